Context: an optimization exercise on an open-source flow, tuned for small area, a short achievable clock period and few clock cycles. The choices shown serve that exercise and are no tape-out recipe.
The RTL was checked by simulation tests, not by an equivalence proof against the original design.
Runs are listed by start time; runs that overlapped did not see each other's results, and the first one shown may already differ from the original design.
The series may have gaps, and a smaller design here may also do less where the tests do not look.
Power and IR drop assume default switching activity.

[flow/constraint.sdc]
create_clock -name core_clock -period 9.0 [get_ports {CLK}]
set_input_delay 1.8000 -clock core_clock [delete_from_list [all_inputs] [get_ports {CLK}]]
set_output_delay 1.8000 -clock core_clock [all_outputs]
set_load 0.01 [all_outputs]
[flow/design.v]
package rank_order_encoder_pkg;
  localparam int unsigned IMAGE_SIZE     = 256;
  localparam int unsigned PIXEL_BITS     = 8;
  localparam int unsigned AXI_DATA_WIDTH = 32;
  typedef logic [2:0] state_t;
  localparam state_t ST_LOAD   = 3'd0;
  localparam state_t ST_SCAN   = 3'd1;
  localparam state_t ST_REQ_HI = 3'd2;
  localparam state_t ST_REQ_LO = 3'd3;
  localparam state_t ST_FINISH = 3'd4;
endpackage
module rank_order_img_buf #(
  parameter int unsigned IMAGE_SIZE     = rank_order_encoder_pkg::IMAGE_SIZE,
  parameter int unsigned PIXEL_BITS     = rank_order_encoder_pkg::PIXEL_BITS,
  parameter int unsigned AXI_DATA_WIDTH = rank_order_encoder_pkg::AXI_DATA_WIDTH
) (
  input  logic                                                          clk,
  input  logic                                                          we,
  input  logic [$clog2(IMAGE_SIZE/(AXI_DATA_WIDTH/PIXEL_BITS))-1:0]     waddr,
  input  logic [AXI_DATA_WIDTH-1:0]                                     wdata,
  input  logic [$clog2(IMAGE_SIZE)-1:0]                                 raddr,
  output logic [PIXEL_BITS-1:0]                                         rdata
);
  localparam int unsigned PPW = AXI_DATA_WIDTH / PIXEL_BITS;
  localparam int unsigned SW  = $clog2(PPW);
  logic [PIXEL_BITS-1:0] mem [IMAGE_SIZE];
  always_ff @(posedge clk) begin
    if (we) begin
      for (int k = 0; k < int'(PPW); k++) begin
        mem[{waddr, SW'(k)}] <= wdata[k*PIXEL_BITS +: PIXEL_BITS];
      end
    end
  end
  always_comb begin
    rdata = mem[raddr];
  end
endmodule
module rank_order_encoder #(
  parameter int unsigned IMAGE_SIZE     = rank_order_encoder_pkg::IMAGE_SIZE,
  parameter int unsigned PIXEL_BITS     = rank_order_encoder_pkg::PIXEL_BITS,
  parameter int unsigned AXI_DATA_WIDTH = rank_order_encoder_pkg::AXI_DATA_WIDTH
) (
  input  logic                          CLK,
  input  logic                          RST_N,
  input  logic [AXI_DATA_WIDTH-1:0]     S_TDATA,
  input  logic                          S_TVALID,
  output logic                          S_TREADY,
  input  logic                          S_TLAST,
  input  logic [$clog2(IMAGE_SIZE)-1:0] EVT_LIMIT,
  output logic [$clog2(IMAGE_SIZE)-1:0] AEROUT_ADDR,
  output logic                          AEROUT_REQ,
  input  logic                          AEROUT_ACK,
  output logic                          BUSY,
  output logic                          DONE,
  output logic                          FRAME_ERR
);
  localparam int unsigned PPW   = AXI_DATA_WIDTH / PIXEL_BITS;
  localparam int unsigned WORDS = IMAGE_SIZE / PPW;
  localparam int unsigned AW    = $clog2(IMAGE_SIZE);
  localparam int unsigned WAW   = $clog2(WORDS);
  localparam logic [WAW-1:0]        LAST_WORD = WAW'(WORDS - 1);
  localparam logic [AW-1:0]         LAST_ADDR = AW'(IMAGE_SIZE - 1);
  localparam logic [PIXEL_BITS-1:0] LEVEL_ONE = PIXEL_BITS'(1);
  localparam logic [AW:0]           CNT_ONE   = (AW + 1)'(1);
  rank_order_encoder_pkg::state_t state_q, state_d;
  logic [WAW-1:0]        word_cnt_q, word_cnt_d;
  logic [PIXEL_BITS-1:0] max_q, max_d;
  logic [PIXEL_BITS-1:0] level_q, level_d;
  logic [AW-1:0]         addr_q, addr_d;
  logic [AW:0]           evt_cnt_q, evt_cnt_d;
  logic [AW-1:0]         limit_q, limit_d;
  logic [AW-1:0]         aer_addr_q, aer_addr_d;
  logic                  aer_req_q;
  logic                  frame_err_q, frame_err_d;
  logic                  xfer;
  logic [PIXEL_BITS-1:0] word_max;
  logic [PIXEL_BITS-1:0] new_max;
  logic [PIXEL_BITS-1:0] pix;
  logic [AW-1:0]         adv_addr;
  logic [PIXEL_BITS-1:0] adv_level;
  logic                  adv_done;
  logic [AW:0]           evt_next;
  assign xfer = S_TVALID && (state_q == rank_order_encoder_pkg::ST_LOAD);
  rank_order_img_buf #(
    .IMAGE_SIZE     (IMAGE_SIZE),
    .PIXEL_BITS     (PIXEL_BITS),
    .AXI_DATA_WIDTH (AXI_DATA_WIDTH)
  ) u_img_buf (
    .clk   (CLK),
    .we    (xfer),
    .waddr (word_cnt_q),
    .wdata (S_TDATA),
    .raddr (addr_q),
    .rdata (pix)
  );
  always_comb begin
    word_max = '0;
    for (int k = 0; k < int'(PPW); k++) begin
      if (S_TDATA[k*PIXEL_BITS +: PIXEL_BITS] > word_max) begin
        word_max = S_TDATA[k*PIXEL_BITS +: PIXEL_BITS];
      end
    end
    new_max = (word_max > max_q) ? word_max : max_q;
  end
  always_comb begin
    adv_addr  = addr_q + AW'(1);
    adv_level = level_q;
    adv_done  = 1'b0;
    if (addr_q == LAST_ADDR) begin
      adv_addr  = '0;
      adv_level = level_q - LEVEL_ONE;
      adv_done  = (level_q == LEVEL_ONE);
    end
    evt_next = evt_cnt_q + CNT_ONE;
  end
  always_comb begin
    state_d     = state_q;
    word_cnt_d  = word_cnt_q;
    max_d       = max_q;
    level_d     = level_q;
    addr_d      = addr_q;
    evt_cnt_d   = evt_cnt_q;
    limit_d     = limit_q;
    aer_addr_d  = aer_addr_q;
    frame_err_d = 1'b0;
    case (state_q)
      rank_order_encoder_pkg::ST_LOAD: begin
        if (xfer) begin
          if (S_TLAST && (word_cnt_q == LAST_WORD)) begin
            limit_d    = EVT_LIMIT;
            level_d    = new_max;
            addr_d     = '0;
            word_cnt_d = '0;
            max_d      = '0;
            state_d    = (new_max == '0) ? rank_order_encoder_pkg::ST_FINISH : rank_order_encoder_pkg::ST_SCAN;
          end else if (S_TLAST || (word_cnt_q == LAST_WORD)) begin
            frame_err_d = 1'b1;
            word_cnt_d  = '0;
            max_d       = '0;
          end else begin
            word_cnt_d = word_cnt_q + WAW'(1);
            max_d      = new_max;
          end
        end
      end
      rank_order_encoder_pkg::ST_SCAN: begin
        if (pix == level_q) begin
          aer_addr_d = addr_q;
          state_d    = rank_order_encoder_pkg::ST_REQ_HI;
        end else begin
          addr_d  = adv_addr;
          level_d = adv_level;
          if (adv_done) state_d = rank_order_encoder_pkg::ST_FINISH;
        end
      end
      rank_order_encoder_pkg::ST_REQ_HI: begin
        if (AEROUT_ACK) state_d = rank_order_encoder_pkg::ST_REQ_LO;
      end
      rank_order_encoder_pkg::ST_REQ_LO: begin
        if (!AEROUT_ACK) begin
          evt_cnt_d = evt_next;
          if ((limit_q != '0) && (evt_next == {1'b0, limit_q})) begin
            state_d = rank_order_encoder_pkg::ST_FINISH;
          end else begin
            addr_d  = adv_addr;
            level_d = adv_level;
            state_d = adv_done ? rank_order_encoder_pkg::ST_FINISH : rank_order_encoder_pkg::ST_SCAN;
          end
        end
      end
      rank_order_encoder_pkg::ST_FINISH: begin
        evt_cnt_d  = '0;
        word_cnt_d = '0;
        max_d      = '0;
        addr_d     = '0;
        level_d    = '0;
        state_d    = rank_order_encoder_pkg::ST_LOAD;
      end
      default: state_d = rank_order_encoder_pkg::ST_LOAD;
    endcase
  end
  always_ff @(posedge CLK) begin
    if (!RST_N) begin
      state_q     <= rank_order_encoder_pkg::ST_LOAD;
      word_cnt_q  <= '0;
      max_q       <= '0;
      level_q     <= '0;
      addr_q      <= '0;
      evt_cnt_q   <= '0;
      limit_q     <= '0;
      aer_addr_q  <= '0;
      aer_req_q   <= 1'b0;
      frame_err_q <= 1'b0;
    end else begin
      state_q     <= state_d;
      word_cnt_q  <= word_cnt_d;
      max_q       <= max_d;
      level_q     <= level_d;
      addr_q      <= addr_d;
      evt_cnt_q   <= evt_cnt_d;
      limit_q     <= limit_d;
      aer_addr_q  <= aer_addr_d;
      aer_req_q   <= (state_d == rank_order_encoder_pkg::ST_REQ_HI);
      frame_err_q <= frame_err_d;
    end
  end
  always_comb begin
    S_TREADY    = (state_q == rank_order_encoder_pkg::ST_LOAD);
    BUSY        = (state_q != rank_order_encoder_pkg::ST_LOAD);
    DONE        = (state_q == rank_order_encoder_pkg::ST_FINISH);
    AEROUT_REQ  = aer_req_q;
    AEROUT_ADDR = aer_addr_q;
    FRAME_ERR   = frame_err_q;
  end
endmodule
[flow/config.mk]
export PLATFORM = sky130hd
export DESIGN_NAME = rank_order_encoder
export DESIGN_NICKNAME = rank_order_encoder
export VERILOG_FILES = /design/flow/design.v
export SDC_FILE = /design/flow/constraint.sdc
export NUM_CORES = 4
export LEC_CHECK = 0
export CAP_MARGIN = 20
export CORE_MARGIN = 2
export CORE_UTILIZATION = 40
export SLEW_MARGIN = 20
[flow/run.sh]
#!/bin/bash
# synth_recipe.tcl (not shown) runs the flow's synth.tcl, then flattens the netlist and writes it again
# the make line also repeats each setting of config.mk as NAME=value (left out here)
make -C /OpenROAD-flow-scripts/flow DESIGN_CONFIG=/design/flow/config.mk WORK_HOME=/design/flow/orfs CLKGATE_MAP_FILE= SYNTH_SCRIPT=/design/flow/synth_recipe.tcl finish
==> results.tsv, run 1 <==
stage	metric	value	unit
hold_path	HP Class	reg2reg	
clocking	CTS clk-pin slew, worst paths	0.06	ns
sta	setup tns final	0	ns
global_routing	All-Layer GR Usage	0.220	
sta	Max Clk Rate	121	MHz
cells_and_area	share of cells above drive strength 1	0.251	
job	max-cap violations	0	
global_routing	antenna violations before repair	17	
cells_and_area	most common cell after layout, fill and taps aside	edfxtp_1	
yosys	Synth area leaders	edfxtp_1 (73%), mux4_2 (13%), mux2i_1 (1.8%), dfxtp_1 (1.6%), a22oi_1 (0.90%)	
critical_path	CP required	9.75	ns
cells_and_area	Layout Cells excl Fill	7387	
critical_path	crit start category	input port	
yosys	Synth top area share	0.733	
yosys	gate count after technology mapping	4137	
yosys	Async S/R FF share, synth	0	
floorplanning	Top Ports	58	
global_routing	largest net degree at the start of global routing	95	
routing	Final ANT Viol Nets	0	
place	# port buffers	57	
yosys	Most used DFF post-synth	edfxtp_1	
pwr	Leak	29.2	nW
global_routing	first-pass GRT wire length	332000	um
sta	Worst Tran Pin Value	1.11	ns
critical_path	critical path class	in2reg	
clocking	TritonCTS Sinks	2116	
sta	final period utilization	0.920	
routing	Vias/cell	5.92	
place	HPWL Detailed	140000	um
critical_path	Worst path slowest cell	or3b_2	
yosys	Seq/Total Area, Yosys	0.749	
clocking	worst skew pair latency	0.86	ns
clocking	TritonCTS buffer count	212	
clocking	clock root cell	clkbuf_16	
clocking	TritonCTS clock tree	built	
hold_path	Hold Startpoint	aer_addr_q[5]	
place	post-place instance area	0.0886	mm^2
floorplanning	total core area	0.209	mm^2
routing	DR pass1 iterations	5	
global_routing	final global-route overflow total	0	
sta	setup violators final	0	
floorplanning	die height	462	um
routing	DRC Markers	0	
yosys	syn_area_per_cell	20.3	um^2
critical_path	Crit Path Max Fanout	7	
critical_path	most numerous cell on the critical path	o21a_1	
yosys	Post-synth EDFFs	2048	
global_routing	vias in the first global route	43600	
floorplanning	Initial Util	0.402	
yosys	Yosys warning count	2	
critical_path	R2R Setup Slk	3.06	ns
clocking	hold_buf cts	0	
sta	relative slew slack	0.255	
floorplanning	Die ar.	0.213	mm^2
yosys	synthesized area	0.0839	mm^2
place	GP Congestion	0.882	
place	Placed Cells	6975	
sta	clk_skew	0.0481	ns
yosys	Synth cell types	89	
sta	Hold Fails Final Rpt	0	
critical_path	Worst EP arrival	9.03	ns
clocking	Gates resized, CTS repair	0	
routing	DR vias	43700	
floorplanning	row count	168	
yosys	Seq cells post-synth	2116	
sta	max-slew violations	0	
critical_path	CP endpoint kind	register	
sta	unrepaired setup endpoints after global routing	false	
pwr	Power Density	210	mW/mm^2
critical_path	Worst Setup SP	S_TDATA[1]	
routing	1st-iter DRT viols	5998	
sta	post-route minimum period	8.28	ns
floorplanning	chip width	462	um
critical_path	crit-path max cell delay	0.51	ns
cells_and_area	Area growth, synth to finish	14.1	%
clocking	H-tree depth	4	
routing	Post-Route WL	236000	um
cells_and_area	# nets final	4491	
cells_and_area	commonest non-fill, non-tap cells in the layout	edfxtp_1 (2048), mux4_2 (472), buf_4 (223), clkbuf_16 (215), mux2i_1 (148)	
pwr	Peak VDD IR	0.197	mV
yosys	Yosys top cell by area	edfxtp_1	
cells_and_area	post-route cell area	0.0957	mm^2
clocking	setup bufs post-CTS	0	
routing	Routed WL per cell	31.9	um
yosys	Mapped Nets	4219	
run_status	outcome	complete, no violations	
clocking	Clock Tree Buf Depth	3	
[critical path, delay by kind of cell]
kind | cells | cell delay (ns)
mux | 1 | 0.23
buf+inv | 5 | 0.77
compound gates | 21 | 3.24
fa+ha+maj | 4 | 1.11
simple gates | 8 | 1.82
[sequential cells by signal, summed over array words and instances, names as in the netlist, named ones only]
signal	count
level_q	8
addr_q	8
u_img_buf.mem	2048
aer_addr_q	8
frame_err_q	1
max_q	8
limit_q	8
state_q	3
aer_req_q	1
word_cnt_q	6
evt_cnt_q	9
[path summary, 6_finish.rpt]
path / depth (start not counted) / to
min reg2reg: 2 / aer_addr_q[5]
max reg2reg: 11 / aer_addr_q[2]
min: 2 / aer_addr_q[5]
max: 39 / state_q[0]
[final cells by class]
type	instances	area [um^2]
antenna	5	12.5
clock buffer	269	5580
clock inverter	113	970
fill	17600	113000
inverter	48	180
multi-input combinational	1746	19800
sequential	2116	62900
tap	2805	3510
timing repair buffer	285	2730
[cells by family after synthesis]
logic type | count (synthesis) | synth area share
adder cells (fa/ha/maj) | 37 | 0.00552
flip-flops | 2116 | 0.749
multiplexers | 657 | 0.151
AO/OA/AOI/OAI | 472 | 0.0397
AND/OR/NAND/NOR | 558 | 0.0327
buffers and inverters | 275 | 0.0195
XOR/XNOR | 22 | 0.00230
[power by group]
part | internal, mW | switching, mW | total, mW
combinational | 0.281 | 0.539 | 0.820
clock | 4.70 | 3.73 | 8.43
sequential | 10.8 | 0.0103 | 10.8
[through the flow]
stage	total power, mW	hold slack [ns]	utilization	setup slack (ns)
final	20.1	0.497	0.458	0.723
after global routing	20.6	0.528	0.458	0.303
after floorplan	11.3	0.461	-	0.0397
after global placement	11.8	0.471	0.424	-0.0983
after detailed placement	11.8	0.487	0.424	-0.150
after CTS	20.2	0.495	0.455	0.764
[routing by layer]
layer / wire [um] / GRT usage
met4: 7960 / 0.0716
met1: 95700 / 0.304
met3: 18900 / 0.0374
met2: 113000 / 0.356
met5: 0 / 0
[synthesized netlist by cell type (all sizes together) (51+ instances only)]
cell    count
a22oi     101
edfxtp   2048
clkbuf     73
mux2i     148
dfxtp      68
nand3      51
a21oi      81
nor2      168
mux4      482
o21ai      53
nand2     120
buf       154
Testbench counts, summed over its fixed seeds: cycles 2,010,546.
==> run 2, diff against run 1 <==
==> flow/design.v (replaced) <==
package rank_order_encoder_pkg;
  localparam int unsigned IMAGE_SIZE     = 256;
  localparam int unsigned PIXEL_BITS     = 8;
  localparam int unsigned AXI_DATA_WIDTH = 32;
endpackage
module rank_order_img_buf (
  input  logic          clk,
  input  logic          we,
  input  logic [5:0]    waddr,
  input  logic [31:0]   wdata,
  output logic [2047:0] img
);
  always_ff @(posedge clk) begin
    for (int w = 0; w < 64; w++) begin
      if (we && (waddr == 6'(w))) img[w*32 +: 32] <= wdata;
    end
  end
endmodule
module rank_order_encoder (
  input  logic        CLK,
  input  logic        RST_N,
  input  logic [31:0] S_TDATA,
  input  logic        S_TVALID,
  output logic        S_TREADY,
  input  logic        S_TLAST,
  input  logic [7:0]  EVT_LIMIT,
  output logic [7:0]  AEROUT_ADDR,
  output logic        AEROUT_REQ,
  input  logic        AEROUT_ACK,
  output logic        BUSY,
  output logic        DONE,
  output logic        FRAME_ERR
);
  function automatic logic [9:0] find_low(input logic [255:0] v);
    logic [255:0]   val, mul;
    logic [2047:0]  idx;
    val = v;
    mul = '0;
    idx = '0;
    for (int l = 0; l < 8; l++) begin
      for (int i = 0; i < (128 >> l); i++) begin
        idx[i*8 +: 8] = val[2*i] ? idx[2*i*8 +: 8] : (idx[(2*i+1)*8 +: 8] | 8'(1 << l));
        mul[i]        = mul[2*i] | mul[2*i+1] | (val[2*i] & val[2*i+1]);
        val[i]        = val[2*i] | val[2*i+1];
      end
    end
    find_low = {mul[0], val[0], idx[7:0]};
  endfunction
  function automatic logic [8:0] find_high(input logic [255:0] v);
    logic [255:0]   val;
    logic [2047:0]  idx;
    val = v;
    idx = '0;
    for (int l = 0; l < 8; l++) begin
      for (int i = 0; i < (128 >> l); i++) begin
        idx[i*8 +: 8] = val[2*i+1] ? (idx[(2*i+1)*8 +: 8] | 8'(1 << l)) : idx[2*i*8 +: 8];
        val[i]        = val[2*i] | val[2*i+1];
      end
    end
    find_high = {val[0], idx[7:0]};
  endfunction
  function automatic logic [255:0] gt_mask(input logic [7:0] x);
    logic [15:0] hgt, heq, lgt;
    for (int j = 0; j < 16; j++) begin
      hgt[j] = 4'(j) > x[7:4];
      heq[j] = 4'(j) == x[7:4];
      lgt[j] = 4'(j) > x[3:0];
    end
    for (int i = 0; i < 256; i++) gt_mask[i] = hgt[i/16] | (heq[i/16] & lgt[i%16]);
  endfunction
  function automatic logic [255:0] lt_mask(input logic [7:0] x);
    logic [15:0] hlt, heq, llt;
    for (int j = 0; j < 16; j++) begin
      hlt[j] = 4'(j) < x[7:4];
      heq[j] = 4'(j) == x[7:4];
      llt[j] = 4'(j) < x[3:0];
    end
    for (int i = 0; i < 256; i++) lt_mask[i] = hlt[i/16] | (heq[i/16] & llt[i%16]);
  endfunction
  logic [5:0]   wcnt_q;      
  logic         busy_q;      
  logic         srch_q;      
  logic         init_q;      
  logic         top_q;       
  logic         mv_q;        
  logic         first_q;     
  logic         more_q;      
  logic         fin_q;       
  logic [7:0]   cur_q;       
  logic [7:0]   nxt_q;       
  logic         nv_q;        
  logic [7:0]   last_q;      
  logic [255:0] match_q;     
  logic [7:0]   rem_q;       
  logic [255:0] lvl_map_q;   
  logic         pend_q;      
  logic         armed_q;     
  logic [7:0]   addr_q;      
  logic         ferr_q;
  logic [2047:0] img;
  logic xfer, last_word, first_word;
  assign S_TREADY   = !busy_q || (fin_q && (wcnt_q != 6'd63));
  assign xfer       = S_TVALID && S_TREADY;
  assign last_word  = (wcnt_q == 6'd63);
  assign first_word = (wcnt_q == 6'd0);
  rank_order_img_buf u_img_buf (
    .clk   (CLK),
    .we    (xfer),
    .waddr (wcnt_q),
    .wdata (S_TDATA),
    .img   (img)
  );
  logic [255:0] hits;
  always_comb begin
    hits = '0;
    for (int k = 0; k < 4; k++) hits[S_TDATA[k*8 +: 8]] = 1'b1;
  end
  always_ff @(posedge CLK) begin
    lvl_map_q <= (lvl_map_q & {256{!(xfer && first_word)}}) | (hits & {256{xfer}});
  end
  logic [255:0] cand, lower, eqv;
  logic [9:0]   low_r;
  logic [8:0]   high_r;
  always_comb begin
    lower    = lvl_map_q & (lt_mask(cur_q) | {256{top_q}});
    lower[0] = 1'b0;
    high_r   = find_high(lower);
    cand     = match_q & (gt_mask(last_q) | {256{first_q}});
    low_r    = find_low(cand);
    for (int i = 0; i < 256; i++) eqv[i] = (img[i*8 +: 8] == nxt_q);
  end
  logic ack_ev, avail, take, step, run;
  assign ack_ev = pend_q && armed_q && AEROUT_ACK;
  assign avail  = !pend_q || ack_ev;
  assign run    = srch_q && !init_q;
  assign step   = run && (!mv_q || !more_q);             
  assign take   = run && mv_q && more_q && avail;        
  assign DONE = busy_q && fin_q && !pend_q && !AEROUT_ACK;
  always_ff @(posedge CLK) begin
    if (!RST_N) begin
      wcnt_q  <= '0;
      busy_q  <= 1'b0;
      srch_q  <= 1'b0;
      fin_q   <= 1'b0;
      pend_q  <= 1'b0;
      armed_q <= 1'b0;
      ferr_q  <= 1'b0;
    end else begin
      ferr_q <= 1'b0;
      if (xfer) begin
        if (S_TLAST && last_word) begin
          wcnt_q <= '0;
          busy_q <= 1'b1;
          srch_q <= 1'b1;
          fin_q  <= 1'b0;
        end else if (S_TLAST || last_word) begin
          wcnt_q <= '0;
          ferr_q <= 1'b1;
        end else begin
          wcnt_q <= wcnt_q + 6'd1;
        end
      end
      if (DONE) begin
        busy_q <= 1'b0;
        fin_q  <= 1'b0;
      end
      if ((step && !nv_q) || (take && (rem_q == 8'd1))) begin
        srch_q <= 1'b0;
        fin_q  <= 1'b1;
      end
      if (take) begin
        pend_q  <= 1'b1;
        armed_q <= 1'b0;
      end else if (ack_ev) begin
        pend_q  <= 1'b0;
        armed_q <= 1'b0;
      end else if (pend_q && !AEROUT_ACK) begin
        armed_q <= 1'b1;
      end
    end
  end
  always_ff @(posedge CLK) begin
    nxt_q  <= high_r[7:0];
    nv_q   <= high_r[8];
    init_q <= 1'b0;
    if (xfer && S_TLAST && last_word) begin
      init_q <= 1'b1;
      top_q  <= 1'b1;
      mv_q   <= 1'b0;
      rem_q  <= EVT_LIMIT;
    end
    if (step) begin
      match_q <= eqv;
      cur_q   <= nxt_q;
      top_q   <= 1'b0;
      mv_q    <= 1'b1;
      first_q <= 1'b1;
      more_q  <= 1'b1;                                   
    end
    if (take) begin
      addr_q  <= low_r[7:0];
      last_q  <= low_r[7:0];
      first_q <= 1'b0;
      more_q  <= low_r[9];
      if (rem_q != 8'd0) rem_q <= rem_q - 8'd1;
    end
  end
  assign AEROUT_REQ  = pend_q && !AEROUT_ACK;
  assign AEROUT_ADDR = addr_q;
  assign BUSY        = busy_q;
  assign FRAME_ERR   = ferr_q;
endmodule
--- a/flow/config.mk
+++ b/flow/config.mk
@@ -6,6 +6,8 @@
 export NUM_CORES = 4
 export LEC_CHECK = 0
+export ABC_CLOCK_PERIOD_IN_PS = 4000
 export CAP_MARGIN = 20
 export CORE_MARGIN = 2
 export CORE_UTILIZATION = 40
+export SETUP_SLACK_MARGIN = 4.6
 export SLEW_MARGIN = 20
==> run 2 against run 1 <==
Compared with the run above:
- clock-buffer cell count increased by 92
- via count rose by 120%
- critical endpoint is now lvl_map_q[233]
- register-to-register slack better by 1.4 ns
- clock skew rose by 0.055 ns
- still clean on timing, DRC and antenna
- maximum frequency up 80%
- critical path type unchanged
- synthesized cell count grew 140%
- synthesized area increased by 48%
- clock power is about 40% higher
- final cell count is 99% higher
- flip-flop and latch count increased by 493
==> results.tsv, run 2 <==
stage	metric	value	unit	change
yosys	Post-synth EDFFs	2321		+13%
cells_and_area	share of cells above drive strength 1	0.123		-0.129
routing	Vias/cell	6.41		+8.4%
clocking	TritonCTS clock tree	built		
global_routing	All-Layer GR Usage	0.355		+0.135
yosys	simple-gate share of the synthesized area	0.0973		+0.0647
floorplanning	chip width	562	um	+22%
yosys	Synth cell types	109		+22%
yosys	compound-gate portion of the synthesized area	0.123		+0.0833
critical_path	Reg-to-Reg Start	last_q[3]		
cells_and_area	# nets final	10400		+130%
place	HPWL Detailed	392000	um	+180%
sta	max-slew violations	0		unchanged
critical_path	worst r2r path cells	12		+1
sta	relative slew slack	0.161		-0.0937
critical_path	Worst Setup SP	S_TDATA[24]		
yosys	Yosys warning count	2		unchanged
critical_path	CP endpoint	lvl_map_q[233]		
yosys	post-synthesis adder-cell area fraction	0.00239		-0.00312
critical_path	CP required	9.81	ns	+0.06 ns
routing	DR pass1 iterations	12		+7
sta	setup tns final	0	ns	unchanged
yosys	Mapped Nets	10200		+140%
yosys	cell with the most instances after synthesis	edfxtp_1		
cells_and_area	most common cell after layout, fill and taps aside	edfxtp_1		
pwr	sequential share of power	0.401		-0.138
sta	Worst Tran Pin Value	1.26	ns	+0.152 ns
place	GP Congestion	1.12		+27%
pwr	Leak	42.9	nW	+47%
critical_path	Crit Path Max Fanout	24		+17
sta	clk_skew	0.103	ns	+0.0553 ns
cells_and_area	Biggest register	u_img_buf.img		
sta	Max Clk Rate	218	MHz	+80%
global_routing	antenna violations before repair	78		+61
yosys	Synth area leaders	edfxtp_1 (56%), xnor2_1 (15%), dfxtp_1 (4.6%), nand4_1 (2.8%), o21ai_0 (2.4%)		
clocking	worst skew pair latency	0.95	ns	+0.09 ns
floorplanning	Initial Util	0.402		+0.000939
routing	Routed WL per cell	39.3	um	+23%
cells_and_area	Area growth, synth to finish	14.8	%	
hold_path	HP Class	reg2reg		
yosys	Yosys top cell by area	edfxtp_1		
floorplanning	total core area	0.309	mm^2	+48%
pwr	Power Density	238	mW/mm^2	+13%
run_status	outcome	complete, no violations		
critical_path	CP endpoint kind	register		
yosys	largest family of logic cells by synthesized area	XOR/XNOR gates		
clocking	clock root cell	clkbuf_16		
routing	Final ANT Viol Nets	0		unchanged
yosys	Async S/R FF share, synth	0		unchanged
sta	post-route minimum period	4.59	ns	-3.69 ns
clocking	TritonCTS buffer count	291		+37%
global_routing	gr busiest metal	met2		
pwr	Total Power	33.9	mW	+69%
pwr	Logic pwr share	0.250		+0.209
routing	DR vias	94100		+120%
critical_path	reg2reg end	more_q		
yosys	post-synthesis mux area share	0.000322		-0.151
sta	Hold Fails Final Rpt	0		unchanged
global_routing	first-pass GRT wire length	769000	um	+130%
floorplanning	row count	204		+21%
pwr	Peak VDD IR	0.240	mV	+22%
yosys	Most used DFF post-synth	edfxtp_1		
floorplanning	Die ar.	0.315	mm^2	+48%
critical_path	R2R Setup Slk	4.42	ns	+1.36 ns
global_routing	met2 Track Usage GR	0.519		+0.163
yosys	xor/xnor share of the synthesized area	0.146		+0.144
critical_path	Worst EP arrival	5.40	ns	-3.63 ns
global_routing	grt met3 use	0.106		+0.0684
sta	setup violators final	0		unchanged
yosys	synthesized area	0.124	mm^2	+48%
floorplanning	die height	562	um	+22%
yosys	syn_area_per_cell	12.3	um^2	-39%
sta	unrepaired setup endpoints after global routing	true		
critical_path	critical path class	in2reg		
yosys	gate count after technology mapping	10100		+140%
cells_and_area	max FFs per register	2048		unchanged
pwr	Internal	23.2	mW	+47%
global_routing	met1 usage	0.491		+0.187
floorplanning	Top Ports	58		unchanged
clocking	CTS clk-pin slew, worst paths	0.06	ns	about the same
pwr	clock power share	0.349		-0.071
global_routing	largest net degree at the start of global routing	110		+16%
yosys	Synth top area share	0.560		-0.173
sta	final period utilization	0.510		-0.410
pwr	switch share	0.315		+0.102
yosys	Synth top cells by count	edfxtp_1 (2321), xnor2_1 (2065), nand2_1 (659)		
cells_and_area	largest registers	u_img_buf.img (2048), match_q (256), lvl_map_q (255)		
critical_path	crit start category	input port		
place	# port buffers	57		unchanged
clocking	Clock Tree Buf Depth	4		+1
clocking	TritonCTS Sinks	2609		+23%
routing	1st-iter DRT viols	15000		+150%
pwr	Net Switching	10.7	mW	+150%
cells_and_area	commonest non-fill, non-tap cells in the layout	edfxtp_1 (2321), xnor2_1 (2063), nand2_1 (620), nand4_1 (547), nor2_1 (544)		
job	max-cap violations	0		unchanged
routing	Post-Route WL	577000	um	+140%
global_routing	vias in the first global route	87300		+100%
yosys	Seq/Total Area, Yosys	0.607		-0.143
global_routing	final global-route overflow total	0		unchanged
routing	DRC Markers	0		unchanged
clocking	H-tree depth	5		+1
yosys	Seq cells post-synth	2609		+23%
## run 2: changes by cell type after synthesis, moves of 472 or more
cell / delta
mux4_2: -472
nand2_1: +540
nand4_1: +534
nor2_1: +476
o21ai_0: +539
xnor2_1: +2049
## run 2: cell families (layout without fill, tap and decap cells)
logic type	after synthesis	count (layout)
compound gates	2226	2227
buf+inv	745	1149
xor+xnor	2080	2080
mux	4	4
fa+ha+maj	24	24
flops	2609	2609
other cells	0	23
simple gates	2432	2442
## run 2: how the worst min path moves through the flow
stage / startpoint / to / slack (ns) / cells past startpoint
2_1_floorplan: nxt_q[0] / cur_q[0] / 0.41 / 0
3_3_place_gp: lvl_map_q[203] / lvl_map_q[203] / 0.43 / 2
3_5_place_dp: lvl_map_q[11] / lvl_map_q[11] / 0.43 / 2
4_1_cts: lvl_map_q[11] / lvl_map_q[11] / 0.44 / 2
5_1_grt: lvl_map_q[11] / lvl_map_q[11] / 0.46 / 2
6_report: lvl_map_q[11] / lvl_map_q[11] / 0.44 / 2
## run 2: through the flow
stage | area (um^2) | hold WS (ns) | instances | util | worst slack, ns
floorplan | 125000 | 0.406 | 10100 | - | 4.11
global placement | 131000 | 0.434 | 14000 | 0.424 | 2.40
detailed placement | 131000 | 0.435 | 14000 | 0.424 | 2.61
CTS | 142000 | 0.443 | 14600 | 0.459 | 4.43
global route | 143000 | 0.461 | 14700 | 0.462 | 4.51
finish | 143000 | 0.443 | 14700 | 0.462 | 4.41
## run 2: power groups by stage
stage / clock network, mW / logic (mW) / registers, mW
after CTS: 12.0 / 8.46 / 13.6
after global routing: 12.4 / 8.98 / 13.6
after detailed placement: 0 / 8.39 / 13.8
final: 11.8 / 8.49 / 13.6
after global placement: 0 / 8.21 / 13.8
after floorplan: 0 / 5.99 / 13.5
## run 2: repair_timing
action / 4_1_cts / 5_1_grt
setup buffers: 56 / 28
cloned: 10 / 3
setup endpoints to repair: 594 / 281
hold buffers: 0 / 0
pin swaps: 29 / 21
gates resized for setup: 196 / 174
## run 2: metal layers
layer,part of all wire,wire (um)
met1,0.41,234000
met2,0.42,243000
met3,0.12,70400
met4,0.051,29300
met5,0.00039,223
## run 2: cell type report
| type | instances | area [um^2] |
|---|---|---|
| Clock buffer | 361 | 7710 |
| Tap cell | 4120 | 5150 |
| Clock inverter | 153 | 1690 |
| Timing Repair Buffer | 507 | 4300 |
| Multi-Input combinational cell | 6777 | 47900 |
| Inverter | 128 | 484 |
| Antenna cell | 23 | 57.6 |
| Sequential cell | 2609 | 75500 |
| Fill cell | 27400 | 166000 |
## run 2: critical path, stage by stage
cell       delay [ns]
buf_4            0.08
buf_4            0.45
inv_1            0.16
ha_2             0.27
nor3_1           0.18
a21o_1           0.15
o2bb2ai_2        0.11
buf_4            0.29
nand2_1          0.22
nor3_1           0.92
a211oi_1         0.40
o21ai_0          0.23
Testbench counts for the RTL of run 2, summed over its fixed seeds: cycles 14,357.
==> run 3, diff against run 2 <==
==> flow/design.v (replaced) <==
package rank_order_encoder_pkg;
  localparam int unsigned IMAGE_SIZE     = 256;
  localparam int unsigned PIXEL_BITS     = 8;
  localparam int unsigned AXI_DATA_WIDTH = 32;
endpackage
module rank_order_img_buf (
  input  logic          clk,
  input  logic [63:0]   wsel,
  input  logic [31:0]   wdata,
  output logic [2047:0] img
);
  always_ff @(posedge clk) begin
    for (int w = 0; w < 64; w++) begin
      if (wsel[w]) img[w*32 +: 32] <= wdata;
    end
  end
endmodule
module rank_order_encoder (
  input  logic        CLK,
  input  logic        RST_N,
  input  logic [31:0] S_TDATA,
  input  logic        S_TVALID,
  output logic        S_TREADY,
  input  logic        S_TLAST,
  input  logic [7:0]  EVT_LIMIT,
  output logic [7:0]  AEROUT_ADDR,
  output logic        AEROUT_REQ,
  input  logic        AEROUT_ACK,
  output logic        BUSY,
  output logic        DONE,
  output logic        FRAME_ERR
);
  function automatic logic [9:0] find_low(input logic [255:0] v);
    logic [255:0]   val, mul;
    logic [2047:0]  idx;
    val = v;
    mul = '0;
    idx = '0;
    for (int l = 0; l < 8; l++) begin
      for (int i = 0; i < (128 >> l); i++) begin
        idx[i*8 +: 8] = val[2*i] ? idx[2*i*8 +: 8] : (idx[(2*i+1)*8 +: 8] | 8'(1 << l));
        mul[i]        = mul[2*i] | mul[2*i+1] | (val[2*i] & val[2*i+1]);
        val[i]        = val[2*i] | val[2*i+1];
      end
    end
    find_low = {mul[0], val[0], idx[7:0]};
  endfunction
  function automatic logic [7:0] find_high(input logic [127:0] v);
    logic [127:0]   val;
    logic [895:0]   idx;
    val = v;
    idx = '0;
    for (int l = 0; l < 7; l++) begin
      for (int i = 0; i < (64 >> l); i++) begin
        idx[i*7 +: 7] = val[2*i+1] ? (idx[(2*i+1)*7 +: 7] | 7'(1 << l)) : idx[2*i*7 +: 7];
        val[i]        = val[2*i] | val[2*i+1];
      end
    end
    find_high = {val[0], idx[6:0]};
  endfunction
  logic [5:0]   wcnt_q;      
  logic         busy_q;      
  logic         srch_q;      
  logic         init_q;      
  logic         mv_q;        
  logic         more_q;      
  logic         odd_q;       
  logic         even_q;      
  logic         fin_q;       
  logic [6:0]   nxt_q;       
  logic         nv_q;        
  logic [255:0] match_q;     
  logic [7:0]   rem_q;       
  logic [127:0] lvl_map_q;   
  logic         pend_q;      
  logic         armed_q;     
  logic [7:0]   addr_q;      
  logic         clr_q;       
  logic         ferr_q;
  logic         rdy_q;       
  logic [63:0]  wsel_q;      
  logic         drdy_q;      
  logic [2047:0] img;
  logic xfer, last_word, first_word;
  assign S_TREADY   = rdy_q;
  assign xfer       = S_TVALID && rdy_q;
  assign last_word  = (wcnt_q == 6'd63);
  assign first_word = (wcnt_q == 6'd0);
  rank_order_img_buf u_img_buf (
    .clk   (CLK),
    .wsel  (wsel_q),
    .wdata (S_TDATA),
    .img   (img)
  );
  logic [127:0] hits;
  logic [15:0]  dec_h [4];
  logic [7:0]   dec_l [4];
  always_comb begin
    for (int k = 0; k < 4; k++) begin
      for (int j = 0; j < 16; j++) dec_h[k][j] = (S_TDATA[k*8+4 +: 4] == 4'(j));
      for (int j = 0; j < 8; j++)  dec_l[k][j] = (S_TDATA[k*8+1 +: 3] == 3'(j));
    end
    for (int j = 0; j < 128; j++) begin
      hits[j] = 1'b0;
      for (int k = 0; k < 4; k++) begin
        hits[j] = hits[j] | (dec_h[k][j/8] & dec_l[k][j%8] & ((j != 0) | S_TDATA[k*8]));
      end
    end
  end
  logic [255:0] cand, eqv, lsb, taken;
  logic [127:0] used;
  logic [9:0]   low_r;
  logic [7:0]   high_r;
  logic         any_odd, any_even;
  always_comb begin
    high_r = find_high(lvl_map_q);
    for (int i = 0; i < 256; i++) begin
      lsb[i] = img[i*8];
      eqv[i] = (img[i*8+1 +: 7] == nxt_q);
    end
    any_odd  = |(eqv & lsb);
    any_even = |(eqv & ~lsb) && (nxt_q != 7'd0);      
    cand     = match_q & (lsb | {256{!odd_q}});
    low_r    = find_low(cand);
    for (int i = 0; i < 256; i++) taken[i] = clr_q && (addr_q == 8'(i));
    for (int j = 0; j < 128; j++) used[j]  = (nxt_q == 7'(j));
  end
  logic ack_ev, avail, take, step, load, run;
  assign ack_ev = pend_q && armed_q && AEROUT_ACK;
  assign avail  = !pend_q || ack_ev;
  assign run    = srch_q && !init_q;
  assign step   = run && (!mv_q || !more_q);             
  assign load   = step && !(mv_q && even_q);             
  assign take   = run && mv_q && more_q && avail;        
  assign DONE = drdy_q && !AEROUT_ACK;
  logic [5:0] wcnt_d;
  logic       busy_d, srch_d, fin_d, pend_d, armed_d, ferr_d, rdy_d;
  always_comb begin
    wcnt_d  = wcnt_q;
    busy_d  = busy_q;
    srch_d  = srch_q;
    fin_d   = fin_q;
    pend_d  = pend_q;
    armed_d = armed_q;
    ferr_d  = 1'b0;
    if (xfer) begin
      if (S_TLAST && last_word) begin
        wcnt_d = '0;
        busy_d = 1'b1;
        srch_d = 1'b1;
        fin_d  = 1'b0;
      end else if (S_TLAST || last_word) begin
        wcnt_d = '0;
        ferr_d = 1'b1;
      end else begin
        wcnt_d = wcnt_q + 6'd1;
      end
    end
    if (DONE) begin
      busy_d = 1'b0;
      fin_d  = 1'b0;
    end
    if ((load && !nv_q) || (take && (rem_q == 8'd1))) begin
      srch_d = 1'b0;
      fin_d  = 1'b1;
    end
    if (take) begin
      pend_d  = 1'b1;
      armed_d = 1'b0;
    end else if (ack_ev) begin
      pend_d  = 1'b0;
      armed_d = 1'b0;
    end else if (pend_q && !AEROUT_ACK) begin
      armed_d = 1'b1;
    end
    rdy_d = !busy_d || (fin_d && (wcnt_d != 6'd63));
  end
  always_ff @(posedge CLK) begin
    if (!RST_N) begin
      wcnt_q  <= '0;
      busy_q  <= 1'b0;
      srch_q  <= 1'b0;
      fin_q   <= 1'b0;
      pend_q  <= 1'b0;
      armed_q <= 1'b0;
      ferr_q  <= 1'b0;
      rdy_q   <= 1'b1;
      wsel_q  <= 64'd1;
      drdy_q  <= 1'b0;
    end else begin
      wcnt_q  <= wcnt_d;
      busy_q  <= busy_d;
      srch_q  <= srch_d;
      fin_q   <= fin_d;
      pend_q  <= pend_d;
      armed_q <= armed_d;
      ferr_q  <= ferr_d;
      rdy_q   <= rdy_d;
      for (int w = 0; w < 64; w++) wsel_q[w] <= rdy_d && (wcnt_d == 6'(w));
      drdy_q  <= busy_d && fin_d && !pend_d;
    end
  end
  always_ff @(posedge CLK) begin
    lvl_map_q <= (lvl_map_q & ~{128{xfer && first_word}} & ~(used & {128{load}}))
               | (hits & {128{xfer}});
  end
  always_ff @(posedge CLK) begin
    if (load) match_q <= eqv;
    else      match_q <= match_q & ~taken;
  end
  always_ff @(posedge CLK) begin
    nxt_q  <= high_r[6:0];
    nv_q   <= high_r[7];
    init_q <= 1'b0;
    clr_q  <= take;
    if (xfer && S_TLAST && last_word) begin
      init_q <= 1'b1;
      mv_q   <= 1'b0;
      rem_q  <= EVT_LIMIT;
    end
    if (step && !load) begin                           
      odd_q  <= 1'b0;
      even_q <= 1'b0;
      more_q <= 1'b1;
    end else if (load) begin
      mv_q   <= 1'b1;
      odd_q  <= any_odd;
      even_q <= any_odd && any_even;
      more_q <= 1'b1;                                  
    end
    if (take) begin
      addr_q <= low_r[7:0];
      more_q <= low_r[9];
      if (rem_q != 8'd0) rem_q <= rem_q - 8'd1;
    end
  end
  assign AEROUT_REQ  = pend_q && !AEROUT_ACK;
  assign AEROUT_ADDR = addr_q;
  assign BUSY        = busy_q;
  assign FRAME_ERR   = ferr_q;
endmodule
--- a/flow/config.mk
+++ b/flow/config.mk
@@ -7,7 +7,9 @@
 export LEC_CHECK = 0
 export ABC_CLOCK_PERIOD_IN_PS = 4000
-export CAP_MARGIN = 20
+export CAP_MARGIN = 30
 export CORE_MARGIN = 2
-export CORE_UTILIZATION = 40
-export SETUP_SLACK_MARGIN = 4.6
-export SLEW_MARGIN = 20
+export CORE_UTILIZATION = 55
+export CTS_CLUSTER_DIAMETER = 80
+export CTS_CLUSTER_SIZE = 30
+export SETUP_SLACK_MARGIN = 5.0
+export SLEW_MARGIN = 30
==> run 3 against run 2 <==
Compared with the run above:
- still clean on timing, DRC and antenna
- clock-buffer cell count down 194
- global-route usage up 16 points
- combinational power down 0.8%
- critical path depth down 3
- clock power down 36%
- flip-flop and latch count down 69
- register-to-register slack better by 0.24 ns
- clock skew down 0.042 ns
- synthesized area down 7.2%
- largest cell class unchanged
- largest power group unchanged
==> results.tsv, run 3 <==
stage	metric	value	unit	change
sta	Hold Fails Final Rpt	0		unchanged
floorplanning	Die ar.	0.214	mm^2	-32%
global_routing	vias in the first global route	82100		-5.9%
floorplanning	Top Ports	58		unchanged
critical_path	CP endpoint kind	register		
clocking	TritonCTS clock tree	built		
sta	clk_skew	0.0615	ns	-0.0418 ns
cells_and_area	Area growth, synth to finish	10.9	%	
routing	DRC Markers	0		unchanged
clocking	hold_buf cts	0		unchanged
yosys	Post-synth EDFFs	2057		-11%
place	GP Congestion	1.21		+8.0%
global_routing	All-Layer GR Usage	0.515		+0.160
cells_and_area	commonest non-fill, non-tap cells in the layout	edfxtp_1 (2057), xor2_1 (1034), xnor2_1 (764), o21ai_0 (689), nand2_1 (483)		
yosys	syn_area_per_cell	12.4	um^2	+1.3%
run_status	outcome	complete, no violations		
critical_path	critical path class	reg2reg		
yosys	synthesized area	0.115	mm^2	-7.2%
yosys	Yosys warning count	4		+2
cells_and_area	most common cell after layout, fill and taps aside	edfxtp_1		
yosys	Async S/R FF share, synth	0		unchanged
yosys	Synth top area share	0.535		-0.0252
routing	DR vias	92200		-2.0%
hold_path	HP Class	reg2reg		
cells_and_area	# nets final	9564		-7.9%
place	dpl ws	3.66	ns	+1.06 ns
critical_path	Worst EP arrival	4.85	ns	-0.55 ns
routing	Post-Route WL	565000	um	-2.1%
cells_and_area	sequential standard cell area	0.0715	mm^2	-5.3%
yosys	Seq cells post-synth	2540		-2.6%
clocking	TritonCTS Sinks	2540		-2.6%
clocking	CTS clk-pin slew, worst paths	0.11	ns	+0.05 ns
routing	Routed WL per cell	45.3	um	+15%
yosys	Synth top cells by count	edfxtp_1 (2057), xor2_1 (1034), xnor2_1 (764)		
yosys	cell with the most instances after synthesis	edfxtp_1		
cells_and_area	post-route cell area	0.128	mm^2	-10%
global_routing	antenna violations before repair	75		-3.8%
yosys	Yosys top cell by area	edfxtp_1		
cells_and_area	share of cells above drive strength 1	0.0970		-0.0258
yosys	Seq/Total Area, Yosys	0.619		+0.0122
yosys	Synth cell types	74		-32%
global_routing	largest net degree at the start of global routing	133		+21%
floorplanning	Initial Util	0.552		+0.150
floorplanning	row count	168		-18%
sta	post-route minimum period	4.34	ns	-0.248 ns
yosys	gate count after technology mapping	9274		-8.4%
floorplanning	total core area	0.209	mm^2	-32%
clocking	worst skew pair latency	0.93	ns	-0.02 ns
clocking	Clock Tree Buf Depth	3		-1
cells_and_area	largest registers	u_img_buf.img (2048), match_q (256), lvl_map_q (128)		
sta	Max Clk Rate	230	MHz	+5.7%
clocking	H-tree depth	4		-1
place	HPWL Detailed	376000	um	-4.1%
place	post-place instance area	0.119	mm^2	-9.0%
sta	Worst Tran Pin Value	1.25	ns	-0.00339 ns
critical_path	Crit Path Max Fanout	41		+71%
job	max-cap violations	0		unchanged
cells_and_area	max FFs per register	2048		unchanged
critical_path	CP required	9.50	ns	-0.31 ns
floorplanning	chip width	462	um	-18%
sta	max-slew violations	0		unchanged
cells_and_area	Biggest register	u_img_buf.img		
sta	Setup WS post-layout	4.66	ns	+0.248 ns
pwr	Leak	41.5	nW	-3.3%
clocking	clock root cell	clkbuf_16		
sta	setup tns final	0	ns	unchanged
pwr	Peak VDD IR	0.281	mV	+17%
floorplanning	die height	462	um	-18%
routing	DR pass1 iterations	9		-3
cells_and_area	multi-input logic area	0.0410	mm^2	-15%
sta	relative slew slack	0.156		-0.00471
clocking	TritonCTS buffer count	134		-54%
routing	Final ANT Viol Nets	0		unchanged
cells_and_area	fill cell count	15500		-44%
sta	final period utilization	0.482		-0.0275
global_routing	first-pass GRT wire length	732000	um	-4.8%
routing	Vias/cell	7.39		+15%
sta	unrepaired setup endpoints after global routing	true		
yosys	Synth area leaders	edfxtp_1 (54%), dfxtp_1 (8.4%), xor2_1 (7.8%), xnor2_1 (5.8%), o21ai_0 (3.1%)		
global_routing	final global-route overflow total	0		unchanged
pwr	Power Density	224	mW/mm^2	-5.5%
sta	setup violators final	0		unchanged
critical_path	crit start category	register		
routing	1st-iter DRT viols	18900		+26%
place	# port buffers	57		unchanged
yosys	Mapped Nets	9323		-8.5%
yosys	Most used DFF post-synth	edfxtp_1		
run 3: cell count changes after synthesis, moves of 195 or more:
cell | previous run | this run
xnor2_1 | 2065 | 764
xor2_1 | 15 | 1034
nor4_1 | 45 | 381
o211ai_1 | 120 | 404
nand4_1 | 547 | 305
dfxtp_1 | 288 | 483
nor2_1 | 643 | 364
edfxtp_1 | 2321 | 2057
run 3: logic make-up (layout without fill, tap and decap cells):
family          Yosys count  in the layout  share of synthesized area
compound gates         2309           2309                      0.128
flops                  2540           2540                      0.619
xor+xnor               1798           1798                      0.136
buf+inv                 760           1105                     0.0346
other cells               0             61                          0
mux                       1              1                  0.0000975
fa+ha+maj                 5              5                   0.000520
simple gates           1861           1861                     0.0812
run 3: report_power, final:
part / leakage [nW] / switching (mW) / internal, mW
clock network: 2.25 / 4.35 / 3.15
logic: 16.8 / 5.48 / 2.94
registers: 22.4 / 0.0779 / 12.7
run 3: layout make-up:
class | instances | share of cell area
Sequential cell | 2540 | 0.558
Multi-Input combinational cell | 5974 | 0.320
Timing Repair Buffer | 561 | 0.0476
Clock buffer | 167 | 0.0277
Tap cell | 2805 | 0.0274
Inverter | 304 | 0.00893
Clock inverter | 73 | 0.00873
Antenna cell | 61 | 0.00119
run 3: final timing paths:
check	from	endpoint	depth (start not counted)	slack, ns
hold reg to reg	lvl_map_q[112]	lvl_map_q[112]	2	0.51
hold / removal	lvl_map_q[112]	lvl_map_q[112]	2	0.51
setup reg to reg	odd_q	more_q	9	4.66
setup / recovery	odd_q	more_q	9	4.66
run 3: critical path, stage by stage (launching register included):
cell and delay [ns]:
dfxtp_4 0.54, buf_16 0.29, buf_6 0.35, a21oi_1 0.33, nor4_2 0.62, nand4_1 0.31, nor4_1 0.42, nand3_1 0.30
nor3_1 0.30, nand4_1 0.37
run 3: what timing repair did:
action,CTS,global route
cloned,18,5
setup buffers,146,55
endpoints found under the setup margin,116,91
pin swaps,57,45
resized for setup,141,83
run 3: layer usage:
layer | track usage | wire (um) | vias up
met3 | 0.188 | 91200 | 2130
met1 | 0.652 | 188000 | 45200
met4 | 0.369 | 52200 | 45
li1 | - | - | 35400
met2 | 0.730 | 233000 | 9481
met5 | 0 | 392 | -
run 3: through the flow:
stage	hold WS, ns	cells	total power, mW	util
finish	0.505	12500	28.7	0.612
global placement	0.480	12000	19.5	0.569
detailed placement	0.489	12000	19.8	0.570
global route	0.545	12400	29.2	0.611
floorplan	0.454	9274	18.1	-
CTS	0.507	12400	28.1	0.605
Testbench counts for the RTL of run 3, summed over its fixed seeds: cycles 14,357.
==> run 4, diff against run 3 <==
--- a/flow/design.v
+++ b/flow/design.v
@@ -79,9 +79,10 @@
   logic         ferr_q;
   logic         rdy_q;       
-  logic [63:0]  wsel_q;      
   logic         drdy_q;      
   logic [2047:0] img;
   logic xfer, last_word, first_word;
+  logic [63:0] wsel;
   assign S_TREADY   = rdy_q;
+  always_comb for (int w = 0; w < 64; w++) wsel[w] = rdy_q && (wcnt_q == 6'(w));
   assign xfer       = S_TVALID && rdy_q;
   assign last_word  = (wcnt_q == 6'd63);
@@ -89,5 +90,5 @@
   rank_order_img_buf u_img_buf (
     .clk   (CLK),
-    .wsel  (wsel_q),
+    .wsel  (wsel),
     .wdata (S_TDATA),
     .img   (img)
@@ -186,5 +187,4 @@
       ferr_q  <= 1'b0;
       rdy_q   <= 1'b1;
-      wsel_q  <= 64'd1;
       drdy_q  <= 1'b0;
     end else begin
@@ -197,5 +197,4 @@
       ferr_q  <= ferr_d;
       rdy_q   <= rdy_d;
-      for (int w = 0; w < 64; w++) wsel_q[w] <= rdy_d && (wcnt_d == 6'(w));
       drdy_q  <= busy_d && fin_d && !pend_d;
     end
--- a/flow/config.mk
+++ b/flow/config.mk
@@ -6,8 +6,9 @@
 export NUM_CORES = 4
 export LEC_CHECK = 0
+export ABC_AREA = 1
 export ABC_CLOCK_PERIOD_IN_PS = 4000
 export CAP_MARGIN = 30
 export CORE_MARGIN = 2
-export CORE_UTILIZATION = 55
+export CORE_UTILIZATION = 65
 export CTS_CLUSTER_DIAMETER = 80
 export CTS_CLUSTER_SIZE = 30
==> run 4 against run 3 <==
Compared with the run above:
- still clean
- maximum frequency rose by 1.2%
- sequential power barely moved
- clock power fell by 12%
- cell area fell by 2.3%
- critical path depth rose by 2
- first-iteration DRC count fell by 12%
- clock skew fell by 0.022 ns
- power fell by 2.9%
- critical endpoint unchanged
- largest cell class unchanged
==> results.tsv, run 4 <==
stage	metric	value	unit	change
run_status	outcome	complete, no violations		
clocking	worst skew pair latency	0.85	ns	-0.08 ns
clocking	CTS clk-pin slew, worst paths	0.11	ns	about the same
clocking	TritonCTS Sinks	2476		-2.5%
critical_path	crit path cell chain	inv_8 -> o21ai_0 -> nand2_1 -> inv_1 -> o21ai_0 -> a221oi_1 -> nand4_1 -> nor2_1 -> nand2_1 -> nor2_1 -> nand3_2		
critical_path	crit start category	register		
routing	DRC Markers	0		unchanged
yosys	synthesized area	0.116	mm^2	+0.84%
pwr	switch share	0.350		+0.00540
pwr	Net Switching	9.77	mW	-1.4%
global_routing	final global-route overflow total	0		unchanged
place	GP Congestion	1.09		-10%
place	HPWL Detailed	272000	um	-28%
pwr	Leak	43.7	nW	+5.2%
floorplanning	Die ar.	0.183	mm^2	-15%
sta	clk_skew	0.0396	ns	-0.0219 ns
floorplanning	Top Ports	58		unchanged
critical_path	CP endpoint kind	register		
floorplanning	Initial Util	0.653		+0.101
routing	Vias/cell	6.74		-8.8%
pwr	Peak VDD IR	0.277	mV	-1.4%
pwr	Internal	18.1	mW	-3.7%
global_routing	vias in the first global route	83400		+1.6%
yosys	syn_area_per_cell	10.7	um^2	-14%
routing	highest metal used	met5		
yosys	Synth top cells by count	edfxtp_1 (2057), nand2_1 (1979), xnor2_1 (1444)		
cells_and_area	Area growth, synth to finish	7.46	%	
sta	max-slew violations	0		unchanged
yosys	cell with the most instances after synthesis	edfxtp_1		
floorplanning	chip width	427	um	-7.6%
yosys	Yosys top cell by area	edfxtp_1		
critical_path	crit-path max cell delay	1.03	ns	+0.41 ns
critical_path	Worst EP arrival	4.79	ns	-0.06 ns
critical_path	WP buf/inv	2		unchanged
clocking	clock root cell	clkbuf_16		
yosys	Synth area leaders	edfxtp_1 (53%), xnor2_1 (11%), dfxtp_1 (7.2%), nand2_1 (6.4%), o21ai_0 (3.4%)		
cells_and_area	share of cells above drive strength 1	0.0685		-0.0285
cells_and_area	most common cell after layout, fill and taps aside	edfxtp_1		
clocking	TritonCTS clock tree	built		
clocking	hold_buf cts	0		unchanged
sta	Max Clk Rate	233	MHz	+1.2%
routing	DR vias	89900		-2.6%
pwr	Logic pwr share	0.310		+0.017
sta	post-route minimum period	4.29	ns	-0.0494 ns
yosys	gate count after technology mapping	10900		+17%
critical_path	critical path class	reg2reg		
yosys	Seq cells post-synth	2476		-2.5%
sta	Worst Tran Pin Value	1.24	ns	-0.0126 ns
pwr	Power Density	223	mW/mm^2	-0.68%
critical_path	cell family with most CP delay	compound AO/OA/AOI/OAI gates		
routing	wire length on met3	68400	um	-25%
global_routing	antenna violations before repair	34		-55%
sta	Hold Fails Final Rpt	0		unchanged
global_routing	largest net degree at the start of global routing	171		+29%
sta	setup tns final	0	ns	unchanged
routing	met2 WL	185000	um	-20%
yosys	Async S/R FF share, synth	0		unchanged
cells_and_area	Layout Cells excl Fill	13300		+6.9%
yosys	Seq/Total Area, Yosys	0.603		-0.0161
critical_path	CP required	9.50	ns	about the same
place	# port buffers	57		unchanged
global_routing	All-Layer GR Usage	0.469		-0.0460
job	max-cap violations	0		unchanged
routing	Post-Route WL	437000	um	-23%
routing	DR pass1 iterations	10		+1
cells_and_area	commonest non-fill, non-tap cells in the layout	edfxtp_1 (2057), nand2_1 (1978), xnor2_1 (1444), nor2_1 (995), o21ai_0 (719)		
pwr	clock power share	0.236		-0.025
yosys	Synth top area share	0.531		-0.00444
critical_path	Crit Path Max Fanout	96		+130%
sta	final period utilization	0.477		-0.00549
routing	Final ANT Viol Nets	0		unchanged
routing	Routed WL per cell	32.7	um	-28%
sta	unrepaired setup endpoints after global routing	true		
floorplanning	total core area	0.178	mm^2	-15%
cells_and_area	largest registers	u_img_buf.img (2048), match_q (256), lvl_map_q (128)		
yosys	Post-synth EDFFs	2057		unchanged
place	Placed Cells	13100		+9.3%
sta	relative slew slack	0.163		+0.00661
pwr	sequential share of power	0.454		+0.008
routing	met1 wire length	147000	um	-22%
clocking	H-tree depth	3		-1
cells_and_area	# nets final	10900		+14%
hold_path	HP Class	reg2reg		
yosys	Mapped Nets	10900		+17%
yosys	Yosys warning count	4		unchanged
routing	1st-iter DRT viols	16700		-12%
yosys	Synth cell types	56		-24%
critical_path	Worst path slowest cell	o21ai_0		
yosys	Most used DFF post-synth	edfxtp_1		
floorplanning	die height	427	um	-7.6%
floorplanning	row count	155		-7.7%
cells_and_area	Biggest register	u_img_buf.img		
clocking	TritonCTS buffer count	113		-16%
sta	setup violators final	0		unchanged
clocking	Clock Tree Buf Depth	3		unchanged
cells_and_area	max FFs per register	2048		unchanged
global_routing	first-pass GRT wire length	601000	um	-18%
==> run 4: changes by cell type after synthesis, moves of 166 or more <==
cell,before,now
xor2_1,1034,316
o211ai_1,404,238
nand4_1,305,9
nor2_1,364,1062
xnor2_1,764,1444
inv_1,303,524
nor4_1,381,7
nand2_1,505,1979
buf_2,35,217
nand3b_1,11,185
nand3_1,76,579
==> run 4: timing repair <==
| action | CTS | global route |
|---|---|---|
| setup buffers | 6 | 6 |
| endpoints found under the hold margin | 0 | 0 |
| endpoints found under the setup margin | 12 | 34 |
| cloned | 0 | 3 |
| pin swaps | 4 | 4 |
| gates resized for setup | 120 | 76 |
==> run 4: power by group through the flow <==
| stage | Sequential [mW] | Clock, mW | Combinational, mW |
|---|---|---|---|
| 3_5_place_dp | 13.0 | 0 | 8.09 |
| 4_1_cts | 12.7 | 6.53 | 8.28 |
| 5_1_grt | 12.7 | 6.91 | 9.10 |
| 6_report | 12.7 | 6.59 | 8.63 |
| 3_3_place_gp | 13.0 | 0 | 7.81 |
| 2_1_floorplan | 12.7 | 0 | 5.98 |
==> run 4: cell families after synthesis <==
group           count (synthesis)  synth area share
fa+ha+maj                       6          0.000645
flops                        2476             0.603
buf+inv                       979            0.0353
compound gates               1684            0.0848
mux                             2          0.000172
simple gates                 3966             0.144
xor+xnor                     1760             0.132
==> run 4: path summary, 6_finish.rpt <==
check | start | endpoint | slack (ns) | cells past startpoint
worst min-delay path | match_q[184] | match_q[184] | 0.47 | 2
worst max register to register | odd_q | more_q | 4.71 | 11
worst min register to register | match_q[184] | match_q[184] | 0.47 | 2
worst max-delay path | odd_q | more_q | 4.71 | 11
==> run 4: through the flow <==
step	util	power, mW	setup slack (ns)	hold WS (ns)	cell area, um^2
after floorplan	-	18.7	5.20	0.439	116000
after global placement	0.672	20.8	4.03	0.448	120000
after detailed placement	0.673	21.1	4.11	0.454	120000
after CTS	0.697	27.5	5.02	0.471	124000
after global routing	0.701	28.7	4.86	0.499	125000
final	0.702	27.9	4.71	0.472	125000
==> run 4: layout make-up <==
type	count	area (um^2)
repair buffers	267	2740
clock buffers	154	3110
inverters	571	2170
fillers	12300	53100
flip-flops and latches	2476	70200
multi-input cells	7418	43000
clock inverters	62	833
well taps	2355	2950
diodes	40	100
==> run 4: worst register-to-register path: stages (launching register included) <==
cell and delay [ns]:
dfxtp_1 0.46, inv_8 0.28, o21ai_0 1.13, nand2_1 0.25, inv_1 0.13, o21ai_0 0.35, a221oi_1 0.50, nand4_1 0.21
nor2_1 0.19, nand2_1 0.07, nor2_1 0.12, nand3_2 0.26
==> run 4: per-layer routing <==
metal,track usage,vias up
li1,-,37300
met1,0.612,42700
met2,0.682,7996
met3,0.135,1851
met4,0.318,6
met5,0,-
Testbench counts for the RTL of run 4, summed over its fixed seeds: cycles 14,357.
==> run 5, diff against run 4 <==
--- a/flow/config.mk
+++ b/flow/config.mk
@@ -10,7 +10,7 @@
 export CAP_MARGIN = 30
 export CORE_MARGIN = 2
-export CORE_UTILIZATION = 65
-export CTS_CLUSTER_DIAMETER = 80
-export CTS_CLUSTER_SIZE = 30
+export CORE_UTILIZATION = 60
+export CTS_CLUSTER_DIAMETER = 60
+export CTS_CLUSTER_SIZE = 25
 export SETUP_SLACK_MARGIN = 5.0
 export SLEW_MARGIN = 30
==> run 5 against run 4 <==
Compared with the run above:
- flip-flop and latch count is the same
- largest cell class unchanged
- critical path type unchanged
- utilization shrank 4.2 points
- global-route usage shrank 3.0 points
==> results.tsv, run 5 <==
stage	metric	value	unit	change
sta	final period utilization	0.515		+0.0380
global_routing	All-Layer GR Usage	0.440		-0.0296
yosys	Most used DFF post-synth	edfxtp_1		
floorplanning	row count	161		+3.9%
global_routing	vias in the first global route	82500		-1.1%
yosys	Synth cell types	56		unchanged
cells_and_area	Area growth, synth to finish	9.23	%	
yosys	syn_area_per_cell	10.7	um^2	unchanged
job	max-cap violations	0		unchanged
pwr	Peak VDD IR	0.245	mV	-12%
critical_path	CP required	9.56	ns	+0.06 ns
critical_path	worst r2r path cells	12		+1
global_routing	largest net degree at the start of global routing	167		-2.3%
clocking	H-tree depth	4		+1
hold_path	WHS Path Cells	2		unchanged
cells_and_area	Biggest register	u_img_buf.img		
sta	setup tns final	0	ns	unchanged
clocking	TritonCTS clock tree	built		
cells_and_area	# nets final	11000		+0.56%
floorplanning	chip width	444	um	+4.0%
routing	DRC Markers	0		unchanged
global_routing	final global-route overflow total	0		unchanged
floorplanning	total core area	0.193	mm^2	+8.1%
clocking	clock root cell	clkbuf_16		
floorplanning	Top Ports	58		unchanged
critical_path	reg2reg end	more_q		
yosys	Seq/Total Area, Yosys	0.603		unchanged
cells_and_area	most common cell after layout, fill and taps aside	edfxtp_1		
place	# port buffers	57		unchanged
sta	Max Clk Rate	216	MHz	-7.4%
cells_and_area	multi-input logic area	0.0428	mm^2	-0.52%
critical_path	critical path class	reg2reg		
yosys	cell with the most instances after synthesis	edfxtp_1		
clocking	worst skew pair latency	0.89	ns	+0.04 ns
floorplanning	Die ar.	0.198	mm^2	+8.3%
routing	1st-iter DRT viols	15700		-5.8%
sta	clk_skew	0.0571	ns	+0.0175 ns
critical_path	Reg-to-Reg Start	odd_q		
yosys	gate count after technology mapping	10900		unchanged
yosys	Synth area leaders	edfxtp_1 (53%), xnor2_1 (11%), dfxtp_1 (7.2%), nand2_1 (6.4%), o21ai_0 (3.4%)		
pwr	Total Power	29.7	mW	+6.5%
cells_and_area	sequential standard cell area	0.0702	mm^2	about the same
routing	Routed WL per cell	32.6	um	-0.57%
yosys	Synth top area share	0.531		unchanged
cells_and_area	Layout Cells excl Fill	13600		+2.0%
sta	Worst Tran Pin Value	1.24	ns	-0.00422 ns
place	HPWL Detailed	277000	um	+1.8%
floorplanning	Initial Util	0.605		-0.0487
routing	Final ANT Viol Nets	0		unchanged
yosys	Seq cells post-synth	2476		unchanged
sta	Hold Fails Final Rpt	0		unchanged
global_routing	antenna violations before repair	51		+50%
yosys	Post-synth EDFFs	2057		unchanged
yosys	Yosys top cell by area	edfxtp_1		
clocking	TritonCTS Sinks	2476		unchanged
sta	max-slew violations	0		unchanged
yosys	Yosys warning count	4		unchanged
clocking	hold_buf cts	0		unchanged
pwr	Leak	44.7	nW	+2.2%
yosys	Async S/R FF share, synth	0		unchanged
global_routing	first-pass GRT wire length	611000	um	+1.5%
sta	post-route minimum period	4.63	ns	+0.342 ns
sta	relative slew slack	0.175		+0.0116
critical_path	Crit Path Max Fanout	119		+24%
clocking	CTS clk-pin slew, worst paths	0.10	ns	about the same
critical_path	crit-path max cell delay	0.87	ns	-0.16 ns
floorplanning	die height	444	um	+4.0%
hold_path	HP Class	reg2reg		
routing	DR pass1 iterations	7		-3
yosys	Synth top cells by count	edfxtp_1 (2057), nand2_1 (1979), xnor2_1 (1444)		
critical_path	crit start category	register		
place	GP Congestion	1.08		-1.3%
yosys	Mapped Nets	10900		unchanged
clocking	TritonCTS buffer count	165		+46%
run_status	outcome	complete, no violations		
clocking	Clock Tree Buf Depth	3		unchanged
cells_and_area	max FFs per register	2048		unchanged
place	Placed Cells	13200		+1.3%
critical_path	CP endpoint kind	register		
sta	unrepaired setup endpoints after global routing	true		
critical_path	Worst EP arrival	5.19	ns	+0.40 ns
cells_and_area	commonest non-fill, non-tap cells in the layout	edfxtp_1 (2057), nand2_1 (1978), xnor2_1 (1444), nor2_1 (991), o21ai_0 (748)		
routing	Post-Route WL	443000	um	+1.4%
critical_path	R2R Setup Slk	4.37	ns	-0.34 ns
pwr	Power Density	234	mW/mm^2	+4.8%
routing	Vias/cell	6.52		-3.1%
yosys	synthesized area	0.116	mm^2	unchanged
cells_and_area	largest registers	u_img_buf.img (2048), match_q (256), lvl_map_q (128)		
cells_and_area	fill cell count	14500		+17%
hold_path	worst hold endpoint	match_q[184]		
critical_path	Worst path slowest cell	o21ai_1		
sta	setup violators final	0		unchanged
routing	DR vias	88800		-1.2%
cells_and_area	share of cells above drive strength 1	0.0774		+0.00888
hold_path	Hold Startpoint	match_q[184]		
critical_path	crit path cell chain	inv_8 -> buf_12 -> o21ai_1 -> nand2_1 -> inv_1 -> o21ai_0 -> nor4_1 -> nand3b_1 -> nor2_1 -> nand2_1 -> nor2_1 -> nand3_1		
==> run 5: cell counts after synthesis <==
No cell type changed its count.
==> run 5: cell families after synthesis <==
family | Yosys count | synth area share
simple gates | 3966 | 0.144
flops | 2476 | 0.603
xor+xnor | 1760 | 0.132
compound gates | 1684 | 0.0848
buf+inv | 979 | 0.0353
fa+ha+maj | 6 | 0.000645
mux | 2 | 0.000172
==> run 5: worst max-delay path by stage <==
| stage | from | to |
|---|---|---|
| 2_1_floorplan | AEROUT_ACK | AEROUT_REQ |
| 3_3_place_gp | S_TDATA[11] | lvl_map_q[94] |
| 3_5_place_dp | S_TDATA[11] | lvl_map_q[111] |
| 4_1_cts | S_TDATA[11] | lvl_map_q[127] |
| 5_1_grt | odd_q | more_q |
| 6_report | odd_q | more_q |
==> run 5: stage by stage <==
step | worst slack [ns] | instance area (um^2) | hold slack, ns | util
after floorplan | 5.20 | 116000 | 0.439 | -
after global placement | 3.88 | 120000 | 0.450 | 0.623
after detailed placement | 4.06 | 120000 | 0.459 | 0.625
after CTS | 4.98 | 126000 | 0.472 | 0.656
after global routing | 4.73 | 127000 | 0.491 | 0.660
final | 4.37 | 127000 | 0.475 | 0.660
==> run 5: worst max-delay path, delay by kind of cell (launching register included) <==
family,cells,cell delay [ns]
AO/OA/AOI/OAI,2,1.07
flip-flops,1,0.44
buffers and inverters,3,0.72
AND/OR/NAND/NOR,7,1.68
==> run 5: power breakdown <==
group | internal, mW | leakage, nW | switching [mW] | total, mW
sequential | 12.5 | 21.9 | 0.219 | 12.7
clock | 3.89 | 2.80 | 4.46 | 8.36
combinational | 3.01 | 20.0 | 5.67 | 8.67
==> run 5: area by class of cell <==
class,instances,share of cell area
Antenna cell,36,0.000708
Clock buffer,193,0.0348
Clock inverter,115,0.0110
Inverter,571,0.0170
Multi-Input combinational cell,7418,0.337
Sequential cell,2476,0.552
Tap cell,2526,0.0249
Timing Repair Buffer,276,0.0231
==> run 5: metal layers <==
layer  up-vias  part of all wire  track usage  routed length [um]
li1      37500                 -            -                   -
met1     43000              0.36        0.586              158000
met2      6969              0.44        0.655              194000
met3      1354              0.14        0.121               64000
met4        24             0.061        0.240               27200
met5         -           0.00053      0.00317                 237
==> run 5: timing repair <==
action	CTS	global route
setup endpoints to repair	22	65
resized for setup	78	56
pin swaps	2	0
setup buffers	2	9
gates cloned	0	2
==> run 6, diff against run 5 <==
--- a/flow/design.v
+++ b/flow/design.v
@@ -66,4 +66,5 @@
   logic         more_q;      
   logic         odd_q;       
+  logic         evn_q;       
   logic         even_q;      
   logic         fin_q;       
@@ -122,5 +123,5 @@
     any_odd  = |(eqv & lsb);
     any_even = |(eqv & ~lsb) && (nxt_q != 7'd0);      
-    cand     = match_q & (lsb | {256{!odd_q}});
+    cand     = match_q & (lsb | {{128{evn_q}}, {128{!odd_q}}});
     low_r    = find_low(cand);
     for (int i = 0; i < 256; i++) taken[i] = clr_q && (addr_q == 8'(i));
@@ -220,4 +221,5 @@
     if (step && !load) begin                           
       odd_q  <= 1'b0;
+      evn_q  <= 1'b1;
       even_q <= 1'b0;
       more_q <= 1'b1;
@@ -225,4 +227,5 @@
       mv_q   <= 1'b1;
       odd_q  <= any_odd;
+      evn_q  <= !any_odd;
       even_q <= any_odd && any_even;
       more_q <= 1'b1;                                  
--- a/flow/config.mk
+++ b/flow/config.mk
@@ -10,7 +10,7 @@
 export CAP_MARGIN = 30
 export CORE_MARGIN = 2
-export CORE_UTILIZATION = 60
-export CTS_CLUSTER_DIAMETER = 60
-export CTS_CLUSTER_SIZE = 25
+export CORE_UTILIZATION = 65
+export CTS_CLUSTER_DIAMETER = 80
+export CTS_CLUSTER_SIZE = 30
 export SETUP_SLACK_MARGIN = 5.0
 export SLEW_MARGIN = 30
==> run 6 against run 5 <==
Compared with the run above:
- non-clock buffer count increased by 28
- synthesized area decreased by 0.18%
- sequential power about the same
- maximum frequency increased by 11%
- clock-buffer cell count decreased by 47
- cell area decreased by 1.4%
- combinational power increased by 3.2%
- utilization increased by 4.4 points
- flip-flop and latch count increased by 1
- critical endpoint unchanged
- largest power group unchanged
==> results.tsv, run 6 <==
stage	metric	value	unit	change
global_routing	antenna violations before repair	45		-12%
sta	max-slew violations	0		unchanged
cells_and_area	multi-input logic area	0.0424	mm^2	-0.90%
critical_path	Worst EP arrival	4.71	ns	-0.48 ns
place	HPWL Detailed	277000	um	about the same
cells_and_area	max FFs per register	2048		unchanged
cells_and_area	Biggest register	u_img_buf.img		
yosys	Synth area leaders	edfxtp_1 (53%), xnor2_1 (11%), dfxtp_1 (7.2%), nand2_1 (6.7%), nand3_1 (3.4%)		
yosys	Yosys top cell by area	edfxtp_1		
cells_and_area	commonest non-fill, non-tap cells in the layout	nand2_1 (2076), edfxtp_1 (2057), xnor2_1 (1445), nor2_1 (951), nand3_1 (786)		
sta	final period utilization	0.465		-0.0495
cells_and_area	sequential standard cell area	0.0702	mm^2	about the same
yosys	Synth top cells by count	nand2_1 (2079), edfxtp_1 (2057), xnor2_1 (1445)		
pwr	Leak	44.4	nW	-0.64%
routing	DR vias	90300		+1.6%
floorplanning	Die ar.	0.182	mm^2	-7.8%
pwr	Logic pwr share	0.314		+0.022
global_routing	first-pass GRT wire length	607000	um	-0.60%
critical_path	CP endpoint kind	register		
cells_and_area	largest registers	u_img_buf.img (2048), match_q (256), lvl_map_q (128)		
sta	post-route minimum period	4.19	ns	-0.445 ns
place	# port buffers	57		unchanged
place	GP Congestion	1.06		-0.96%
sta	WHS	0.471	ns	-0.00403 ns
yosys	Seq/Total Area, Yosys	0.604		+0.00126
floorplanning	die height	427	um	-4.0%
critical_path	most numerous cell on the critical path	nand2_1		
yosys	cell with the most instances after synthesis	nand2_1		
pwr	Internal	18.4	mW	-4.9%
yosys	Async S/R FF share, synth	0		unchanged
sta	unrepaired setup endpoints after global routing	true		
routing	1st-iter DRT viols	18000		+15%
yosys	Post-synth EDFFs	2057		unchanged
routing	Vias/cell	6.72		+3.0%
routing	DR pass1 iterations	7		unchanged
pwr	switch share	0.354		+0.00603
global_routing	final global-route overflow total	0		unchanged
yosys	Most used DFF post-synth	edfxtp_1		
cells_and_area	Area growth, synth to finish	7.86	%	
critical_path	Worst path slowest cell	o21ai_1		
clocking	clock root cell	clkbuf_16		
cells_and_area	fill cell count	12300		-15%
pwr	Peak VDD IR	0.226	mV	-7.8%
floorplanning	chip width	427	um	-4.0%
routing	DRC Markers	0		unchanged
sta	setup tns final	0	ns	unchanged
critical_path	crit start category	register		
cells_and_area	# nets final	11000		+0.26%
sta	Max Clk Rate	239	MHz	+11%
yosys	synthesized area	0.116	mm^2	-0.18%
yosys	Seq cells post-synth	2477		+0.040%
critical_path	critical path class	reg2reg		
sta	Worst Tran Pin Value	1.19	ns	-0.0527 ns
critical_path	crit-path max cell delay	0.81	ns	-0.06 ns
yosys	gate count after technology mapping	10900		+0.32%
floorplanning	Initial Util	0.653		+0.0482
clocking	TritonCTS Sinks	2477		+0.040%
critical_path	crit path cell chain	buf_12 -> o21ai_1 -> nand2_1 -> nor2_2 -> nand2_1 -> inv_2 -> nand2_1 -> inv_1 -> nand2_2 -> nand2_1 -> o21ai_1 -> a21oi_1 -> nand2_1 -> nor2_1 -> nand4_1		
clocking	H-tree depth	3		-1
routing	Final ANT Viol Nets	0		unchanged
job	max-cap violations	0		unchanged
critical_path	CP required	9.52	ns	-0.04 ns
clocking	TritonCTS clock tree	built		
pwr	clock power share	0.242		-0.039
yosys	syn_area_per_cell	10.7	um^2	-0.50%
critical_path	Crit Path Max Fanout	119		unchanged
floorplanning	total core area	0.178	mm^2	-7.6%
yosys	Mapped Nets	11000		+0.32%
routing	Routed WL per cell	32.6	um	+0.22%
cells_and_area	most common cell after layout, fill and taps aside	nand2_1		
run_status	outcome	complete, no violations		
cells_and_area	share of cells above drive strength 1	0.0688		-0.00863
routing	Post-Route WL	438000	um	-1.1%
pwr	sequential share of power	0.444		+0.017
floorplanning	row count	155		-3.7%
yosys	Yosys warning count	4		unchanged
global_routing	largest net degree at the start of global routing	149		-11%
clocking	worst skew pair latency	0.86	ns	-0.03 ns
yosys	Synth cell types	58		+3.6%
global_routing	vias in the first global route	84800		+2.8%
floorplanning	Top Ports	58		unchanged
sta	clk_skew	0.0498	ns	-0.00730 ns
clocking	TritonCTS buffer count	116		-30%
clocking	hold_buf cts	0		unchanged
sta	relative slew slack	0.210		+0.0351
clocking	Clock Tree Buf Depth	3		unchanged
hold_path	HP Class	reg2reg		
global_routing	All-Layer GR Usage	0.474		+0.0344
clocking	CTS clk-pin slew, worst paths	0.11	ns	about the same
pwr	Net Switching	10.1	mW	-2.4%
sta	Hold Fails Final Rpt	0		unchanged
pwr	Power Density	227	mW/mm^2	-2.7%
sta	setup violators final	0		unchanged
yosys	Synth top area share	0.532		+0.000960
[run 6: timing repair]
| action | CTS | global route |
|---|---|---|
| setup buffers | 13 | 16 |
| endpoints found under the setup margin | 42 | 80 |
| cloned | 5 | 0 |
| gates resized for setup | 50 | 54 |
| pin swaps | 2 | 1 |
[run 6: power groups by stage]
| stage | clock network (mW) | registers (mW) | logic, mW |
|---|---|---|---|
| 3_3_place_gp | 0 | 13.0 | 7.85 |
| 3_5_place_dp | 0 | 13.0 | 8.12 |
| 6_report | 6.89 | 12.7 | 8.95 |
| 2_1_floorplan | 0 | 12.7 | 5.94 |
| 5_1_grt | 7.17 | 12.6 | 9.38 |
| 4_1_cts | 6.80 | 12.7 | 8.58 |
[run 6: final timing paths]
kind	startpoint	endpoint	slack, ns	depth (start not counted)
setup / recovery	evn_q	more_q	4.81	15
hold / removal	match_q[126]	match_q[126]	0.47	2
setup reg to reg	evn_q	more_q	4.81	15
hold reg to reg	match_q[126]	match_q[126]	0.47	2
[run 6: cell type report]
class                           count  area share
Clock inverter                     75     0.00890
Multi-Input combinational cell   7448       0.338
Timing Repair Buffer              304      0.0256
Sequential cell                  2477       0.560
Clock buffer                      146      0.0249
Tap cell                         2355      0.0235
Inverter                          589      0.0178
Antenna cell                       37    0.000739
[run 6: cell families after synthesis]
kind of cell | after synthesis | share of synthesized area
DFF | 2477 | 0.604
adders and majority gates | 6 | 0.000646
buffers and inverters | 983 | 0.0352
and+or+nand+nor | 4219 | 0.154
muxes | 2 | 0.000172
xor gates and xnor gates | 1717 | 0.129
AOI/OAI and AO/OA | 1504 | 0.0768
[run 6: routing by layer]
metal / vias up / share of wire / global-route usage
met5: - / 0.00027 / 0
met4: 14 / 0.080 / 0.301
met3: 1874 / 0.16 / 0.137
met2: 8088 / 0.43 / 0.696
met1: 42800 / 0.34 / 0.620
li1: 37400 / - / -
[run 6: per-stage QoR]
step	power, mW	instances	util	worst slack [ns]	area [um^2]
detailed placement	21.1	13100	0.674	4.13	120000
global placement	20.8	13100	0.672	4.22	120000
CTS	28.0	13400	0.700	5.01	125000
floorplan	18.7	10900	-	5.20	116000
finish	28.5	13400	0.704	4.81	125000
global route	29.2	13400	0.704	4.89	125000
[run 6: worst max-delay path: cells and delay by family (launching register included)]
| family | cells | cell delay, ns |
|---|---|---|
| simple gates | 9 | 1.59 |
| compound gates | 3 | 1.03 |
| buf+inv | 3 | 0.46 |
| flops | 1 | 0.44 |
Testbench counts for the RTL of run 6, summed over its fixed seeds: cycles 14,357.

-- re-timing with driven ports --
Ports are ideal in the flow. The routed layouts listed here were re-timed in OpenROAD.
Step 1 assumes that a clkbuf_16 drives the clock port and a buf_2 every other input.
Step 2 also shifts input and output timing later by t, the mid clock arrival at the registers, as if the neighbouring blocks saw the same clock.
Three values: ideal ports, drivers, drivers and shift; two values: the first two.
| run | t, ns | setup WS [ns] | worst hold slack (ns) | slew at the worst register clock pin (ns) |
|---|---|---|---|---|
| run 1 | 0.925 | 0.723 / 0.784 / -0.142 | 0.497 / 0.497 / 0.497 | 0.07 / 0.07 |
| run 2 | 1.026 | 4.411 / 4.418 / 3.475 | 0.443 / 0.443 / 0.443 | 0.07 / 0.07 |
| run 3 | 1.006 | 4.658 / 4.658 / 3.983 | 0.505 / 0.505 / 0.505 | 0.12 / 0.12 |
| run 4 | 0.925 | 4.708 / 4.708 / 4.128 | 0.472 / 0.472 / 0.472 | 0.12 / 0.12 |
| run 5 | 0.961 | 4.366 / 4.366 / 3.997 | 0.475 / 0.475 / 0.475 | 0.10 / 0.10 |
| run 6 | 0.932 | 4.811 / 4.811 / 4.027 | 0.471 / 0.471 / 0.471 | 0.12 / 0.12 |
Met with ideal ports but missed after step 2: setup timing in run 1. The setup slack of run 2, which loses most, moves by +0.007 ns with the drivers and by -0.936 ns with both steps.
